From an optimization exercise on the open Yosys and OpenROAD flow, aimed at a short achievable clock period and few clock cycles; shortcuts taken in it are not production practice. Where RTL was checked, it was by simulation tests only, not by an equivalence proof against the original. Runs are listed by start time; runs that overlapped did not see each other's results, and the first one shown may already differ from the original design. Some runs may be left out. An edit can pass the tests and still lose a function that they never use. For run 2, only the layout was checked, not whether the RTL still works. Power is estimated from default activity; no workload was simulated.

<file path="design/flow/config.mk">
export PLATFORM = sky130hd
export DESIGN_NAME = mips_cpu
export DESIGN_NICKNAME = mips_cpu
export VERILOG_FILES = /design/flow/design.v
export SDC_FILE = /design/flow/constraint.sdc
export NUM_CORES = 8
export LEC_CHECK = 0
export CAP_MARGIN = 20
export CORE_MARGIN = 2
export CORE_UTILIZATION = 55
export PLACE_DENSITY = 0.65
export SLEW_MARGIN = 20
</file>
<file path="design/flow/constraint.sdc">
create_clock -name core_clock -period 9.0 [get_ports {clk}]
set_input_delay 1.8000 -clock core_clock [delete_from_list [all_inputs] [get_ports {clk}]]
set_output_delay 1.8000 -clock core_clock [all_outputs]
set_load 0.01 [all_outputs]
</file>
<file path="design/flow/design.v">
package mips_pkg;
   localparam int DATA_W     = 32;
   localparam int REG_ADDR_W = 5;
   typedef logic [DATA_W-1:0]     word_t;
   typedef logic [REG_ADDR_W-1:0] reg_addr_t;
   typedef logic [15:0]           imm_t;
   typedef enum logic [5:0] {
      OP_RTYPE = 6'h00,
      OP_BEQ   = 6'h04,
      OP_BNE   = 6'h05,
      OP_ADDI  = 6'h08,
      OP_LW    = 6'h23,
      OP_SW    = 6'h2b
   } opcode_t;
   typedef enum logic [5:0] {
      F_ADD = 6'h20,
      F_SUB = 6'h22,
      F_AND = 6'h24,
      F_OR  = 6'h25,
      F_SLT = 6'h2a
   } funct_t;
   typedef enum logic [2:0] {
      ALU_ADD = 3'd0,
      ALU_SUB = 3'd1,
      ALU_AND = 3'd2,
      ALU_OR  = 3'd3,
      ALU_SLT = 3'd4
   } alu_op_t;
   typedef enum logic [1:0] {
      BR_NONE = 2'd0,
      BR_EQ   = 2'd1,
      BR_NE   = 2'd2
   } branch_t;
endpackage
`timescale 1ns/1ns
module mips_fetch #(
   parameter int IMEM_WORDS = 64
) (
   input  logic                          clk,
   input  logic                          arst_n,
   input  logic                          stall,
   input  logic                          branch_taken,
   input  mips_pkg::word_t               branch_target,
   input  logic                          imem_we,
   input  logic [$clog2(IMEM_WORDS)-1:0] imem_addr,
   input  mips_pkg::word_t               imem_wdata,
   output mips_pkg::word_t               pc,
   output mips_pkg::word_t               if_instr,
   output mips_pkg::word_t               if_pc4
);
   localparam int IDX_W = $clog2(IMEM_WORDS);
   mips_pkg::word_t  imem [IMEM_WORDS];
   mips_pkg::word_t  pc4;
   logic [IDX_W-1:0] pc_idx;
   assign pc_idx = pc[IDX_W+1:2];
   assign pc4    = pc + 32'd4;
   always_ff @(posedge clk) begin
      if (imem_we) begin
         imem[imem_addr] <= imem_wdata;
      end
   end
   always_ff @(posedge clk or negedge arst_n) begin
      if (!arst_n) begin
         pc       <= '0;
         if_instr <= '0;
      end else if (branch_taken) begin
         pc       <= branch_target;
         if_instr <= '0;
      end else if (!stall) begin
         pc       <= pc4;
         if_instr <= imem[pc_idx];
      end
   end
   always_ff @(posedge clk) begin
      if (!stall) begin
         if_pc4 <= pc4;
      end
   end
endmodule
`timescale 1ns/1ns
module mips_regfile (
   input  logic                clk,
   input  logic                arst_n,
   input  mips_pkg::reg_addr_t rs,
   input  mips_pkg::reg_addr_t rt,
   input  logic                rf_we,
   input  mips_pkg::reg_addr_t rf_waddr,
   input  mips_pkg::word_t     rf_wdata,
   output mips_pkg::word_t     rs_data,
   output mips_pkg::word_t     rt_data
);
   mips_pkg::word_t regs [32];
   always_ff @(posedge clk or negedge arst_n) begin
      if (!arst_n) begin
         for (int i = 0; i < 32; i++) begin
            regs[i] <= '0;
         end
      end else if (rf_we) begin
         regs[rf_waddr] <= rf_wdata;
      end
   end
   assign rs_data = (rs == '0) ? '0 :
                    (rf_we && rf_waddr == rs) ? rf_wdata : regs[rs];
   assign rt_data = (rt == '0) ? '0 :
                    (rf_we && rf_waddr == rt) ? rf_wdata : regs[rt];
endmodule
`timescale 1ns/1ns
module mips_decode (
   input  logic                clk,
   input  logic                arst_n,
   input  mips_pkg::word_t     if_instr,
   input  mips_pkg::word_t     if_pc4,
   input  mips_pkg::word_t     rs_data,
   input  mips_pkg::word_t     rt_data,
   input  logic                ex_mem_read,
   input  mips_pkg::reg_addr_t ex_dest,
   input  logic                branch_taken,
   output logic                stall,
   output mips_pkg::reg_addr_t rs,
   output mips_pkg::reg_addr_t rt,
   output mips_pkg::reg_addr_t id_rs,
   output mips_pkg::reg_addr_t id_rt,
   output mips_pkg::reg_addr_t id_dest,
   output mips_pkg::word_t     id_rs_data,
   output mips_pkg::word_t     id_rt_data,
   output mips_pkg::word_t     id_imm_ext,
   output mips_pkg::word_t     id_branch_target,
   output mips_pkg::alu_op_t   id_alu_op,
   output logic                id_use_imm,
   output logic                id_mem_read,
   output logic                id_mem_write,
   output logic                id_reg_write,
   output mips_pkg::branch_t   id_branch
);
   mips_pkg::opcode_t   opcode;
   mips_pkg::funct_t    funct;
   mips_pkg::reg_addr_t rd;
   mips_pkg::imm_t      imm;
   mips_pkg::word_t     imm_ext;
   mips_pkg::reg_addr_t dest;
   mips_pkg::alu_op_t   alu_op;
   mips_pkg::branch_t   branch;
   logic                use_imm;
   logic                mem_read;
   logic                mem_write;
   logic                reg_write;
   logic                dest_is_rd;
   assign opcode  = mips_pkg::opcode_t'(if_instr[31:26]);
   assign rs      = if_instr[25:21];
   assign rt      = if_instr[20:16];
   assign rd      = if_instr[15:11];
   assign funct   = mips_pkg::funct_t'(if_instr[5:0]);
   assign imm     = if_instr[15:0];
   assign imm_ext = {{16{imm[15]}}, imm};
   always_comb begin
      alu_op     = mips_pkg::ALU_ADD;
      branch     = mips_pkg::BR_NONE;
      use_imm    = 1'b0;
      mem_read   = 1'b0;
      mem_write  = 1'b0;
      reg_write  = 1'b0;
      dest_is_rd = 1'b0;
      case (opcode)
         mips_pkg::OP_RTYPE: begin
            dest_is_rd = 1'b1;
            reg_write  = 1'b1;
            case (funct)
               mips_pkg::F_ADD: alu_op = mips_pkg::ALU_ADD;
               mips_pkg::F_SUB: alu_op = mips_pkg::ALU_SUB;
               mips_pkg::F_AND: alu_op = mips_pkg::ALU_AND;
               mips_pkg::F_OR:  alu_op = mips_pkg::ALU_OR;
               mips_pkg::F_SLT: alu_op = mips_pkg::ALU_SLT;
               default:         reg_write = 1'b0;
            endcase
         end
         mips_pkg::OP_ADDI: begin
            use_imm   = 1'b1;
            reg_write = 1'b1;
         end
         mips_pkg::OP_LW: begin
            use_imm   = 1'b1;
            mem_read  = 1'b1;
            reg_write = 1'b1;
         end
         mips_pkg::OP_SW: begin
            use_imm   = 1'b1;
            mem_write = 1'b1;
         end
         mips_pkg::OP_BEQ: begin
            alu_op = mips_pkg::ALU_SUB;
            branch = mips_pkg::BR_EQ;
         end
         mips_pkg::OP_BNE: begin
            alu_op = mips_pkg::ALU_SUB;
            branch = mips_pkg::BR_NE;
         end
         default: ;
      endcase
   end
   assign dest = dest_is_rd ? rd : rt;
   assign stall = ex_mem_read && (ex_dest == rs || ex_dest == rt);
   always_ff @(posedge clk or negedge arst_n) begin
      if (!arst_n) begin
         id_mem_read  <= 1'b0;
         id_mem_write <= 1'b0;
         id_reg_write <= 1'b0;
         id_branch    <= mips_pkg::BR_NONE;
      end else if (stall || branch_taken) begin
         id_mem_read  <= 1'b0;
         id_mem_write <= 1'b0;
         id_reg_write <= 1'b0;
         id_branch    <= mips_pkg::BR_NONE;
      end else begin
         id_mem_read  <= mem_read;
         id_mem_write <= mem_write;
         id_reg_write <= reg_write && (dest != '0);
         id_branch    <= branch;
      end
   end
   always_ff @(posedge clk) begin
      id_rs            <= rs;
      id_rt            <= rt;
      id_dest          <= dest;
      id_rs_data       <= rs_data;
      id_rt_data       <= rt_data;
      id_imm_ext       <= imm_ext;
      id_branch_target <= if_pc4 + {imm_ext[29:0], 2'b00};
      id_alu_op        <= alu_op;
      id_use_imm       <= use_imm;
   end
endmodule
`timescale 1ns/1ns
module mips_execute (
   input  logic                clk,
   input  logic                arst_n,
   input  mips_pkg::reg_addr_t id_rs,
   input  mips_pkg::reg_addr_t id_rt,
   input  mips_pkg::reg_addr_t id_dest,
   input  mips_pkg::word_t     id_rs_data,
   input  mips_pkg::word_t     id_rt_data,
   input  mips_pkg::word_t     id_imm_ext,
   input  mips_pkg::word_t     id_branch_target,
   input  mips_pkg::alu_op_t   id_alu_op,
   input  logic                id_use_imm,
   input  logic                id_mem_read,
   input  logic                id_mem_write,
   input  logic                id_reg_write,
   input  mips_pkg::branch_t   id_branch,
   input  logic                branch_taken,
   input  logic                rf_we,
   input  mips_pkg::reg_addr_t rf_waddr,
   input  mips_pkg::word_t     rf_wdata,
   output logic                ex_mem_read,
   output mips_pkg::reg_addr_t ex_dest,
   output mips_pkg::word_t     mem_alu_result,
   output mips_pkg::word_t     mem_store_data,
   output mips_pkg::reg_addr_t mem_dest,
   output logic                mem_reg_write,
   output logic                mem_mem_read,
   output logic                mem_mem_write,
   output mips_pkg::branch_t   mem_branch,
   output logic                mem_zero,
   output mips_pkg::word_t     mem_branch_target
);
   mips_pkg::word_t op_a;
   mips_pkg::word_t op_rt;
   mips_pkg::word_t op_b;
   mips_pkg::word_t alu_result;
   assign ex_mem_read = id_mem_read;
   assign ex_dest     = id_dest;
   assign op_a = (mem_reg_write && mem_dest == id_rs) ? mem_alu_result :
                 (rf_we && rf_waddr == id_rs) ? rf_wdata : id_rs_data;
   assign op_rt = (mem_reg_write && mem_dest == id_rt) ? mem_alu_result :
                  (rf_we && rf_waddr == id_rt) ? rf_wdata : id_rt_data;
   assign op_b = id_use_imm ? id_imm_ext : op_rt;
   always_comb begin
      case (id_alu_op)
         mips_pkg::ALU_SUB: alu_result = op_a - op_b;
         mips_pkg::ALU_AND: alu_result = op_a & op_b;
         mips_pkg::ALU_OR:  alu_result = op_a | op_b;
         mips_pkg::ALU_SLT: alu_result = {31'd0, $signed(op_a) < $signed(op_b)};
         default:           alu_result = op_a + op_b;
      endcase
   end
   always_ff @(posedge clk or negedge arst_n) begin
      if (!arst_n) begin
         mem_reg_write <= 1'b0;
         mem_mem_read  <= 1'b0;
         mem_mem_write <= 1'b0;
         mem_branch    <= mips_pkg::BR_NONE;
      end else if (branch_taken) begin
         mem_reg_write <= 1'b0;
         mem_mem_read  <= 1'b0;
         mem_mem_write <= 1'b0;
         mem_branch    <= mips_pkg::BR_NONE;
      end else begin
         mem_reg_write <= id_reg_write;
         mem_mem_read  <= id_mem_read;
         mem_mem_write <= id_mem_write;
         mem_branch    <= id_branch;
      end
   end
   always_ff @(posedge clk) begin
      mem_alu_result    <= alu_result;
      mem_store_data    <= op_rt;
      mem_dest          <= id_dest;
      mem_zero          <= (alu_result == '0);
      mem_branch_target <= id_branch_target;
   end
endmodule
`timescale 1ns/1ns
module mips_memory #(
   parameter int DMEM_WORDS = 32
) (
   input  logic                clk,
   input  logic                arst_n,
   input  mips_pkg::word_t     mem_alu_result,
   input  mips_pkg::word_t     mem_store_data,
   input  mips_pkg::reg_addr_t mem_dest,
   input  logic                mem_reg_write,
   input  logic                mem_mem_read,
   input  logic                mem_mem_write,
   input  mips_pkg::branch_t   mem_branch,
   input  logic                mem_zero,
   input  mips_pkg::word_t     mem_branch_target,
   output logic                branch_taken,
   output mips_pkg::word_t     branch_target,
   output logic                rf_we,
   output mips_pkg::reg_addr_t rf_waddr,
   output mips_pkg::word_t     rf_wdata,
   output logic                wb_en,
   output mips_pkg::reg_addr_t wb_reg,
   output mips_pkg::word_t     wb_data
);
   localparam int IDX_W = $clog2(DMEM_WORDS);
   mips_pkg::word_t  dmem [DMEM_WORDS];
   logic [IDX_W-1:0] dmem_idx;
   mips_pkg::word_t  load_data;
   mips_pkg::word_t  wb_alu;
   mips_pkg::word_t  wb_load;
   logic             wb_is_load;
   assign dmem_idx  = mem_alu_result[IDX_W+1:2];
   assign load_data = dmem[dmem_idx];
   always_ff @(posedge clk or negedge arst_n) begin
      if (!arst_n) begin
         for (int i = 0; i < DMEM_WORDS; i++) begin
            dmem[i] <= '0;
         end
      end else if (mem_mem_write) begin
         dmem[dmem_idx] <= mem_store_data;
      end
   end
   assign branch_taken  = (mem_branch == mips_pkg::BR_EQ && mem_zero) ||
                          (mem_branch == mips_pkg::BR_NE && !mem_zero);
   assign branch_target = mem_branch_target;
   always_ff @(posedge clk or negedge arst_n) begin
      if (!arst_n) begin
         rf_we <= 1'b0;
      end else begin
         rf_we <= mem_reg_write;
      end
   end
   always_ff @(posedge clk) begin
      rf_waddr   <= mem_dest;
      wb_alu     <= mem_alu_result;
      wb_load    <= load_data;
      wb_is_load <= mem_mem_read;
   end
   assign rf_wdata = wb_is_load ? wb_load : wb_alu;
   assign wb_en   = rf_we;
   assign wb_reg  = rf_waddr;
   assign wb_data = rf_wdata;
endmodule
`timescale 1ns/1ns
module mips_cpu #(
   parameter int IMEM_WORDS = 64,
   parameter int DMEM_WORDS = 32
) (
   input  logic                          clk,
   input  logic                          arst_n,
   input  logic                          imem_we,
   input  logic [$clog2(IMEM_WORDS)-1:0] imem_addr,
   input  mips_pkg::word_t               imem_wdata,
   output logic                          wb_en,
   output mips_pkg::reg_addr_t           wb_reg,
   output mips_pkg::word_t               wb_data
);
   mips_pkg::word_t     pc;
   mips_pkg::word_t     if_instr;
   mips_pkg::word_t     if_pc4;
   logic                stall;
   logic                branch_taken;
   mips_pkg::word_t     branch_target;
   mips_pkg::reg_addr_t rs;
   mips_pkg::reg_addr_t rt;
   mips_pkg::word_t     rs_data;
   mips_pkg::word_t     rt_data;
   logic                rf_we;
   mips_pkg::reg_addr_t rf_waddr;
   mips_pkg::word_t     rf_wdata;
   mips_pkg::reg_addr_t id_rs;
   mips_pkg::reg_addr_t id_rt;
   mips_pkg::reg_addr_t id_dest;
   mips_pkg::word_t     id_rs_data;
   mips_pkg::word_t     id_rt_data;
   mips_pkg::word_t     id_imm_ext;
   mips_pkg::word_t     id_branch_target;
   mips_pkg::alu_op_t   id_alu_op;
   logic                id_use_imm;
   logic                id_mem_read;
   logic                id_mem_write;
   logic                id_reg_write;
   mips_pkg::branch_t   id_branch;
   logic                ex_mem_read;
   mips_pkg::reg_addr_t ex_dest;
   mips_pkg::word_t     mem_alu_result;
   mips_pkg::word_t     mem_store_data;
   mips_pkg::reg_addr_t mem_dest;
   logic                mem_reg_write;
   logic                mem_mem_read;
   logic                mem_mem_write;
   mips_pkg::branch_t   mem_branch;
   logic                mem_zero;
   mips_pkg::word_t     mem_branch_target;
   mips_fetch #(.IMEM_WORDS(IMEM_WORDS)) mips_fetch_inst (.*);
   mips_regfile mips_regfile_inst (.*);
   mips_decode mips_decode_inst (.*);
   mips_execute mips_execute_inst (.*);
   mips_memory #(.DMEM_WORDS(DMEM_WORDS)) mips_memory_inst (.*);
endmodule
</file>
<file path="design/flow/run.sh">
#!/bin/bash
# synth_recipe.tcl (not shown) runs the flow's synth.tcl, then flattens the netlist and writes it again
# the make line also repeats each setting of config.mk as NAME=value (left out here)
make -C /OpenROAD-flow-scripts/flow DESIGN_CONFIG=/design/flow/config.mk WORK_HOME=/design/flow/orfs CLKGATE_MAP_FILE= SYNTH_SCRIPT=/design/flow/synth_recipe.tcl finish
</file>
==> results.sh, run 1 <==
export IMPL_status="complete, no violations"
export IMPL_clockBufferDepth=4
export IMPL_grt_overflow_total=0
export IMPL_gp_congestion=0.954
export IMPL_irDropWorstVdd_uv=342
export IMPL_slowest_delay_ns=1.06
export IMPL_drt_iter0_drc=18300
export IMPL_crit_chain="buf_4 -> mux2i_4 -> nand2_1 -> o21ai_0 -> o21ai_0 -> mux2i_1 -> ha_1 -> nand2_1 -> or3_1 -> a21o_1 -> a211oi_1 -> o21ai_0 -> o41ai_1 -> mux2i_1 -> o2111ai_1 -> nor4_1 -> nand4bb_1 -> nor4_2"
export IMPL_rsz0062_at_grt="no"
export IMPL_netlist_area_leader_share_pct=33.7
export IMPL_synth_seq_cells=4370
export IMPL_endpoint_kind="flip-flop"
export IMPL_cts_buffers=443
export IMPL_final_antenna_net_count=0
export IMPL_cpMostUsedCell="o21ai_0"
export IMPL_synthesis_nets=13100
export IMPL_period_minus_slack_ns=7.52
export IMPL_grt_pass1_vias=123000
export IMPL_dp_hpwl_um=357000
export IMPL_nets=12900
export IMPL_drive_gt1_share_pct=23.4
export IMPL_yosys_warnings=7
export IMPL_die_h_um=581
export IMPL_timing_final_crit_share_pct=83.6
export IMPL_synthFlopType="dfrtp_1"
export IMPL_grt_total_usage_pct=37.1
export IMPL_yosysMostFrequentCell="dfrtp_1"
export IMPL_rows=211
export IMPL_area_growth_pct=12.0
export IMPL_antenna_found_initial=36
export IMPL_skew_ns=0.0580
export IMPL_initial_core_util_pct=55.3
export IMPL_setup_viol=0
export IMPL_cts_clk_slew_worst_paths_ns=0.07
export IMPL_grt_pass1_wl_um=901000
export IMPL_drt_total_wl_um=633000
export IMPL_dieArea_um2=337000
export IMPL_hold_class="flip-flop to flip-flop"
export IMPL_worst_ep_arrival_time_ns=8.42
export IMPL_detail_route_vias_per_cell=7.08
export IMPL_cts_tree="done"
export IMPL_port_buffers=78
export IMPL_synthCells=13000
export IMPL_slew_violations=0
export IMPL_crit_family="compound AO/OA/AOI/OAI gates"
export IMPL_die_w_um=581
export IMPL_yosys_area_top_type="edfxtp_1"
export IMPL_cts_hold_buffers_added=0
export IMPL_top_register="mips_fetch_inst.imem"
export IMPL_largest_reg_flops=2048
export IMPL_relSlewSlack_pct=12.5
export IMPL_cp_max_fo=34
export IMPL_cts_sinks=4370
export IMPL_via_count=124000
export IMPL_synth_area_leaders="edfxtp_1, dfrtp_1, mux4_2"
export IMPL_io_pins=79
export IMPL_coreArea_um2=331000
export IMPL_setup_tns_ns=0
export IMPL_cp_start_kind="flip-flop"
export IMPL_wire_per_inst_um=36.1
export IMPL_path_class="flip-flop to flip-flop"
export IMPL_synth_area_um2=183000
export IMPL_cts_root_buffer="clkbuf_16"
export IMPL_crit_slowest_cell="mux2i_4"
export IMPL_syn_mean_instance_area_um2=14.1
export IMPL_reg_largest_list="mips_fetch_inst.imem x2048, mips_memory_inst.dmem x1024, mips_regfile_inst.regs x992"
export IMPL_cts_resized=0
export IMPL_synth_common_cells="dfrtp_1, edfxtp_1, mux2_2"
export IMPL_hold_violations=0
export IMPL_p_leak_nw=80.7
export IMPL_postCtsSetupRepairBufs=0
export IMPL_critPathRequiredTime_ns=9.90
export IMPL_dp_cells=16700
export IMPL_ys_seq_area_share_pct=64.7
export IMPL_firstDrtPassIters=14
export IMPL_clk_latency_ns=1.03
export IMPL_layout_cells_non_filler=17500
export IMPL_cp_buffers_inverters=1
export IMPL_max_freq_ghz=0.133
export IMPL_h_tree_depth=5
export IMPL_synth_edf_count=2054
export IMPL_synth_cell_types=82
export IMPL_maxCapViolCount=0
export IMPL_fillers=24400
export IMPL_worstMarginPinSlew_ns=1.30
export IMPL_route_detailed_drc=0
export IMPL_p_per_area_nw_per_um2=293
export IMPL_async_flop_share_pct=47.3
export IMPL_grt_max_degree=178
## kinds of logic (layout without fill, tap and decap cells)
| group | count (synthesis) | count (layout) | synth area share, % |
|---|---|---|---|
| AND/OR/NAND/NOR | 2488 | 2488 | 6.00 |
| XOR/XNOR | 67 | 67 | 0.321 |
| adder cells (fa/ha/maj) | 106 | 106 | 0.735 |
| flip-flops | 4370 | 4370 | 64.7 |
| multiplexers | 1763 | 1763 | 14.9 |
| buffers and inverters | 1222 | 1381 | 2.52 |
| AO/OA/AOI/OAI | 2986 | 2986 | 10.8 |
| other | 0 | 15 | 0 |
## per-layer routing
layer  track usage (%)  routed length (µm)
met1              50.4              238000
met2              55.3              278000
met3              10.7               77800
met4              18.0               39000
met5            0.0850                 383
## area by class of cell
class | count | area [µm²] | share of cell area (%)
sequential | 4370 | 118000 | 57.8
multi-input combinational | 7410 | 62100 | 30.3
clock buffer | 610 | 12500 | 6.11
tap | 4366 | 5460 | 2.66
timing repair buffer | 425 | 3790 | 1.85
clock inverter | 211 | 2180 | 1.06
inverter | 135 | 507 | 0.247
antenna | 15 | 37.5 | 0.0183
## stage by stage
stage / instance area (µm²) / hold WS (ns) / util, % / worst slack (ns) / power (W)
floorplan: 183000 / 0.310 / - / 3.11 / 0.0343
global placement: 190000 / 0.314 / 57.4 / 1.75 / 0.0410
detailed placement: 190000 / 0.317 / 57.4 / 1.85 / 0.0412
CTS: 205000 / 0.335 / 61.8 / 1.75 / 0.0597
global route: 205000 / 0.334 / 62.0 / 1.17 / 0.0620
finish: 205000 / 0.334 / 62.0 / 1.48 / 0.0602
## cell usage in the layout (no fill, tap or decap), types with 27 or more instances in the layout
master / n
clkbuf_1: 96
a222oi_1: 96
nand2_1: 660
nor3_1: 133
clkinv_1: 59
a221oi_1: 223
a22o_1: 218
mux2_2: 1033
nor2_4: 165
nand3_1: 139
dfxtp_1: 233
nor4_1: 59
clkdlybuf4s50_1: 45
clkbuf_8: 60
bufinv_16: 37
inv_1: 134
clkbuf_16: 454
a22oi_1: 821
nor2_1: 864
xor2_1: 39
buf_4: 313
a32o_1: 33
nand2_2: 27
nand4_1: 239
nand2b_1: 36
clkinv_2: 73
dfrtp_1: 2058
edfxtp_1: 2054
a21oi_1: 841
o21ai_0: 578
mux2i_4: 32
mux4_2: 672
ha_1: 102
## path summary, 6_finish.rpt
kind | cells after the start | slack [ns] | endpoint | start
setup / recovery | 18 | 1.48 | mips_execute_inst.mem_zero | mips_memory_inst.wb_is_load
hold / removal | 0 | 0.33 | mips_execute_inst.mem_branch_target[2] | mips_decode_inst.id_branch_target[2]
setup reg to reg | 18 | 1.48 | mips_execute_inst.mem_zero | mips_memory_inst.wb_is_load
hold reg to reg | 0 | 0.33 | mips_execute_inst.mem_branch_target[2] | mips_decode_inst.id_branch_target[2]
max in group asynchronous | 4 | 6.15 | mips_memory_inst.dmem[19][7] | arst_n
min in group asynchronous | 1 | 0.73 | mips_regfile_inst.regs[9][27] | arst_n
## report_power, final
| group | switching [W] | total [W] | leakage [nW] | internal, W |
|---|---|---|---|---|
| clock | 0.00795 | 0.0187 | 7.22 | 0.0108 |
| sequential | 0.00206 | 0.0248 | 49.2 | 0.0228 |
| combinational | 0.0104 | 0.0166 | 24.3 | 0.00620 |
Testbench counts, summed over its fixed seeds: cycles 70,634.
==> inputs of run 2 (changes only) <==
==> design/flow/design.v (replaced) <==
package mips_pkg;
   localparam int DATA_W     = 32;
   localparam int REG_ADDR_W = 5;
   typedef logic [DATA_W-1:0]     word_t;
   typedef logic [REG_ADDR_W-1:0] reg_addr_t;
   localparam logic [5:0] OP_RTYPE = 6'h00;
   localparam logic [5:0] OP_BEQ   = 6'h04;
   localparam logic [5:0] OP_BNE   = 6'h05;
   localparam logic [5:0] OP_ADDI  = 6'h08;
   localparam logic [5:0] OP_LW    = 6'h23;
   localparam logic [5:0] OP_SW    = 6'h2b;
   localparam logic [5:0] F_ADD    = 6'h20;
   localparam logic [5:0] F_SUB    = 6'h22;
   localparam logic [5:0] F_AND    = 6'h24;
   localparam logic [5:0] F_OR     = 6'h25;
   localparam logic [5:0] F_SLT    = 6'h2a;
   function automatic reg_addr_t dest_of(input word_t w);
      dest_of = (w[31:26] == OP_RTYPE) ? w[15:11] : w[20:16];
   endfunction
   function automatic logic writes(input word_t w);
      logic rv;
      rv = w[31:26] == OP_RTYPE &&
           (w[5:0] == F_ADD || w[5:0] == F_SUB || w[5:0] == F_AND || w[5:0] == F_OR ||
            w[5:0] == F_SLT);
      writes = (rv || w[31:26] == OP_ADDI || w[31:26] == OP_LW) && dest_of(w) != '0;
   endfunction
   function automatic logic loads(input word_t w);
      loads = w[31:26] == OP_LW && w[20:16] != '0;
   endfunction
   function automatic logic stores(input word_t w);
      stores = w[31:26] == OP_SW;
   endfunction
   function automatic logic any_branch(input word_t w);
      any_branch = w[31:26] == OP_BEQ || w[31:26] == OP_BNE;
   endfunction
   typedef logic [15:0] oh_t;
   function automatic oh_t onehot(input logic [5:0] x);
      onehot = '0;
      onehot[8 + x[5:3]] = 1'b1;
      onehot[x[2:0]]     = 1'b1;
   endfunction
   function automatic logic [5:0] index_of(input oh_t o);
      index_of = '0;
      for (int k = 0; k < 8; k++) begin
         if (o[8 + k]) index_of[5:3] = index_of[5:3] | 3'(k);
         if (o[k])     index_of[2:0] = index_of[2:0] | 3'(k);
      end
   endfunction
   function automatic logic adds(input word_t w);
      adds = w[31:26] == OP_ADDI ||
             (w[31:26] == OP_RTYPE && (w[5:0] == F_ADD || w[5:0] == F_SUB));
   endfunction
   function automatic logic sum_is(input word_t a, input word_t b, input logic cin,
                                   input word_t c);
      word_t k;
      word_t g;
      k = a ^ b ^ c;
      g = {(a[30:0] & b[30:0]) | (k[30:0] & (a[30:0] ^ b[30:0])), cin};
      sum_is = k == g;
   endfunction
endpackage
`timescale 1ns/1ns
module mips_fetch (
   input  logic                clk,
   input  logic                arst_n,
   input  logic                imem_we,
   input  logic [5:0]          imem_addr,
   input  mips_pkg::word_t     imem_wdata,
   input  logic                redirect,
   input  logic                stall,
   input  logic [5:0]          rd_idx,
   output logic                fd_valid,
   output mips_pkg::word_t     fd_word,
   output logic                fd_fs,
   output logic                fd_sfirst,
   output logic [16:0]         fd_swf,
   output logic                fd_hasbr,
   output logic                fd_beq,
   output logic                fd_bm1,
   output logic                fd_bm2,
   output logic                fd_pred,
   output logic [5:0]          fd_alt,
   output logic [5:0]          fd_idx,
   input  logic                lp_rec,
   input  logic [5:0]          lp_a,
   input  logic [5:0]          lp_idx,
   input  logic [5:0]          lp_fall
);
   localparam int DW = 79;
   logic [63:0][31:0] imem;
   always_ff @(posedge clk) begin
      for (int i = 0; i < 64; i++) begin
         if (imem_we && imem_addr == 6'(i)) begin
            imem[i] <= imem_wdata;
         end
      end
   end
   logic              tv0;
   logic [63:0]       q_w;       
   logic [63:0]       q_lw;      
   logic [63:0]       q_sw;      
   logic [63:0]       q_br;      
   logic [63:0]       q_pred;    
   logic [63:0]       q_as;      
   logic [63:0]       q_rd1;     
   logic [63:0]       q_rd2;     
   logic [63:0]       q_z1;      
   logic [63:0]       q_z2;      
   logic [63:0]       q_zz;      
   logic [63:0][5:0]  q_tgt;     
   logic [63:0]       q_useful;
   always_ff @(posedge clk or negedge arst_n) begin
      if (!arst_n) begin
         tv0      <= 1'b0;
         q_w      <= '0;
         q_lw     <= '0;
         q_sw     <= '0;
         q_br     <= '0;
         q_pred   <= '0;
         q_as     <= '0;
         q_rd1    <= '0;
         q_rd2    <= '0;
         q_z1     <= '0;
         q_z2     <= '0;
         q_zz     <= '0;
         q_tgt    <= '0;
         q_useful <= '0;
      end else begin
         tv0 <= 1'b1;
         for (int i = 0; i < 64; i++) begin
            logic                w;
            logic                s;
            logic                br;
            mips_pkg::reg_addr_t d;
            mips_pkg::word_t     n1;
            mips_pkg::word_t     n2;
            w  = mips_pkg::writes(imem[i]);
            s  = mips_pkg::stores(imem[i]);
            br = (imem[i][31:26] == mips_pkg::OP_BEQ ||
                  (imem[i][31:26] == mips_pkg::OP_BNE && imem[i][25:21] != imem[i][20:16])) &&
                 imem[i][5:0] != '0;
            d  = mips_pkg::dest_of(imem[i]);
            n1 = imem[(i + 1) % 64];
            n2 = imem[(i + 2) % 64];
            q_w[i]      <= w;
            q_lw[i]     <= mips_pkg::loads(imem[i]);
            q_sw[i]     <= s;
            q_br[i]     <= br;
            q_pred[i]   <= imem[i][5] ||
                           (imem[i][31:26] == mips_pkg::OP_BEQ && imem[i][25:21] == imem[i][20:16]);
            q_as[i]     <= mips_pkg::adds(imem[i]);
            q_rd1[i]    <= n1[25:21] == d || n1[20:16] == d;
            q_rd2[i]    <= n2[25:21] == d || n2[20:16] == d;
            q_z1[i]     <= (n1[25:21] == '0 || n1[25:21] == d) && (n1[20:16] == '0 || n1[20:16] == d);
            q_z2[i]     <= (n2[25:21] == '0 || n2[25:21] == d) && (n2[20:16] == '0 || n2[20:16] == d);
            q_zz[i]     <= imem[i][25:21] == '0 && imem[i][20:16] == '0;
            q_tgt[i]    <= 6'(i + 1) + imem[i][5:0];
            q_useful[i] <= w || s || br;
         end
      end
   end
   logic [127:0]       sc_v   [7];
   logic [127:0][5:0]  sc_ix  [7];
   always_comb begin
      for (int q = 0; q < 128; q++) begin
         sc_v[0][q]  = q_useful[q % 64];
         sc_ix[0][q] = 6'(q % 64);
      end
      for (int l = 0; l < 6; l++) begin
         for (int q = 0; q < 128; q++) begin
            if (q + (1 << l) < 128 && !sc_v[l][q]) begin
               sc_v[l+1][q]  = sc_v[l][q + (1 << l)];
               sc_ix[l+1][q] = sc_ix[l][q + (1 << l)];
            end else begin
               sc_v[l+1][q]  = sc_v[l][q];
               sc_ix[l+1][q] = sc_ix[l][q];
            end
         end
      end
   end
   logic              tv1;
   logic [63:0][5:0]  nu;
   logic [63:0][1:0]  tu;
   always_ff @(posedge clk or negedge arst_n) begin
      if (!arst_n) begin
         tv1 <= 1'b0;
         nu  <= '0;
         tu  <= '0;
      end else begin
         tv1 <= tv0;
         for (int i = 0; i < 64; i++) begin
            logic [32:0] win;
            for (int k = 0; k < 33; k++) begin
               win[k] = q_useful[(i + 33 + k) % 64];
            end
            nu[i] <= sc_v[6][i + 1] ? sc_ix[6][i + 1] : 6'(i);
            tu[i] <= {win[6'(imem[i][4:0]) + 6'd1], win[imem[i][4:0]]};
         end
      end
   end
   logic [63:0][5:0]  bn;
   logic [63:0][5:0]  ba;
   always_comb begin
      for (int i = 0; i < 64; i++) begin
         logic [5:0] t;
         logic [5:0] t0;
         t  = q_tgt[i];
         t0 = !imem[i][5] ? t : tu[i][0] ? t : tu[i][1] ? t + 6'd1 : t;
         bn[i] = q_pred[i] ? t0 : nu[i];
         ba[i] = q_pred[i] ? nu[i] : t0;
      end
   end
   logic [63:0]       s_valid;
   logic [63:0]       s_sfirst;  
   logic [63:0]       s_fs;      
   logic [63:0]       s_hasbr;
   logic [63:0]       s_beq;
   logic [63:0]       s_bm1;     
   logic [63:0]       s_bm2;     
   logic [63:0]       s_pred;
   logic [63:0][5:0]  s_alt;
   logic [63:0][5:0]  s_next;
   always_ff @(posedge clk or negedge arst_n) begin
      if (!arst_n) begin
         s_valid  <= '0;
         s_sfirst <= '0;
         s_fs     <= '0;
         s_hasbr  <= '0;
         s_beq    <= '0;
         s_bm1    <= '0;
         s_bm2    <= '0;
         s_pred   <= '0;
         s_alt    <= '0;
         s_next   <= '0;
      end else begin
         for (int i = 0; i < 64; i++) begin
            int                  i1;
            int                  i2;
            int                  m;
            int                  b;
            logic                sf;
            logic                fs;
            logic                dep;
            logic                zr;
            logic                fb;
            mips_pkg::reg_addr_t d;
            i1 = (i + 1) % 64;
            i2 = (i + 2) % 64;
            sf  = q_sw[i] && q_w[i1];
            fs  = !sf && q_w[i] && q_sw[i1] && !q_rd1[i];
            m   = sf ? i1 : i;
            b   = (sf || fs) ? i2 : i1;
            dep = sf ? q_rd1[i1] : fs ? q_rd2[i] : q_rd1[i];
            zr  = sf ? q_z1[i1] : fs ? q_z2[i] : q_z1[i];
            fb  = q_br[b] && (q_w[m] ? zr && (!dep || q_as[m]) : q_sw[i] && q_zz[b]);
            if (!fb) b = i;
            d   = mips_pkg::dest_of(imem[m]);
            if (tv1) begin
               s_valid[i]  <= q_useful[i];
               s_sfirst[i] <= sf;
               s_fs[i]     <= sf || fs;
               s_hasbr[i]  <= fb || q_br[i];
               s_next[i]   <= (fb || q_br[i]) ? bn[b] : (sf || fs) ? nu[i1] : nu[i];
            end else begin
               s_valid[i]  <= mips_pkg::writes(imem[i]) || mips_pkg::stores(imem[i]);
               s_sfirst[i] <= 1'b0;
               s_fs[i]     <= 1'b0;
               s_hasbr[i]  <= 1'b0;
               s_next[i]   <= mips_pkg::any_branch(imem[i]) ? 6'(i) : 6'(i + 1);
            end
            s_beq[i]  <= imem[b][31:26] == mips_pkg::OP_BEQ;
            s_bm1[i]  <= fb && imem[b][25:21] != '0 && imem[b][25:21] == d;
            s_bm2[i]  <= fb && imem[b][20:16] != '0 && imem[b][20:16] == d;
            s_pred[i] <= q_pred[b];
            s_alt[i]  <= ba[b];
         end
      end
   end
   logic [63:0][DW-1:0] ent;
   always_comb begin
      for (int i = 0; i < 64; i++) begin
         mips_pkg::word_t sw;
         mips_pkg::word_t mw;
         sw = s_sfirst[i] ? imem[i] : imem[(i + 1) % 64];
         mw = s_sfirst[i] ? imem[(i + 1) % 64] : imem[i];
         ent[i] = {s_valid[i], mw, s_fs[i], s_sfirst[i], sw[25:16], sw[6:0], s_hasbr[i],
                   s_beq[i], s_bm1[i], s_bm2[i], s_pred[i], s_alt[i],
                   mips_pkg::onehot(s_next[i])};
      end
   end
   logic          first;
   logic [DW-1:0] ent0;
   assign ent0 = {mips_pkg::writes(imem[0]) || mips_pkg::stores(imem[0]), imem[0],
                  2'b00, 17'd0, 1'b0, 3'b000, 1'b0, 6'd0,
                  mips_pkg::onehot(mips_pkg::any_branch(imem[0]) ? 6'd0 : 6'd1)};
   always_ff @(posedge clk or negedge arst_n) begin
      if (!arst_n) begin
         first <= 1'b1;
      end else begin
         first <= 1'b0;
      end
   end
   logic [DW-1:0]       fe;
   logic [7:0][DW-1:0]  fg;
   mips_pkg::oh_t       fpc;
   always_comb begin
      fe = '0;
      for (int g = 0; g < 8; g++) begin
         fg[g] = '0;
         for (int k = 0; k < 8; k++) begin
            fg[g] = fg[g] | (ent[8 * g + k] & {DW{fpc[k]}});
         end
         fe = fe | (fg[g] & {DW{fpc[8 + g]}});
      end
   end
   logic          take;
   logic [DW-1:0] re;
   logic          lp_valid;
   mips_pkg::oh_t lp_oh;
   mips_pkg::oh_t lp_fall_oh;
   logic [5:0]    lp_cnt;
   logic          go;
   logic          hit;
   logic          flip;
   logic          same;
   logic [6:0]    rec_cnt;
   assign go      = !take && !stall;
   assign hit     = go && lp_valid && |(fpc[15:8] & lp_oh[15:8]) && |(fpc[7:0] & lp_oh[7:0]);
   assign flip    = hit && lp_cnt == '0;
   assign same    = go && fpc == mips_pkg::onehot(lp_idx);
   assign rec_cnt = {1'b0, lp_a} - 7'd2 - {6'd0, same};
   always_ff @(posedge clk or negedge arst_n) begin
      if (!arst_n) begin
         lp_valid   <= 1'b0;
         lp_oh      <= '0;
         lp_fall_oh <= '0;
         lp_cnt     <= '0;
      end else if (take) begin
         lp_valid   <= 1'b0;
      end else if (lp_rec && !rec_cnt[6]) begin
         lp_valid   <= 1'b1;
         lp_oh      <= mips_pkg::onehot(lp_idx);
         lp_fall_oh <= mips_pkg::onehot(lp_fall);
         lp_cnt     <= rec_cnt[5:0];
      end else if (hit) begin
         lp_valid   <= lp_cnt != '0;
         lp_cnt     <= lp_cnt - 6'd1;
      end
   end
   assign take = redirect || first;
   assign re   = first ? ent0 : {1'b0, ent0[DW-2:16], mips_pkg::onehot(rd_idx)};
   always_ff @(posedge clk or negedge arst_n) begin
      if (!arst_n) begin
         fpc      <= 16'h0101;
         fd_valid <= 1'b0;
      end else if (take) begin
         fpc      <= re[15:0];
         fd_valid <= re[DW-1];
      end else if (!stall) begin
         fpc      <= flip ? lp_fall_oh : fe[15:0];
         fd_valid <= fe[DW-1];
      end
   end
   always_ff @(posedge clk) begin
      if (take) begin
         {fd_word, fd_fs, fd_sfirst, fd_swf, fd_hasbr, fd_beq, fd_bm1, fd_bm2, fd_pred,
          fd_alt} <= re[DW-2:16];
         fd_idx <= first ? 6'd0 : rd_idx;
      end else if (!stall) begin
         {fd_word, fd_fs, fd_sfirst, fd_swf, fd_hasbr, fd_beq, fd_bm1, fd_bm2} <= fe[DW-2:23];
         fd_pred <= fe[22] ^ flip;
         fd_alt  <= flip ? mips_pkg::index_of(fe[15:0]) : fe[21:16];
         fd_idx  <= mips_pkg::index_of(fpc);
      end
   end
endmodule
`timescale 1ns/1ns
module mips_regfile (
   input  logic                     clk,
   input  logic                     arst_n,
   input  logic [3:0][4:0]          raddr,
   output mips_pkg::word_t [3:0]    rdata,
   input  logic                     w_valid,
   input  logic [31:1]              w_we,
   input  mips_pkg::reg_addr_t      w_dest,
   input  mips_pkg::word_t          w_data
);
   mips_pkg::word_t [31:1] regs;
   mips_pkg::word_t [31:0] rview;
   assign rview = {regs, 32'h0};
   always_ff @(posedge clk or negedge arst_n) begin
      if (!arst_n) begin
         regs <= '0;
      end else begin
         for (int i = 1; i < 32; i++) begin
            if (w_we[i]) begin
               regs[i] <= w_data;
            end
         end
      end
   end
   always_comb begin
      for (int p = 0; p < 4; p++) begin
         rdata[p] = (w_valid && w_dest == raddr[p]) ? w_data : rview[raddr[p]];
      end
   end
endmodule
`timescale 1ns/1ns
module mips_decode (
   input  logic                     clk,
   input  logic                     arst_n,
   input  logic                     redirect,
   output logic                     stall,
   input  logic                     fd_valid,
   input  mips_pkg::word_t          fd_word,
   input  logic                     fd_fs,
   input  logic                     fd_sfirst,
   input  logic [16:0]              fd_swf,
   input  logic                     fd_hasbr,
   input  logic                     fd_beq,
   input  logic                     fd_bm1,
   input  logic                     fd_bm2,
   input  logic                     fd_pred,
   input  logic [5:0]               fd_alt,
   input  logic [5:0]               fd_idx,
   output logic [3:0][4:0]          raddr,
   input  mips_pkg::word_t [3:0]    rdata,
   output logic                     de_valid,
   output logic                     de_w,
   output logic                     de_lw,
   output logic                     de_sw,
   output logic                     de_fs,
   output logic                     de_sfirst,
   output mips_pkg::reg_addr_t      de_dest,
   output logic [4:0]               de_op,
   output logic                     de_useimm,
   output mips_pkg::word_t          de_imm,
   output mips_pkg::word_t [3:0]    de_v,
   output logic [3:0]               de_f,
   output logic [6:0]               de_swimm,
   output logic                     de_hasbr,
   output logic                     de_beq,
   output logic                     de_pred,
   output logic                     de_bonly,
   output logic                     de_zchk,
   output logic [5:0]               de_idx,
   output logic [5:0]               de_altidx,
   output logic                     de_lpok
);
   logic [5:0]          opcode;
   logic [5:0]          funct;
   mips_pkg::reg_addr_t dest;
   logic                w;
   logic [4:0]          op;
   logic [3:0]          fwd;
   logic                useimm;
   mips_pkg::word_t     imm;
   logic                bonly;
   logic                zchk;
   logic                wait_e;
   assign opcode = fd_word[31:26];
   assign funct  = fd_word[5:0];
   assign dest   = mips_pkg::dest_of(fd_word);
   assign w      = mips_pkg::writes(fd_word);
   assign useimm = opcode != mips_pkg::OP_RTYPE;
   assign imm    = {{16{fd_word[15]}}, fd_word[15:0]};
   always_comb begin
      op = 5'b00001;
      if (opcode == mips_pkg::OP_RTYPE) begin
         case (funct)
            mips_pkg::F_SUB: op = 5'b00010;
            mips_pkg::F_AND: op = 5'b00100;
            mips_pkg::F_OR:  op = 5'b01000;
            mips_pkg::F_SLT: op = 5'b10000;
            default:         op = 5'b00001;
         endcase
      end
   end
   assign raddr[0] = fd_word[25:21];
   assign raddr[1] = fd_word[20:16];
   assign raddr[2] = fd_swf[16:12];
   assign raddr[3] = fd_swf[11:7];
   always_comb begin
      for (int p = 0; p < 4; p++) begin
         fwd[p] = de_valid && de_w && de_dest == raddr[p];
      end
   end
   assign bonly = !w && !mips_pkg::stores(fd_word);
   assign zchk  = w && (fd_bm1 != fd_bm2);
   assign wait_e = bonly ? (fwd[0] || fwd[1]) : zchk ? (fwd[0] || (!useimm && fwd[1])) : 1'b0;
   assign stall = fd_valid && fd_hasbr && wait_e;
   always_ff @(posedge clk or negedge arst_n) begin
      if (!arst_n) begin
         de_valid <= 1'b0;
      end else begin
         de_valid <= fd_valid && !redirect && !stall;
      end
   end
   always_ff @(posedge clk) begin
      de_w      <= w;
      de_lw     <= mips_pkg::loads(fd_word);
      de_sw     <= mips_pkg::stores(fd_word);
      de_fs     <= fd_fs;
      de_sfirst <= fd_sfirst;
      de_dest   <= dest;
      de_op     <= op;
      de_useimm <= useimm;
      de_imm    <= imm;
      de_v      <= rdata;
      de_f      <= fwd;
      de_swimm  <= fd_swf[6:0];
      de_hasbr  <= fd_hasbr;
      de_beq    <= fd_beq;
      de_pred   <= fd_pred;
      de_bonly  <= bonly;
      de_zchk   <= zchk;
      de_idx    <= fd_idx;
      de_altidx <= fd_alt;
      de_lpok   <= fd_hasbr && zchk && fd_pred && !fd_beq && opcode == mips_pkg::OP_ADDI &&
                   fd_word[15:0] == 16'hffff && fd_word[25:21] == fd_word[20:16];
   end
endmodule
`timescale 1ns/1ns
module mips_execute (
   input  logic                     clk,
   input  logic                     arst_n,
   input  logic                     de_valid,
   input  logic                     de_w,
   input  logic                     de_lw,
   input  logic                     de_sw,
   input  logic                     de_fs,
   input  logic                     de_sfirst,
   input  mips_pkg::reg_addr_t      de_dest,
   input  logic [4:0]               de_op,
   input  logic                     de_useimm,
   input  mips_pkg::word_t          de_imm,
   input  mips_pkg::word_t [3:0]    de_v,
   input  logic [3:0]               de_f,
   input  logic [6:0]               de_swimm,
   input  logic                     de_hasbr,
   input  logic                     de_beq,
   input  logic                     de_pred,
   input  logic                     de_bonly,
   input  logic                     de_zchk,
   input  logic [5:0]               de_idx,
   input  logic [5:0]               de_altidx,
   input  logic                     de_lpok,
   output logic                     redirect,
   output logic [5:0]               rd_idx,
   output logic                     lp_rec,
   output logic [5:0]               lp_a,
   output logic [5:0]               lp_idx,
   output logic [5:0]               lp_fall,
   output logic                     w_valid,
   output mips_pkg::reg_addr_t      w_dest,
   output mips_pkg::word_t          w_data,
   output logic [31:1]              w_we,
   output logic                     wb_en,
   output mips_pkg::reg_addr_t      wb_reg,
   output mips_pkg::word_t          wb_data
);
   mips_pkg::word_t [3:0] v;
   mips_pkg::word_t       a;
   mips_pkg::word_t       bs;
   mips_pkg::word_t       b;
   mips_pkg::word_t       bx;
   logic                  sub;
   mips_pkg::word_t       sum;
   logic                  lt;
   mips_pkg::word_t       alu;
   logic [6:0]            maddr;
   logic [6:0]            faddr;
   logic [4:0]            sidx;
   mips_pkg::word_t       sdata;
   mips_pkg::word_t       ld;
   mips_pkg::word_t       result;
   logic                  eq;
   mips_pkg::word_t       zb;
   mips_pkg::word_t       zbx;
   logic                  wr;
   always_comb begin
      for (int p = 0; p < 4; p++) begin
         v[p] = de_f[p] ? w_data : de_v[p];
      end
   end
   assign a  = v[0];
   assign bs = v[1];
   assign b  = de_useimm ? de_imm : bs;
   assign sub = de_op[1] || de_op[4];
   assign bx  = sub ? ~b : b;
   assign sum = a + bx + {31'd0, sub};
   assign lt  = (a[31] != b[31]) ? a[31] : sum[31];
   always_comb begin
      alu = sum;
      if (de_op[2]) alu = a & b;
      if (de_op[3]) alu = a | b;
      if (de_op[4]) alu = {31'd0, lt};
   end
   assign maddr = a[6:0] + de_imm[6:0];
   assign faddr = v[2][6:0] + de_swimm;
   assign sidx  = de_fs ? faddr[6:2] : maddr[6:2];
   assign sdata = de_fs ? v[3] : bs;
   mips_memory mips_memory_inst (
      .clk   (clk),
      .arst_n(arst_n),
      .ridx  (maddr[6:2]),
      .rdata (ld),
      .we    (de_valid && (de_sw || de_fs)),
      .widx  (sidx),
      .wdata (sdata)
   );
   assign result = !de_lw ? alu :
                   (de_sfirst && faddr[6:2] == maddr[6:2]) ? v[3] : ld;
   assign zb  = de_useimm ? de_imm : de_v[1];
   assign zbx = de_op[1] ? ~zb : zb;
   assign eq  = de_bonly ? de_v[0] == de_v[1] :
                de_zchk  ? ((de_v[0] ^ zbx) == {de_v[0][30:0] | zbx[30:0], de_op[1]}) : 1'b1;
   assign redirect = de_valid && de_hasbr && ((de_beq ? eq : !eq) != de_pred);
   assign rd_idx  = de_altidx;
   assign lp_rec  = de_valid && de_lpok && !redirect && de_v[0][31:6] == '0 && de_v[0][5:1] != '0;
   assign lp_a    = de_v[0][5:0];
   assign lp_idx  = de_idx;
   assign lp_fall = de_altidx;
   assign wr = de_valid && de_w;
   always_ff @(posedge clk or negedge arst_n) begin
      if (!arst_n) begin
         w_valid <= 1'b0;
         w_we    <= '0;
         wb_en   <= 1'b0;
      end else begin
         w_valid <= wr;
         wb_en   <= wr;
         for (int i = 1; i < 32; i++) begin
            w_we[i] <= wr && de_dest == 5'(i);
         end
      end
   end
   always_ff @(posedge clk) begin
      w_dest <= de_dest;
      w_data <= result;
   end
   always_ff @(posedge clk) begin
      if (wr) begin
         wb_reg  <= de_dest;
         wb_data <= result;
      end
   end
endmodule
`timescale 1ns/1ns
module mips_memory (
   input  logic            clk,
   input  logic            arst_n,
   input  logic [4:0]      ridx,
   output mips_pkg::word_t rdata,
   input  logic            we,
   input  logic [4:0]      widx,
   input  mips_pkg::word_t wdata
);
   mips_pkg::word_t [31:0] dmem;
   always_ff @(posedge clk or negedge arst_n) begin
      if (!arst_n) begin
         dmem <= '0;
      end else begin
         for (int i = 0; i < 32; i++) begin
            if (we && widx == 5'(i)) begin
               dmem[i] <= wdata;
            end
         end
      end
   end
   assign rdata = dmem[ridx];
endmodule
`timescale 1ns/1ns
module mips_cpu #(
   parameter int IMEM_WORDS = 64,
   parameter int DMEM_WORDS = 32
) (
   input  logic                          clk,
   input  logic                          arst_n,
   input  logic                          imem_we,
   input  logic [$clog2(IMEM_WORDS)-1:0] imem_addr,
   input  mips_pkg::word_t               imem_wdata,
   output logic                          wb_en,
   output mips_pkg::reg_addr_t           wb_reg,
   output mips_pkg::word_t               wb_data
);
   logic                  redirect;
   logic                  stall;
   logic [5:0]            rd_idx;
   logic                  lp_rec;
   logic [5:0]            lp_a;
   logic [5:0]            lp_idx;
   logic [5:0]            lp_fall;
   logic [5:0]            fd_idx;
   logic [5:0]            de_idx;
   logic [5:0]            de_altidx;
   logic                  de_lpok;
   logic                  fd_valid;
   mips_pkg::word_t       fd_word;
   logic                  fd_fs;
   logic                  fd_sfirst;
   logic [16:0]           fd_swf;
   logic                  fd_hasbr;
   logic                  fd_beq;
   logic                  fd_bm1;
   logic                  fd_bm2;
   logic                  fd_pred;
   logic [5:0]            fd_alt;
   logic [3:0][4:0]       raddr;
   mips_pkg::word_t [3:0] rdata;
   logic                  de_valid;
   logic                  de_w;
   logic                  de_lw;
   logic                  de_sw;
   logic                  de_fs;
   logic                  de_sfirst;
   mips_pkg::reg_addr_t   de_dest;
   logic [4:0]            de_op;
   logic                  de_useimm;
   mips_pkg::word_t       de_imm;
   mips_pkg::word_t [3:0] de_v;
   logic [3:0]            de_f;
   logic [6:0]            de_swimm;
   logic                  de_hasbr;
   logic                  de_beq;
   logic                  de_pred;
   logic                  de_bonly;
   logic                  de_zchk;
   logic                  w_valid;
   mips_pkg::reg_addr_t   w_dest;
   mips_pkg::word_t       w_data;
   logic [31:1]           w_we;
   mips_fetch mips_fetch_inst (.*);
   mips_decode mips_decode_inst (.*);
   mips_execute mips_execute_inst (.*);
   mips_regfile mips_regfile_inst (.*);
endmodule
--- a/design/flow/config.mk
+++ b/design/flow/config.mk
@@ -9,4 +9,5 @@
 export CORE_MARGIN = 2
-export CORE_UTILIZATION = 55
-export PLACE_DENSITY = 0.65
+export CORE_UTILIZATION = 45
+export PLACE_DENSITY = 0.6
+export SETUP_SLACK_MARGIN = 5
 export SLEW_MARGIN = 20
==> run 2 against run 1 <==
Effect of this change: the flow now stops in global routing (5_1_grt); area after synthesis increased to 2.8 times the previous value; synthesized cell count increased to 3.9 times the previous value.
==> results.sh, run 2 <==
export IMPL_cts_root_buffer="clkbuf_16"
export IMPL_synthCells=50900
export IMPL_netlist_area_leader_share_pct=24.3
export IMPL_error="[ERROR GRT-0232] Routing congestion too high. Check the congestion heatmap in the GUI."
export IMPL_async_flop_share_pct=67.9
export IMPL_die_w_um=1070
export IMPL_initial_core_util_pct=45.1
export IMPL_ys_seq_area_share_pct=37.7
export IMPL_cts_buffers=848
export IMPL_cts_hold_buffers_added=0
export IMPL_synth_seq_cells=7341
export IMPL_status="aborted with a tool error"
export IMPL_synthFlopType="dfrtp_1"
export IMPL_port_buffers=78
export IMPL_synth_cell_types=104
export IMPL_h_tree_depth=6
export IMPL_io_pins=79
export IMPL_syn_mean_instance_area_um2=10.1
export IMPL_dp_hpwl_um=2750000
export IMPL_grt_total_usage_pct=67.7
export IMPL_cts_sinks=7341
export IMPL_synthesis_nets=51600
export IMPL_die_h_um=1070
export IMPL_synth_area_leaders="dfrtp_1, edfxtp_1, mux4_2"
export IMPL_grt_max_degree=192
export IMPL_grt_overflow_total=37
export IMPL_clockBufferDepth=5
export IMPL_yosys_warnings=133
export IMPL_place_ws_ns=1.88
export IMPL_synth_edf_count=2153
export IMPL_synth_common_cells="mux2i_1, dfrtp_1, nand2_1"
export IMPL_synth_area_um2=514000
export IMPL_rows=392
export IMPL_yosys_area_top_type="dfrtp_1"
export IMPL_lastStage="global routing (5_1_grt)"
export IMPL_gp_congestion=1.22
export IMPL_yosysMostFrequentCell="mux2i_1"
-- run 2: cell types whose count changed after synthesis, sizes merged, moves of 1542 or more --
| cell | previous run | this run |
|---|---|---|
| clkbuf | 891 | 4054 |
| dfrtp | 2065 | 4985 |
| mux2i | 58 | 5448 |
| mux4 | 672 | 2718 |
| nand2 | 703 | 4894 |
| nor2 | 1029 | 3393 |
| o21ai | 580 | 2996 |
| o22ai | 11 | 1941 |
| xnor2 | 27 | 1569 |
-- run 2: cells by family after synthesis --
family | count (synthesis) | share of synthesized area [%]
compound gates | 11300 | 13.8
xor+xnor | 2879 | 4.91
fa+ha+maj | 588 | 1.43
buf+inv | 5957 | 4.39
flops | 7341 | 37.7
mux | 9745 | 26.0
other cells | 2 | 0.00146
simple gates | 13200 | 11.8
-- run 2: timing repair --
action | 4_1_cts
gates cloned | 199
gates resized for setup | 2770
pin swaps | 468
setup buffers | 537
endpoints found under the setup margin | 2065
-- run 2: worst min-delay path by stage --
stage,start,to,cells past startpoint
4_1_cts,mips_fetch_inst.fd_idx[3],mips_decode_inst.de_idx[3],0
3_5_place_dp,mips_fetch_inst.fd_idx[3],mips_decode_inst.de_idx[3],0
3_3_place_gp,mips_fetch_inst.fd_alt[4],mips_decode_inst.de_altidx[4],0
2_1_floorplan,mips_fetch_inst.fd_alt[0],mips_decode_inst.de_altidx[0],0
-- run 2: power by group through the flow --
stage	Combinational [W]	Sequential [W]	Clock, W
after floorplan	0.00400	0.0357	0
after global placement	0.00976	0.0363	0
after detailed placement	0.00986	0.0363	0
after CTS	0.0107	0.0356	0.0376
-- run 2: per-stage QoR --
step                cell area, µm²  cells
detailed placement          546000  64200
floorplan                   514000  50900
CTS                         596000  66500
global placement            545000  64200
-- run 2: layer usage --
metal,GRT overflow,GRT usage (%)
met1,2,70.3
met2,5,83.4
met3,10,49.9
met4,19,67.0
met5,1,23.1
==> inputs of run 3 (changes only) <==
--- a/design/flow/design.v
+++ b/design/flow/design.v
@@ -69,3 +69,2 @@
    input  logic                redirect,
-   input  logic                stall,
    input  logic [5:0]          rd_idx,
@@ -83,6 +82,11 @@
    output logic [5:0]          fd_idx,
+   output logic                first,
+   output mips_pkg::word_t     w0,
    input  logic                lp_rec,
-   input  logic [5:0]          lp_a,
-   input  logic [5:0]          lp_idx,
-   input  logic [5:0]          lp_fall
+   input  mips_pkg::oh_t       lp_idx_oh,
+   input  mips_pkg::oh_t       lp_fall_oh_in,
+   input  logic                lp_ok0,
+   input  logic [5:0]          lp_cnt0,
+   input  logic                lp_ok1,
+   input  logic [5:0]          lp_cnt1
 );
@@ -148,5 +152,4 @@
             q_br[i]     <= br;
-            q_pred[i]   <= imem[i][5] ||
-                           (imem[i][31:26] == mips_pkg::OP_BEQ && imem[i][25:21] == imem[i][20:16]);
-            q_as[i]     <= mips_pkg::adds(imem[i]);
+            q_pred[i]   <= imem[i][5] || imem[i][31:26] == mips_pkg::OP_BEQ;
+            q_as[i]     <= imem[i][31:26] == mips_pkg::OP_ADDI;
             q_rd1[i]    <= n1[25:21] == d || n1[20:16] == d;
@@ -161,18 +164,17 @@
    end
-   logic [127:0]       sc_v   [7];
-   logic [127:0][5:0]  sc_ix  [7];
+   logic [7:0]       g_any;
+   logic [7:0][2:0]  g_first;
+   logic [7:0][5:0]  g_next;    
    always_comb begin
-      for (int q = 0; q < 128; q++) begin
-         sc_v[0][q]  = q_useful[q % 64];
-         sc_ix[0][q] = 6'(q % 64);
-      end
-      for (int l = 0; l < 6; l++) begin
-         for (int q = 0; q < 128; q++) begin
-            if (q + (1 << l) < 128 && !sc_v[l][q]) begin
-               sc_v[l+1][q]  = sc_v[l][q + (1 << l)];
-               sc_ix[l+1][q] = sc_ix[l][q + (1 << l)];
-            end else begin
-               sc_v[l+1][q]  = sc_v[l][q];
-               sc_ix[l+1][q] = sc_ix[l][q];
-            end
+      for (int g = 0; g < 8; g++) begin
+         g_any[g]   = |q_useful[8 * g +: 8];
+         g_first[g] = 3'd0;
+         for (int k = 7; k >= 0; k--) begin
+            if (q_useful[8 * g + k]) g_first[g] = 3'(k);
+         end
+      end
+      for (int g = 0; g < 8; g++) begin
+         g_next[g] = 6'(8 * g);
+         for (int h = 8; h >= 1; h--) begin
+            if (g_any[(g + h) % 8]) g_next[g] = {3'((g + h) % 8), g_first[(g + h) % 8]};
          end
@@ -191,8 +193,15 @@
          for (int i = 0; i < 64; i++) begin
-            logic [32:0] win;
-            for (int k = 0; k < 33; k++) begin
-               win[k] = q_useful[(i + 33 + k) % 64];
+            logic [24:0] win;
+            logic [4:0]  ti;
+            logic [5:0]  n;
+            for (int k = 0; k < 25; k++) begin
+               win[k] = q_useful[(i + 49 + k) % 64];
+            end
+            ti = imem[i][5] ? {1'b0, imem[i][3:0]} : 5'd16 + {2'b00, imem[i][2:0]};
+            n = g_any != '0 ? g_next[i / 8] : 6'(i);
+            for (int k = 7; k > i % 8; k--) begin
+               if (q_useful[8 * (i / 8) + k]) n = 6'(8 * (i / 8) + k);
             end
-            nu[i] <= sc_v[6][i + 1] ? sc_ix[6][i + 1] : 6'(i);
-            tu[i] <= {win[6'(imem[i][4:0]) + 6'd1], win[imem[i][4:0]]};
+            nu[i] <= n;
+            tu[i] <= {win[ti + 5'd1], win[ti]};
          end
@@ -207,3 +216,4 @@
          t  = q_tgt[i];
-         t0 = !imem[i][5] ? t : tu[i][0] ? t : tu[i][1] ? t + 6'd1 : t;
+         t0 = (imem[i][5] ? imem[i][4] : imem[i][4:3] == 2'b00) ?
+              (tu[i][0] ? t : tu[i][1] ? t + 6'd1 : t) : t;
          bn[i] = q_pred[i] ? t0 : nu[i];
@@ -212,2 +222,23 @@
    end
+   logic [63:0]      c_useful;
+   logic [63:0]      c_br;
+   logic [63:0]      c_pred;
+   logic [63:0][5:0] c_tgt;
+   logic [63:0][5:0] c_nl;
+   always_comb begin
+      for (int i = 0; i < 64; i++) begin
+         c_br[i]     = (imem[i][31:26] == mips_pkg::OP_BEQ ||
+                        (imem[i][31:26] == mips_pkg::OP_BNE && imem[i][25:21] != imem[i][20:16])) &&
+                       imem[i][5:0] != '0;
+         c_useful[i] = mips_pkg::writes(imem[i]) || mips_pkg::stores(imem[i]) || c_br[i];
+         c_pred[i]   = imem[i][5] || imem[i][31:26] == mips_pkg::OP_BEQ;
+         c_tgt[i]    = 6'(i + 1) + imem[i][5:0];
+      end
+      for (int i = 0; i < 64; i++) begin
+         c_nl[i] = 6'(i + 5);
+         for (int k = 4; k >= 1; k--) begin
+            if (c_useful[(i + k) % 64]) c_nl[i] = 6'(i + k);
+         end
+      end
+   end
    logic [63:0]       s_valid;
@@ -264,7 +295,7 @@
             end else begin
-               s_valid[i]  <= mips_pkg::writes(imem[i]) || mips_pkg::stores(imem[i]);
+               s_valid[i]  <= c_useful[i];
                s_sfirst[i] <= 1'b0;
                s_fs[i]     <= 1'b0;
-               s_hasbr[i]  <= 1'b0;
-               s_next[i]   <= mips_pkg::any_branch(imem[i]) ? 6'(i) : 6'(i + 1);
+               s_hasbr[i]  <= c_br[i];
+               s_next[i]   <= (c_br[i] && c_pred[i]) ? c_tgt[i] : c_nl[i];
             end
@@ -273,4 +304,9 @@
             s_bm2[i]  <= fb && imem[b][20:16] != '0 && imem[b][20:16] == d;
-            s_pred[i] <= q_pred[b];
-            s_alt[i]  <= ba[b];
+            if (tv1) begin
+               s_pred[i] <= q_pred[b];
+               s_alt[i]  <= ba[b];
+            end else begin
+               s_pred[i] <= c_pred[i];
+               s_alt[i]  <= c_pred[i] ? c_nl[i] : c_tgt[i];
+            end
          end
@@ -290,7 +326,9 @@
    end
-   logic          first;
    logic [DW-1:0] ent0;
-   assign ent0 = {mips_pkg::writes(imem[0]) || mips_pkg::stores(imem[0]), imem[0],
+   assign w0   = imem[0];
+   assign ent0 = mips_pkg::any_branch(imem[0]) ?
+                 {1'b0, imem[0], 2'b00, 17'd0, 1'b0, 3'b000, 1'b0, 6'd0, mips_pkg::onehot(6'd0)} :
+                 {mips_pkg::writes(imem[1]) || mips_pkg::stores(imem[1]), imem[1],
                   2'b00, 17'd0, 1'b0, 3'b000, 1'b0, 6'd0,
-                  mips_pkg::onehot(mips_pkg::any_branch(imem[0]) ? 6'd0 : 6'd1)};
+                  mips_pkg::onehot(mips_pkg::any_branch(imem[1]) ? 6'd1 : 6'd2)};
    always_ff @(posedge clk or negedge arst_n) begin
@@ -305,2 +343,3 @@
    mips_pkg::oh_t       fpc;
+   mips_pkg::oh_t       fpx;       
    always_comb begin
@@ -310,5 +349,5 @@
          for (int k = 0; k < 8; k++) begin
-            fg[g] = fg[g] | (ent[8 * g + k] & {DW{fpc[k]}});
+            fg[g] = fg[g] | (ent[8 * g + k] & {{(DW - 16){!fpx[k]}}, {16{fpc[k]}}});
          end
-         fe = fe | (fg[g] & {DW{fpc[8 + g]}});
+         fe = fe | (fg[g] & {{(DW - 16){!fpx[8 + g]}}, {16{fpc[8 + g]}}});
       end
@@ -321,3 +360,2 @@
    logic [5:0]    lp_cnt;
-   logic          go;
    logic          hit;
@@ -325,8 +363,13 @@
    logic          same;
-   logic [6:0]    rec_cnt;
-   assign go      = !take && !stall;
-   assign hit     = go && lp_valid && |(fpc[15:8] & lp_oh[15:8]) && |(fpc[7:0] & lp_oh[7:0]);
+   assign hit     = lp_valid && |(fpc[15:8] & lp_oh[15:8]) && |(fpc[7:0] & lp_oh[7:0]);
    assign flip    = hit && lp_cnt == '0;
-   assign same    = go && fpc == mips_pkg::onehot(lp_idx);
-   assign rec_cnt = {1'b0, lp_a} - 7'd2 - {6'd0, same};
+   assign same    = |(fpc[15:8] & lp_idx_oh[15:8]) && |(fpc[7:0] & lp_idx_oh[7:0]);
+   logic rdq;
+   always_ff @(posedge clk or negedge arst_n) begin
+      if (!arst_n) begin
+         rdq <= 1'b0;
+      end else begin
+         rdq <= redirect;
+      end
+   end
    always_ff @(posedge clk or negedge arst_n) begin
@@ -337,9 +380,9 @@
          lp_cnt     <= '0;
-      end else if (take) begin
+      end else if (rdq) begin
          lp_valid   <= 1'b0;
-      end else if (lp_rec && !rec_cnt[6]) begin
+      end else if (lp_rec && (same ? lp_ok1 : lp_ok0)) begin
          lp_valid   <= 1'b1;
-         lp_oh      <= mips_pkg::onehot(lp_idx);
-         lp_fall_oh <= mips_pkg::onehot(lp_fall);
-         lp_cnt     <= rec_cnt[5:0];
+         lp_oh      <= lp_idx_oh;
+         lp_fall_oh <= lp_fall_oh_in;
+         lp_cnt     <= same ? lp_cnt1 : lp_cnt0;
       end else if (hit) begin
@@ -354,2 +397,3 @@
          fpc      <= 16'h0101;
+         fpx      <= 16'hfefe;
          fd_valid <= 1'b0;
@@ -357,5 +401,7 @@
          fpc      <= re[15:0];
+         fpx      <= ~re[15:0];
          fd_valid <= re[DW-1];
-      end else if (!stall) begin
+      end else begin
          fpc      <= flip ? lp_fall_oh : fe[15:0];
+         fpx      <= ~(flip ? lp_fall_oh : fe[15:0]);
          fd_valid <= fe[DW-1];
@@ -364,7 +410,7 @@
    always_ff @(posedge clk) begin
-      if (take) begin
+      if (first) begin
          {fd_word, fd_fs, fd_sfirst, fd_swf, fd_hasbr, fd_beq, fd_bm1, fd_bm2, fd_pred,
-          fd_alt} <= re[DW-2:16];
-         fd_idx <= first ? 6'd0 : rd_idx;
-      end else if (!stall) begin
+          fd_alt} <= ent0[DW-2:16];
+         fd_idx <= mips_pkg::any_branch(imem[0]) ? 6'd0 : 6'd1;
+      end else begin
          {fd_word, fd_fs, fd_sfirst, fd_swf, fd_hasbr, fd_beq, fd_bm1, fd_bm2} <= fe[DW-2:23];
@@ -412,3 +458,4 @@
    input  logic                     redirect,
-   output logic                     stall,
+   output logic [6:0]               d_imm7,
+   output logic [6:0]               d_simm7,
    input  logic                     fd_valid,
@@ -425,2 +472,4 @@
    input  logic [5:0]               fd_idx,
+   input  logic                     first,
+   input  mips_pkg::word_t          w0,
    output logic [3:0][4:0]          raddr,
@@ -434,14 +483,21 @@
    output mips_pkg::reg_addr_t      de_dest,
-   output logic [4:0]               de_op,
-   output logic                     de_useimm,
-   output mips_pkg::word_t          de_imm,
+   output logic [4:0]               de_sel,
+   output logic                     de_sub,
+   output logic                     de_fb,
+   output mips_pkg::word_t          de_bx,
    output mips_pkg::word_t [3:0]    de_v,
    output logic [3:0]               de_f,
-   output logic [6:0]               de_swimm,
+   output logic [4:0]               de_lidx,
+   output logic [4:0]               de_sidx,
+   output logic                     de_fwl,
+   output logic                     de_fws,
+   output mips_pkg::oh_t            de_idx_oh,
+   output mips_pkg::oh_t            de_alt_oh,
    output logic                     de_hasbr,
-   output logic                     de_beq,
-   output logic                     de_pred,
-   output logic                     de_bonly,
+   output logic                     de_inv,
+   output logic                     de_cmp,
+   output mips_pkg::word_t          de_zb,
    output logic                     de_zchk,
-   output logic [5:0]               de_idx,
+   output logic                     de_late,
+   output logic                     de_fzb,
    output logic [5:0]               de_altidx,
@@ -449,2 +505,7 @@
 );
+   mips_pkg::word_t     word;
+   logic                valid;
+   logic                fs;
+   logic                sfirst;
+   logic                hasbr;
    logic [5:0]          opcode;
@@ -459,9 +520,15 @@
    logic                zchk;
-   logic                wait_e;
-   assign opcode = fd_word[31:26];
-   assign funct  = fd_word[5:0];
-   assign dest   = mips_pkg::dest_of(fd_word);
-   assign w      = mips_pkg::writes(fd_word);
+   logic [6:0]          laddr;
+   logic [6:0]          saddr;
+   assign word   = first ? w0 : fd_word;
+   assign valid  = first ? mips_pkg::writes(w0) || mips_pkg::stores(w0) : fd_valid;
+   assign fs     = fd_fs && !first;
+   assign sfirst = fd_sfirst && !first;
+   assign hasbr  = fd_hasbr && !first;
+   assign opcode = word[31:26];
+   assign funct  = word[5:0];
+   assign dest   = mips_pkg::dest_of(word);
+   assign w      = mips_pkg::writes(word);
    assign useimm = opcode != mips_pkg::OP_RTYPE;
-   assign imm    = {{16{fd_word[15]}}, fd_word[15:0]};
+   assign imm    = {{16{word[15]}}, word[15:0]};
    always_comb begin
@@ -487,6 +554,8 @@
    end
-   assign bonly = !w && !mips_pkg::stores(fd_word);
+   assign laddr = rdata[0][6:0] + imm[6:0];
+   assign saddr = rdata[2][6:0] + fd_swf[6:0];
+   assign bonly = !w && !mips_pkg::stores(word);
    assign zchk  = w && (fd_bm1 != fd_bm2);
-   assign wait_e = bonly ? (fwd[0] || fwd[1]) : zchk ? (fwd[0] || (!useimm && fwd[1])) : 1'b0;
-   assign stall = fd_valid && fd_hasbr && wait_e;
+   assign d_imm7  = imm[6:0];
+   assign d_simm7 = fd_swf[6:0];
    always_ff @(posedge clk or negedge arst_n) begin
@@ -495,3 +564,3 @@
       end else begin
-         de_valid <= fd_valid && !redirect && !stall;
+         de_valid <= valid && !redirect;
       end
@@ -500,22 +569,30 @@
       de_w      <= w;
-      de_lw     <= mips_pkg::loads(fd_word);
-      de_sw     <= mips_pkg::stores(fd_word);
-      de_fs     <= fd_fs;
-      de_sfirst <= fd_sfirst;
+      de_lw     <= mips_pkg::loads(word);
+      de_sw     <= mips_pkg::stores(word);
+      de_fs     <= fs;
+      de_sfirst <= sfirst;
       de_dest   <= dest;
-      de_op     <= op;
-      de_useimm <= useimm;
-      de_imm    <= imm;
+      de_sel    <= mips_pkg::loads(word) ? 5'b10000 :
+                   {1'b0, op[4], op[3], op[2], op[0] || op[1]};
+      de_sub    <= op[1] || op[4];
+      de_fb     <= fwd[1] && !useimm;
+      de_bx     <= (useimm ? imm : rdata[1]) ^ {32{op[1] || op[4]}};
       de_v      <= rdata;
       de_f      <= fwd;
-      de_swimm  <= fd_swf[6:0];
-      de_hasbr  <= fd_hasbr;
-      de_beq    <= fd_beq;
-      de_pred   <= fd_pred;
-      de_bonly  <= bonly;
+      de_lidx   <= laddr[6:2];
+      de_fwl    <= fwd[0] && (opcode == mips_pkg::OP_LW || opcode == mips_pkg::OP_SW);
+      de_fws    <= fwd[2] && fs;
+      de_idx_oh <= mips_pkg::onehot(fd_idx);
+      de_alt_oh <= mips_pkg::onehot(fd_alt);
+      de_sidx   <= saddr[6:2];
+      de_hasbr  <= hasbr;
+      de_inv    <= !fd_beq ^ fd_pred;
+      de_cmp    <= bonly || zchk;
+      de_zb     <= bonly ? rdata[1] : imm;
       de_zchk   <= zchk;
-      de_idx    <= fd_idx;
+      de_late   <= hasbr && (bonly ? (fwd[0] || fwd[1]) : zchk && fwd[0]);
+      de_fzb    <= bonly && fwd[1];
       de_altidx <= fd_alt;
-      de_lpok   <= fd_hasbr && zchk && fd_pred && !fd_beq && opcode == mips_pkg::OP_ADDI &&
-                   fd_word[15:0] == 16'hffff && fd_word[25:21] == fd_word[20:16];
+      de_lpok   <= hasbr && zchk && fd_pred && !fd_beq && opcode == mips_pkg::OP_ADDI &&
+                   word[15:0] == 16'hffff && word[25:21] == word[20:16];
    end
@@ -533,14 +610,23 @@
    input  mips_pkg::reg_addr_t      de_dest,
-   input  logic [4:0]               de_op,
-   input  logic                     de_useimm,
-   input  mips_pkg::word_t          de_imm,
+   input  logic [4:0]               de_sel,
+   input  logic                     de_sub,
+   input  logic                     de_fb,
+   input  mips_pkg::word_t          de_bx,
    input  mips_pkg::word_t [3:0]    de_v,
    input  logic [3:0]               de_f,
-   input  logic [6:0]               de_swimm,
+   input  logic [4:0]               de_lidx,
+   input  logic [4:0]               de_sidx,
+   input  logic                     de_fwl,
+   input  logic                     de_fws,
+   input  mips_pkg::oh_t            de_idx_oh,
+   input  mips_pkg::oh_t            de_alt_oh,
+   input  logic [6:0]               d_imm7,
+   input  logic [6:0]               d_simm7,
    input  logic                     de_hasbr,
-   input  logic                     de_beq,
-   input  logic                     de_pred,
-   input  logic                     de_bonly,
+   input  logic                     de_inv,
+   input  logic                     de_cmp,
+   input  mips_pkg::word_t          de_zb,
    input  logic                     de_zchk,
-   input  logic [5:0]               de_idx,
+   input  logic                     de_late,
+   input  logic                     de_fzb,
    input  logic [5:0]               de_altidx,
@@ -550,5 +636,8 @@
    output logic                     lp_rec,
-   output logic [5:0]               lp_a,
-   output logic [5:0]               lp_idx,
-   output logic [5:0]               lp_fall,
+   output mips_pkg::oh_t            lp_idx_oh,
+   output mips_pkg::oh_t            lp_fall_oh_in,
+   output logic                     lp_ok0,
+   output logic [5:0]               lp_cnt0,
+   output logic                     lp_ok1,
+   output logic [5:0]               lp_cnt1,
    output logic                     w_valid,
@@ -564,12 +653,7 @@
    mips_pkg::word_t       bs;
-   mips_pkg::word_t       b;
    mips_pkg::word_t       bx;
-   logic                  sub;
+   logic [4:0]            wsel;
+   mips_pkg::word_t       tresult;
    mips_pkg::word_t       sum;
    logic                  lt;
-   mips_pkg::word_t       alu;
-   logic [6:0]            maddr;
-   logic [6:0]            faddr;
-   logic [4:0]            sidx;
-   mips_pkg::word_t       sdata;
    mips_pkg::word_t       ld;
@@ -577,4 +661,9 @@
    logic                  eq;
-   mips_pkg::word_t       zb;
-   mips_pkg::word_t       zbx;
+   mips_pkg::word_t       cmpv;
+   mips_pkg::word_t       zl;
+   mips_pkg::word_t       cmpl;
+   logic                  eql;
+   logic                  mis_l;
+   logic                  late;
+   logic [5:0]            w_altidx;
    logic                  wr;
@@ -587,17 +676,17 @@
    assign bs = v[1];
-   assign b  = de_useimm ? de_imm : bs;
-   assign sub = de_op[1] || de_op[4];
-   assign bx  = sub ? ~b : b;
-   assign sum = a + bx + {31'd0, sub};
-   assign lt  = (a[31] != b[31]) ? a[31] : sum[31];
-   always_comb begin
-      alu = sum;
-      if (de_op[2]) alu = a & b;
-      if (de_op[3]) alu = a | b;
-      if (de_op[4]) alu = {31'd0, lt};
-   end
-   assign maddr = a[6:0] + de_imm[6:0];
-   assign faddr = v[2][6:0] + de_swimm;
-   assign sidx  = de_fs ? faddr[6:2] : maddr[6:2];
-   assign sdata = de_fs ? v[3] : bs;
+   assign bx  = de_fb ? (w_data ^ {32{de_sub}}) : de_bx;
+   assign sum = a + bx + {31'd0, de_sub};
+   assign lt  = (a[31] != (bx[31] ^ de_sub)) ? a[31] : sum[31];
+   logic                  st_v;
+   logic [4:0]            st_idx;
+   mips_pkg::word_t       st_data;
+   mips_pkg::word_t       ldm;
+   logic [4:0]            lidx;
+   logic [4:0]            sidx;
+   logic [4:0]            nx_lidx;
+   logic [4:0]            nx_sidx;
+   logic [6:0]            nl;
+   logic [6:0]            ns;
+   assign lidx = de_fwl ? nx_lidx : de_lidx;
+   assign sidx = de_fws ? nx_sidx : de_sidx;
    mips_memory mips_memory_inst (
@@ -605,21 +694,52 @@
       .arst_n(arst_n),
-      .ridx  (maddr[6:2]),
-      .rdata (ld),
-      .we    (de_valid && (de_sw || de_fs)),
-      .widx  (sidx),
-      .wdata (sdata)
+      .ridx  (lidx),
+      .rdata (ldm),
+      .we    (st_v),
+      .widx  (st_idx),
+      .wdata (st_data)
    );
-   assign result = !de_lw ? alu :
-                   (de_sfirst && faddr[6:2] == maddr[6:2]) ? v[3] : ld;
-   assign zb  = de_useimm ? de_imm : de_v[1];
-   assign zbx = de_op[1] ? ~zb : zb;
-   assign eq  = de_bonly ? de_v[0] == de_v[1] :
-                de_zchk  ? ((de_v[0] ^ zbx) == {de_v[0][30:0] | zbx[30:0], de_op[1]}) : 1'b1;
-   assign redirect = de_valid && de_hasbr && ((de_beq ? eq : !eq) != de_pred);
-   assign rd_idx  = de_altidx;
-   assign lp_rec  = de_valid && de_lpok && !redirect && de_v[0][31:6] == '0 && de_v[0][5:1] != '0;
-   assign lp_a    = de_v[0][5:0];
-   assign lp_idx  = de_idx;
-   assign lp_fall = de_altidx;
-   assign wr = de_valid && de_w;
+   assign ld = (de_sfirst && sidx == lidx) ? v[3] :
+               (st_v && st_idx == lidx) ? st_data : ldm;
+   always_ff @(posedge clk or negedge arst_n) begin
+      if (!arst_n) begin
+         st_v <= 1'b0;
+      end else begin
+         st_v <= de_valid && !late && (de_sw || de_fs);
+      end
+   end
+   always_ff @(posedge clk) begin
+      st_idx  <= de_fs ? sidx : lidx;
+      st_data <= de_fs ? v[3] : bs;
+   end
+   function automatic mips_pkg::word_t pick(input logic [4:0] s, input mips_pkg::word_t sm,
+                                            input mips_pkg::word_t an, input mips_pkg::word_t orr,
+                                            input logic l, input mips_pkg::word_t ldv);
+      pick = (sm & {32{s[0]}}) | (an & {32{s[1]}}) | (orr & {32{s[2]}}) |
+             {31'd0, l & s[3]} | (ldv & {32{s[4]}});
+   endfunction
+   assign wsel   = de_sel & {5{wr}};
+   assign nl = result[6:0] + d_imm7;
+   assign ns = result[6:0] + d_simm7;
+   always_ff @(posedge clk) begin
+      nx_lidx <= nl[6:2];
+      nx_sidx <= ns[6:2];
+   end
+   assign result = pick(de_sel, sum, a & bx, a | bx, lt, ld);
+   assign tresult = pick(wsel, sum, a & bx, a | bx, lt, ld);
+   assign cmpv = (de_v[0] ^ de_zb) ^ ({de_v[0][30:0] | de_zb[30:0], 1'b0} & {32{de_zchk}});
+   assign eq   = !de_cmp || cmpv == '0;
+   assign zl    = de_fzb ? w_data : de_zb;
+   assign cmpl  = (a ^ zl) ^ ({a[30:0] | zl[30:0], 1'b0} & {32{de_zchk}});
+   assign eql   = !de_cmp || cmpl == '0;
+   assign mis_l = de_valid && !late && de_hasbr && de_late && (eql ^ de_inv);
+   assign redirect = late || (de_valid && de_hasbr && !de_late && (eq ^ de_inv));
+   assign rd_idx  = late ? w_altidx : de_altidx;
+   assign lp_rec        = de_valid && !late && de_lpok && de_v[0][31:6] == '0;
+   assign lp_idx_oh     = de_idx_oh;
+   assign lp_fall_oh_in = de_alt_oh;
+   assign lp_ok0        = de_v[0][5:1] != '0;
+   assign lp_cnt0       = de_v[0][5:0] - 6'd2;
+   assign lp_ok1        = de_v[0][5:0] > 6'd2;
+   assign lp_cnt1       = de_v[0][5:0] - 6'd3;
+   assign wr = de_valid && !late && de_w;
    always_ff @(posedge clk or negedge arst_n) begin
@@ -627,2 +747,3 @@
          w_valid <= 1'b0;
+         late    <= 1'b0;
          w_we    <= '0;
@@ -631,2 +752,3 @@
          w_valid <= wr;
+         late    <= mis_l;
          wb_en   <= wr;
@@ -638,3 +760,4 @@
    always_ff @(posedge clk) begin
-      w_dest <= de_dest;
+      w_dest   <= de_dest;
+      w_altidx <= de_altidx;
       w_data <= result;
@@ -642,6 +765,4 @@
    always_ff @(posedge clk) begin
-      if (wr) begin
-         wb_reg  <= de_dest;
-         wb_data <= result;
-      end
+      wb_reg  <= de_dest & {5{wr}};
+      wb_data <= tresult;
    end
@@ -687,10 +808,19 @@
    logic                  redirect;
-   logic                  stall;
+   logic [6:0]            d_imm7;
+   logic [6:0]            d_simm7;
+   logic                  de_fwl;
+   logic                  de_fws;
+   mips_pkg::oh_t         de_idx_oh;
+   mips_pkg::oh_t         de_alt_oh;
+   mips_pkg::oh_t         lp_idx_oh;
+   mips_pkg::oh_t         lp_fall_oh_in;
+   logic                  lp_ok0;
+   logic [5:0]            lp_cnt0;
+   logic                  lp_ok1;
+   logic [5:0]            lp_cnt1;
+   logic                  first;
+   mips_pkg::word_t       w0;
    logic [5:0]            rd_idx;
    logic                  lp_rec;
-   logic [5:0]            lp_a;
-   logic [5:0]            lp_idx;
-   logic [5:0]            lp_fall;
    logic [5:0]            fd_idx;
-   logic [5:0]            de_idx;
    logic [5:0]            de_altidx;
@@ -717,13 +847,17 @@
    mips_pkg::reg_addr_t   de_dest;
-   logic [4:0]            de_op;
-   logic                  de_useimm;
-   mips_pkg::word_t       de_imm;
+   logic [4:0]            de_sel;
+   logic                  de_sub;
+   logic                  de_fb;
+   mips_pkg::word_t       de_bx;
    mips_pkg::word_t [3:0] de_v;
    logic [3:0]            de_f;
-   logic [6:0]            de_swimm;
+   logic [4:0]            de_lidx;
+   logic [4:0]            de_sidx;
    logic                  de_hasbr;
-   logic                  de_beq;
-   logic                  de_pred;
-   logic                  de_bonly;
+   logic                  de_inv;
+   logic                  de_cmp;
+   mips_pkg::word_t       de_zb;
    logic                  de_zchk;
+   logic                  de_late;
+   logic                  de_fzb;
    logic                  w_valid;
--- a/design/flow/config.mk
+++ b/design/flow/config.mk
@@ -7,7 +7,7 @@
 export LEC_CHECK = 0
-export CAP_MARGIN = 20
+export CAP_MARGIN = 40
 export CORE_MARGIN = 2
-export CORE_UTILIZATION = 45
-export PLACE_DENSITY = 0.6
+export CORE_UTILIZATION = 35
+export PLACE_DENSITY = 0.5
 export SETUP_SLACK_MARGIN = 5
-export SLEW_MARGIN = 20
+export SLEW_MARGIN = 30
==> run 3 against run 2 <==
Effect of this change: now clean on timing, DRC and antenna; area after synthesis is 3.6% higher; synthesized cell count is 5.0% higher.
==> results.sh, run 3 <==
export IMPL_nets=54300
export IMPL_irDropWorstVdd_uv=208
export IMPL_final_core_util_pct=41.2
export IMPL_dp_cells=72100
export IMPL_synthesis_nets=54300
export IMPL_synthAdderAreaFrac_pct=1.93
export IMPL_synth_cell_types=121
export IMPL_fin_area_um2=626000
export IMPL_cts_tree="done"
export IMPL_yosysMostFrequentCell="mux2i_1"
export IMPL_grt_pass1_vias=470000
export IMPL_netlist_area_leader_share_pct=23.5
export IMPL_drt_iter0_drc=85900
export IMPL_slowest_delay_ns=0.72
export IMPL_slew_violations=0
export IMPL_die_h_um=1240
export IMPL_h_tree_depth=6
export IMPL_fillers=148000
export IMPL_layout_common_cells="mux2i_1, dfrtp_1, nand2_1"
export IMPL_io_pins=79
export IMPL_area_growth_pct=17.6
export IMPL_synth_mux_area_share_pct=25.6
export IMPL_endpoint_kind="flip-flop"
export IMPL_cts_sinks=7486
export IMPL_hold_class="flip-flop to flip-flop"
export IMPL_final_common_cell="mux2i_1"
export IMPL_final_antenna_net_count=0
export IMPL_yosys_warnings=5
export IMPL_layout_cells_non_filler=75800
export IMPL_path_class="flip-flop to flip-flop"
export IMPL_p_leak_nw=239
export IMPL_worstMarginPinSlew_ns=1.28
export IMPL_synth_area_leaders="dfrtp_1, edfxtp_1, mux2i_1"
export IMPL_synthCells=53500
export IMPL_max_freq_ghz=0.227
export IMPL_cts_buffers=932
export IMPL_ys_seq_area_share_pct=36.7
export IMPL_yosys_area_share_simple_pct=12.5
export IMPL_drt_total_wl_um=3660000
export IMPL_dieArea_um2=1530000
export IMPL_synth_common_cells="mux2i_1, dfrtp_1, nand2_1"
export IMPL_crit_family="compound AO/OA/AOI/OAI gates"
export IMPL_setup_tns_ns=0
export IMPL_via_count=523000
export IMPL_cp_start_kind="flip-flop"
export IMPL_synth_area_um2=532000
export IMPL_crit_chain="buf_12 -> buf_16 -> inv_12 -> buf_12 -> a22oi_2 -> a41oi_2 -> buf_4 -> or4_4 -> nor4_2 -> a21oi_1 -> o21a_1"
export IMPL_synth_compound_area_share_pct=13.8
export IMPL_cp_buffers_inverters=5
export IMPL_firstDrtPassIters=21
export IMPL_cpMostUsedCell="buf_12"
export IMPL_dp_hpwl_um=2750000
export IMPL_initial_core_util_pct=35.0
export IMPL_timing_rr_start="mips_fetch_inst.fpx[6]"
export IMPL_synth_seq_cells=7486
export IMPL_maxCapViolCount=0
export IMPL_drive_gt1_share_pct=23.9
export IMPL_timing_final_crit_share_pct=49.0
export IMPL_wire_per_inst_um=48.3
export IMPL_route_detailed_drc=0
export IMPL_cts_root_buffer="clkbuf_16"
export IMPL_cts_clk_slew_worst_paths_ns=0.06
export IMPL_status="complete, no violations"
export IMPL_die_w_um=1240
export IMPL_period_minus_slack_ns=4.41
export IMPL_relSlewSlack_pct=14.3
export IMPL_port_buffers=78
export IMPL_grt_max_degree=155
export IMPL_rows=453
export IMPL_syn_mean_instance_area_um2=9.95
export IMPL_clockBufferDepth=5
export IMPL_synthFlopType="dfrtp_1"
export IMPL_async_flop_share_pct=66.9
export IMPL_hold_start="mips_fetch_inst.tv0"
export IMPL_crit_slowest_cell="or4_4"
export IMPL_reg_largest_list="mips_fetch_inst.imem x2048, mips_execute_inst.mips_memory_inst.dmem x1024, mips_regfile_inst.regs x992"
export IMPL_detail_route_vias_per_cell=6.90
export IMPL_top_register="mips_fetch_inst.imem"
export IMPL_largest_reg_flops=2048
export IMPL_yosys_area_share_xor_xnor_pct=4.91
export IMPL_rsz0062_at_grt="yes"
export IMPL_clk_latency_ns=1.40
export IMPL_coreArea_um2=1520000
export IMPL_setup_viol=0
export IMPL_startpoint="mips_fetch_inst.fpx[6]"
export IMPL_worst_ep_arrival_time_ns=5.60
export IMPL_placed_area_um2=576000
export IMPL_yosys_area_top_type="dfrtp_1"
export IMPL_grt_total_usage_pct=45.7
export IMPL_skew_ns=0.165
export IMPL_synth_edf_count=2048
export IMPL_grt_overflow_total=0
export IMPL_gp_congestion=1.08
export IMPL_synth_comb_area_leader="multiplexers"
export IMPL_p_per_area_nw_per_um2=158
export IMPL_antenna_found_initial=740
export IMPL_hold_violations=0
export IMPL_cp_max_fo=43
export IMPL_critPathRequiredTime_ns=10.19
export IMPL_grt_pass1_wl_um=4720000
[run 3: final timing paths]
kind	endpoint	slack, ns	cells past startpoint
hold / removal	mips_fetch_inst.tv1	0.35	0
hold reg to reg	mips_fetch_inst.tv1	0.35	0
min in group asynchronous	mips_fetch_inst.q_rd1[43]	0.51	1
setup / recovery	mips_fetch_inst.fd_alt[3]	4.59	11
setup reg to reg	mips_fetch_inst.fd_alt[3]	4.59	11
max in group asynchronous	mips_fetch_inst.s_sfirst[11]	6.08	3
[run 3: final cells by class]
class                      count  area, µm²  area share (%)
inverter                    1376       5450           0.871
timing repair buffer        4143      38500            6.15
clock buffer                1274      26500            4.23
sequential                  7486     196000            31.3
antenna                     1281       3210           0.512
clock inverter               488       6490            1.04
multi-input combinational  39500     324000            51.8
tap                        20200      25300            4.05
timing repair inverter         1       5.00        0.000800
[run 3: per-layer routing]
metal	vias up	GRT usage [%]	wire, µm
met4	282	35.0	338000
li1	201000	-	-
met3	10300	18.1	485000
met2	42300	62.3	1460000
met1	268000	57.4	1380000
met5	-	0.0982	3110
[run 3: metrics by stage]
step,total power (W),hold WS [ns],setup slack [ns]
2_1_floorplan,0.0436,0.329,4.57
3_3_place_gp,0.0550,0.336,3.13
3_5_place_dp,0.0552,0.336,3.51
4_1_cts,0.0969,0.348,4.79
5_1_grt,0.0995,0.356,4.93
6_report,0.0986,0.349,4.59
[run 3: kinds of logic after synthesis]
| family | Yosys count |
|---|---|
| xor gates and xnor gates | 2980 |
| and+or+nand+nor | 14100 |
| buffers and inverters | 6487 |
| AOI/OAI and AO/OA | 11100 |
| adders and majority gates | 819 |
| muxes | 10500 |
| DFF | 7486 |
| other | 2 |
[run 3: worst reg2reg max path, stage by stage, from the launching register on]
cell	delay, ns
dfstp_4	0.64
buf_12	0.11
buf_16	0.23
inv_12	0.22
buf_12	0.23
a22oi_2	1.00
a41oi_2	0.21
buf_4	0.27
or4_4	0.76
nor4_2	0.35
a21oi_1	0.11
o21a_1	0.15
[run 3: timing repair]
item	4_1_cts	5_1_grt
gates cloned	33	18
setup buffers	270	230
hold buffers	0	0
pin swaps	70	69
setup endpoints to repair	1116	503
resized for setup	1071	560
[run 3: report_power, final]
group	switching, W	internal [W]
Combinational	0.0147	0.00522
Clock	0.0178	0.0239
Sequential	0.00140	0.0357
Total	0.0338	0.0648
Testbench counts for the RTL of run 3, summed over its fixed seeds: cycles 31,564.
==> inputs of run 4 (changes only) <==
--- a/design/flow/design.v
+++ b/design/flow/design.v
@@ -185,7 +185,21 @@
    logic [63:0][1:0]  tu;
+   logic [63:0]       f_sf;      
+   logic [63:0]       f_fs;      
+   logic [63:0]       f_fb;      
+   logic [63:0][1:0]  f_bpos;    
+   logic [63:0]       f_beq;
+   logic [63:0]       f_bm1;     
+   logic [63:0]       f_bm2;     
    always_ff @(posedge clk or negedge arst_n) begin
       if (!arst_n) begin
-         tv1 <= 1'b0;
-         nu  <= '0;
-         tu  <= '0;
+         tv1    <= 1'b0;
+         nu     <= '0;
+         tu     <= '0;
+         f_sf   <= '0;
+         f_fs   <= '0;
+         f_fb   <= '0;
+         f_bpos <= '0;
+         f_beq  <= '0;
+         f_bm1  <= '0;
+         f_bm2  <= '0;
       end else begin
@@ -193,2 +207,12 @@
          for (int i = 0; i < 64; i++) begin
+            int                  i1;
+            int                  i2;
+            int                  m;
+            int                  b;
+            logic                sf;
+            logic                fs;
+            logic                dep;
+            logic                zr;
+            logic                fb;
+            mips_pkg::reg_addr_t d;
             logic [24:0] win;
@@ -196,2 +220,20 @@
             logic [5:0]  n;
+            i1 = (i + 1) % 64;
+            i2 = (i + 2) % 64;
+            sf  = q_sw[i] && q_w[i1];
+            fs  = !sf && q_w[i] && q_sw[i1] && !q_rd1[i];
+            m   = sf ? i1 : i;
+            b   = (sf || fs) ? i2 : i1;
+            dep = sf ? q_rd1[i1] : fs ? q_rd2[i] : q_rd1[i];
+            zr  = sf ? q_z1[i1] : fs ? q_z2[i] : q_z1[i];
+            fb  = q_br[b] && (q_w[m] ? zr && (!dep || q_as[m]) : q_sw[i] && q_zz[b]);
+            if (!fb) b = i;
+            d   = mips_pkg::dest_of(imem[m]);
+            f_sf[i]   <= sf;
+            f_fs[i]   <= sf || fs;
+            f_fb[i]   <= fb;
+            f_bpos[i] <= !fb ? 2'd0 : (sf || fs) ? 2'd2 : 2'd1;
+            f_beq[i]  <= imem[b][31:26] == mips_pkg::OP_BEQ;
+            f_bm1[i]  <= fb && imem[b][25:21] != '0 && imem[b][25:21] == d;
+            f_bm2[i]  <= fb && imem[b][20:16] != '0 && imem[b][20:16] == d;
             for (int k = 0; k < 25; k++) begin
@@ -267,29 +309,15 @@
          for (int i = 0; i < 64; i++) begin
-            int                  i1;
-            int                  i2;
-            int                  m;
-            int                  b;
-            logic                sf;
-            logic                fs;
-            logic                dep;
-            logic                zr;
-            logic                fb;
-            mips_pkg::reg_addr_t d;
-            i1 = (i + 1) % 64;
-            i2 = (i + 2) % 64;
-            sf  = q_sw[i] && q_w[i1];
-            fs  = !sf && q_w[i] && q_sw[i1] && !q_rd1[i];
-            m   = sf ? i1 : i;
-            b   = (sf || fs) ? i2 : i1;
-            dep = sf ? q_rd1[i1] : fs ? q_rd2[i] : q_rd1[i];
-            zr  = sf ? q_z1[i1] : fs ? q_z2[i] : q_z1[i];
-            fb  = q_br[b] && (q_w[m] ? zr && (!dep || q_as[m]) : q_sw[i] && q_zz[b]);
-            if (!fb) b = i;
-            d   = mips_pkg::dest_of(imem[m]);
+            int b;
+            b = f_bpos[i] == 2'd1 ? (i + 1) % 64 : f_bpos[i] == 2'd2 ? (i + 2) % 64 : i;
             if (tv1) begin
                s_valid[i]  <= q_useful[i];
-               s_sfirst[i] <= sf;
-               s_fs[i]     <= sf || fs;
-               s_hasbr[i]  <= fb || q_br[i];
-               s_next[i]   <= (fb || q_br[i]) ? bn[b] : (sf || fs) ? nu[i1] : nu[i];
+               s_sfirst[i] <= f_sf[i];
+               s_fs[i]     <= f_fs[i];
+               s_hasbr[i]  <= f_fb[i] || q_br[i];
+               s_beq[i]    <= f_beq[i];
+               s_bm1[i]    <= f_bm1[i];
+               s_bm2[i]    <= f_bm2[i];
+               s_next[i]   <= (f_fb[i] || q_br[i]) ? bn[b] : f_fs[i] ? nu[(i + 1) % 64] : nu[i];
+               s_pred[i]   <= q_pred[b];
+               s_alt[i]    <= ba[b];
             end else begin
@@ -299,13 +327,8 @@
                s_hasbr[i]  <= c_br[i];
+               s_beq[i]    <= imem[i][31:26] == mips_pkg::OP_BEQ;
+               s_bm1[i]    <= 1'b0;
+               s_bm2[i]    <= 1'b0;
                s_next[i]   <= (c_br[i] && c_pred[i]) ? c_tgt[i] : c_nl[i];
-            end
-            s_beq[i]  <= imem[b][31:26] == mips_pkg::OP_BEQ;
-            s_bm1[i]  <= fb && imem[b][25:21] != '0 && imem[b][25:21] == d;
-            s_bm2[i]  <= fb && imem[b][20:16] != '0 && imem[b][20:16] == d;
-            if (tv1) begin
-               s_pred[i] <= q_pred[b];
-               s_alt[i]  <= ba[b];
-            end else begin
-               s_pred[i] <= c_pred[i];
-               s_alt[i]  <= c_pred[i] ? c_nl[i] : c_tgt[i];
+               s_pred[i]   <= c_pred[i];
+               s_alt[i]    <= c_pred[i] ? c_nl[i] : c_tgt[i];
             end
==> design/flow/flow/run.sh (new file) <==
#!/bin/bash
# Layout: the standard flow (standard synthesis, floorplan, placement, CTS, routing),
# with two settings of its own:
#  - the port buffers are plain buffers (buf_4) rather than the delay cells buffer_ports
#    picks by default; every input and output port is still buffered;
#  - timing repair aims 5.5 ns below the clock period rather than at most 5.
# standard.sh's full output goes to standard.log; ORFS writes each step's log under orfs/logs.
set -o pipefail
export BUFFER_PORTS_ARGS="-buffer_cell sky130_fd_sc_hd__buf_4"
export SETUP_SLACK_MARGIN=5.5
bash standard.sh > standard.log 2>&1
==> design/flow/standard.sh (new file) <==
#!/bin/bash
# synth_recipe.tcl (not shown) runs the flow's synth.tcl, then flattens the netlist and writes it again
# the make line also repeats each setting of config.mk as NAME=value (left out here)
make -C /OpenROAD-flow-scripts/flow DESIGN_CONFIG=/design/flow/config.mk WORK_HOME=/design/flow/orfs CLKGATE_MAP_FILE= SYNTH_SCRIPT=/design/flow/synth_recipe.tcl "${@:-finish}"
--- a/design/flow/config.mk
+++ b/design/flow/config.mk
@@ -11,3 +11,2 @@
 export PLACE_DENSITY = 0.5
-export SETUP_SLACK_MARGIN = 5
 export SLEW_MARGIN = 30
removed: design/flow/run.sh
==> run 4 against run 3 <==
Effect of this change: power down 2.4%; area after synthesis up 12%; sequential cell count up 512; register-to-register slack better by 0.34 ns; critical path depth up 1; first-iteration DRC count up 18%; die area up 12%; synthesized cell count up 4.5%; fmax up 8.4%; sequential share of layout area down 2.6 points; wire length up 4.6%.
==> results.sh, run 4 <==
export IMPL_startpoint="mips_fetch_inst.fpc[7]"
export IMPL_cts_tree="done"
export IMPL_path_class="flip-flop to flip-flop"
export IMPL_firstDrtPassIters=12
export IMPL_dp_hpwl_um=2720000
export IMPL_maxCapViolCount=0
export IMPL_synth_area_um2=598000
export IMPL_timing_rr_start="mips_fetch_inst.fpc[7]"
export IMPL_synth_seq_cells=7998
export IMPL_drive_gt1_share_pct=33.5
export IMPL_hold_class="flip-flop to flip-flop"
export IMPL_p_leak_nw=275
export IMPL_reg_largest_list="mips_fetch_inst.imem x2048, mips_execute_inst.mips_memory_inst.dmem x1024, mips_regfile_inst.regs x992"
export IMPL_multi_input_area_um2=389000
export IMPL_synthCells=55800
export IMPL_drt_total_wl_um=3830000
export IMPL_cts_clk_slew_worst_paths_ns=0.07
export IMPL_synth_common_cells="mux2i_1, dfrtp_1, clkbuf_1"
export IMPL_power_w=0.0962
export IMPL_layout_cells_non_filler=81200
export IMPL_layout_common_cells="mux2i_1, dfrtp_1, buf_4"
export IMPL_io_pins=79
export IMPL_dp_cells=76300
export IMPL_gp_congestion=1.07
export IMPL_async_flop_share_pct=69.0
export IMPL_setup_tns_ns=0
export IMPL_rows=480
export IMPL_drt_iter0_drc=101000
export IMPL_endpoint_kind="flip-flop"
export IMPL_antenna_found_initial=639
export IMPL_rsz0062_at_grt="yes"
export IMPL_grt_pass1_vias=516000
export IMPL_clk_latency_ns=1.39
export IMPL_hold_violations=0
export IMPL_critPathRequiredTime_ns=10.21
export IMPL_grt_total_usage_pct=42.2
export IMPL_yosysMostFrequentCell="mux2i_1"
export IMPL_ys_seq_area_share_pct=34.8
export IMPL_timing_final_crit_share_pct=45.2
export IMPL_detail_route_vias_per_cell=7.00
export IMPL_skew_ns=0.166
export IMPL_final_core_util_pct=42.7
export IMPL_cp_max_fo=3
export IMPL_netlist_area_leader_share_pct=23.0
export IMPL_hold_start="mips_fetch_inst.tv0"
export IMPL_synth_area_leaders="dfrtp_1, mux4_2, mux2i_1"
export IMPL_irDropWorstVdd_uv=216
export IMPL_fillers=162000
export IMPL_syn_mean_instance_area_um2=10.7
export IMPL_grt_max_degree=178
export IMPL_route_detailed_drc=0
export IMPL_nets=58100
export IMPL_area_growth_pct=21.9
export IMPL_status="complete, no violations"
export IMPL_wire_per_inst_um=47.2
export IMPL_yosys_area_top_type="dfrtp_1"
export IMPL_synthesis_nets=56900
export IMPL_max_freq_ghz=0.246
export IMPL_synthFlopType="dfrtp_1"
export IMPL_worst_ep_arrival_time_ns=5.28
export IMPL_period_minus_slack_ns=4.07
export IMPL_relSlewSlack_pct=21.2
export IMPL_cts_sinks=7998
export IMPL_clockBufferDepth=5
export IMPL_die_h_um=1310
export IMPL_h_tree_depth=6
export IMPL_largest_reg_flops=2048
export IMPL_die_w_um=1310
export IMPL_final_common_cell="mux2i_1"
export IMPL_dieArea_um2=1720000
export IMPL_synth_edf_count=2048
export IMPL_grt_pass1_wl_um=4960000
export IMPL_cts_buffers=954
export IMPL_holdWs_ns=0.339
export IMPL_synth_cell_types=132
export IMPL_cts_root_buffer="clkbuf_16"
export IMPL_top_register="mips_fetch_inst.imem"
export IMPL_port_buffers=78
export IMPL_worstMarginPinSlew_ns=1.18
export IMPL_via_count=568000
export IMPL_seqCellArea_um2=209000
export IMPL_yosys_warnings=5
export IMPL_slew_violations=0
export IMPL_setup_viol=0
export IMPL_cp_start_kind="flip-flop"
export IMPL_coreArea_um2=1710000
export IMPL_grt_overflow_total=0
export IMPL_p_per_area_nw_per_um2=132
export IMPL_final_antenna_net_count=0
export IMPL_initial_core_util_pct=35.1
run 4: cell count changes after synthesis, sizes merged, moves of 299 or more:
cell    change
nand2    -1029
a21oi     -299
mux4     +2092
clkbuf    +695
nor2      -596
dfrtp     +512
mux2      +330
mux2i     +792
run 4: cell type report:
| class | instances | area share, % |
|---|---|---|
| tap | 22700 | 3.89 |
| antenna | 591 | 0.203 |
| sequential | 7998 | 28.7 |
| clock inverter | 455 | 0.798 |
| clock buffer | 1353 | 3.81 |
| inverter | 1588 | 0.884 |
| multi-input combinational | 40500 | 53.4 |
| timing repair buffer | 6037 | 8.32 |
| timing repair inverter | 2 | 0.00240 |
run 4: per-layer routing:
layer / track usage, % / wire length [µm]
met4: 27.7 / 322000
met2: 54.2 / 1430000
met5: 1.00 / 7540
met3: 23.5 / 650000
met1: 53.5 / 1420000
run 4: final timing paths:
check                      slack [ns]  depth (start not counted)                           to
max in group asynchronous        5.88                          4  mips_regfile_inst.regs[981]
max                              4.93                         12       mips_fetch_inst.fpc[4]
min in group asynchronous        0.55                          1     mips_fetch_inst.f_fs[30]
min reg2reg                      0.34                          0          mips_fetch_inst.tv1
min                              0.34                          0          mips_fetch_inst.tv1
max reg2reg                      4.93                         12       mips_fetch_inst.fpc[4]
run 4: cells by family (layout without fill, tap and decap cells):
| logic type | count (synthesis) | after routing | share of synthesized area [%] |
|---|---|---|---|
| flip-flops | 7998 | 7998 | 34.8 |
| AND/OR/NAND/NOR | 12900 | 12900 | 10.6 |
| other | 2 | 593 | 0.00126 |
| buffers and inverters | 7377 | 9435 | 4.69 |
| multiplexers | 13700 | 13700 | 32.6 |
| XOR/XNOR | 3005 | 3005 | 4.40 |
| adder cells (fa/ha/maj) | 980 | 980 | 2.05 |
| AO/OA/AOI/OAI | 9849 | 9849 | 10.9 |
run 4: stage by stage:
stage	setup slack [ns]	instance area (µm²)
floorplan	4.98	599000
global placement	1.75	636000
detailed placement	2.93	643000
CTS	5.06	708000
global route	5.01	728000
finish	4.93	729000
run 4: repair_timing:
item                                    in CTS  in global routing
setup buffers                             1312                813
cloned                                     121                 56
hold buffers                                 0                  0
resized for setup                         3554               1982
endpoints found under the setup margin    1630                991
pin swaps                                  529                704
run 4: power by group:
part	internal [W]	total (W)	switching, W	leakage (nW)
Sequential	0.0379	0.0390	0.00115	94.5
Clock	0.0242	0.0425	0.0183	16.4
Combinational	0.00468	0.0147	0.0100	164
Total	0.0667	0.0962	0.0295	275
run 4: worst max-delay path, cell delays in order, from the launching register on:
cell       delay (ns)
dfrtp_4          0.50
buf_12           0.17
buf_12           0.14
buf_4            0.13
nor3b_2          0.16
o21ai_2          0.10
o2111ai_2        0.18
o41ai_4          0.78
nand4_1          0.71
a2111o_1         0.61
mux2i_1          0.18
mux2i_1          0.11
and2_1           0.16
Testbench counts for the RTL of run 4, summed over its fixed seeds: cycles 31,564.
==> inputs of run 5 (changes only) <==
--- a/design/flow/design.v
+++ b/design/flow/design.v
@@ -164,2 +164,3 @@
    end
+   logic [63:0]      u0;
    logic [7:0]       g_any;
@@ -168,9 +169,24 @@
    always_comb begin
-      for (int g = 0; g < 8; g++) begin
-         g_any[g]   = |q_useful[8 * g +: 8];
-         g_first[g] = 3'd0;
-         for (int k = 7; k >= 0; k--) begin
-            if (q_useful[8 * g + k]) g_first[g] = 3'(k);
+      for (int i = 0; i < 64; i++) begin
+         u0[i] = mips_pkg::writes(imem[i]) || mips_pkg::stores(imem[i]) ||
+                 ((imem[i][31:26] == mips_pkg::OP_BEQ ||
+                   (imem[i][31:26] == mips_pkg::OP_BNE && imem[i][25:21] != imem[i][20:16])) &&
+                  imem[i][5:0] != '0);
+      end
+   end
+   always_ff @(posedge clk or negedge arst_n) begin
+      if (!arst_n) begin
+         g_any   <= '0;
+         g_first <= '0;
+      end else begin
+         for (int g = 0; g < 8; g++) begin
+            g_any[g]   <= |u0[8 * g +: 8];
+            g_first[g] <= 3'd0;
+            for (int k = 7; k >= 0; k--) begin
+               if (u0[8 * g + k]) g_first[g] <= 3'(k);
+            end
          end
       end
+   end
+   always_comb begin
       for (int g = 0; g < 8; g++) begin
@@ -365,12 +381,24 @@
    logic [7:0][DW-1:0]  fg;
+   logic [15:0]         ny;
+   logic [7:0][15:0]    nyg;
    mips_pkg::oh_t       fpc;
-   mips_pkg::oh_t       fpx;       
+   mips_pkg::oh_t       fpx;
+   mips_pkg::oh_t       fpy;
+   mips_pkg::oh_t       fpz;
+   function automatic logic [DW-1:0] selbits(input logic c, input logic x, input logic y,
+                                             input logic z);
+      selbits = {{21{!x}}, {21{y}}, {21{!z}}, {16{c}}};
+   endfunction
    always_comb begin
       fe = '0;
+      ny = '0;
       for (int g = 0; g < 8; g++) begin
-         fg[g] = '0;
+         fg[g]  = '0;
+         nyg[g] = '0;
          for (int k = 0; k < 8; k++) begin
-            fg[g] = fg[g] | (ent[8 * g + k] & {{(DW - 16){!fpx[k]}}, {16{fpc[k]}}});
+            fg[g]  = fg[g] | (ent[8 * g + k] & selbits(fpc[k], fpx[k], fpy[k], fpz[k]));
+            nyg[g] = nyg[g] | (ent[8 * g + k][15:0] & {16{fpy[k]}});
          end
-         fe = fe | (fg[g] & {{(DW - 16){!fpx[8 + g]}}, {16{fpc[8 + g]}}});
+         fe = fe | (fg[g] & selbits(fpc[8 + g], fpx[8 + g], fpy[8 + g], fpz[8 + g]));
+         ny = ny | (nyg[g] & {16{fpy[8 + g]}});
       end
@@ -421,2 +449,4 @@
          fpx      <= 16'hfefe;
+         fpy      <= 16'h0101;
+         fpz      <= 16'hfefe;
          fd_valid <= 1'b0;
@@ -425,2 +455,4 @@
          fpx      <= ~re[15:0];
+         fpy      <= re[15:0];
+         fpz      <= ~re[15:0];
          fd_valid <= re[DW-1];
@@ -429,2 +461,4 @@
          fpx      <= ~(flip ? lp_fall_oh : fe[15:0]);
+         fpy      <= flip ? lp_fall_oh : ny;
+         fpz      <= ~(flip ? lp_fall_oh : ny);
          fd_valid <= fe[DW-1];
@@ -526,2 +560,3 @@
    output logic [5:0]               de_altidx,
+   output logic [5:0]               de_idx,
    output logic                     de_lpok
@@ -618,2 +653,3 @@
       de_altidx <= fd_alt;
+      de_idx    <= fd_idx;
       de_lpok   <= hasbr && zchk && fd_pred && !fd_beq && opcode == mips_pkg::OP_ADDI &&
@@ -655,2 +691,3 @@
    input  logic [5:0]               de_altidx,
+   input  logic [5:0]               de_idx,
    input  logic                     de_lpok,
@@ -710,4 +747,8 @@
    logic [4:0]            nx_sidx;
+   logic [6:0]            alu7;
+   logic                  w_ld;
+   logic                  bad;
    logic [6:0]            nl;
    logic [6:0]            ns;
+   assign bad  = de_valid && !late && (de_fwl || de_fws) && w_ld;
    assign lidx = de_fwl ? nx_lidx : de_lidx;
@@ -729,3 +770,3 @@
       end else begin
-         st_v <= de_valid && !late && (de_sw || de_fs);
+         st_v <= de_valid && !late && !bad && (de_sw || de_fs);
       end
@@ -743,4 +784,6 @@
    assign wsel   = de_sel & {5{wr}};
-   assign nl = result[6:0] + d_imm7;
-   assign ns = result[6:0] + d_simm7;
+   assign alu7 = (sum[6:0] & {7{de_sel[0]}}) | ((a[6:0] & bx[6:0]) & {7{de_sel[1]}}) |
+                 ((a[6:0] | bx[6:0]) & {7{de_sel[2]}}) | {6'd0, lt & de_sel[3]};
+   assign nl   = alu7 + d_imm7;
+   assign ns   = alu7 + d_simm7;
    always_ff @(posedge clk) begin
@@ -756,6 +799,6 @@
    assign eql   = !de_cmp || cmpl == '0;
-   assign mis_l = de_valid && !late && de_hasbr && de_late && (eql ^ de_inv);
-   assign redirect = late || (de_valid && de_hasbr && !de_late && (eq ^ de_inv));
-   assign rd_idx  = late ? w_altidx : de_altidx;
-   assign lp_rec        = de_valid && !late && de_lpok && de_v[0][31:6] == '0;
+   assign mis_l = de_valid && !late && !bad && de_hasbr && de_late && (eql ^ de_inv);
+   assign redirect = late || bad || (de_valid && de_hasbr && !de_late && (eq ^ de_inv));
+   assign rd_idx  = late ? w_altidx : bad ? de_idx : de_altidx;
+   assign lp_rec        = de_valid && !late && !bad && de_lpok && de_v[0][31:6] == '0;
    assign lp_idx_oh     = de_idx_oh;
@@ -766,3 +809,3 @@
    assign lp_cnt1       = de_v[0][5:0] - 6'd3;
-   assign wr = de_valid && !late && de_w;
+   assign wr = de_valid && !late && !bad && de_w;
    always_ff @(posedge clk or negedge arst_n) begin
@@ -770,2 +813,3 @@
          w_valid <= 1'b0;
+         w_ld    <= 1'b0;
          late    <= 1'b0;
@@ -775,2 +819,3 @@
          w_valid <= wr;
+         w_ld    <= wr && de_sel[4];
          late    <= mis_l;
@@ -849,2 +894,3 @@
    logic [5:0]            de_altidx;
+   logic [5:0]            de_idx;
    logic                  de_lpok;
==> run 5 against run 4 <==
Effect of this change: clock skew is 0.017 ns lower; die area up 1.5%; critical path type unchanged; cell count up 3.7%; area after synthesis up 1.5%; wire length rose by 8.7%; still clean on timing, DRC and antenna; non-clock buffer count grew 361; power up 1.5%.
==> results.sh, run 5 <==
export IMPL_status="complete, no violations"
export IMPL_critPathRequiredTime_ns=10.15
export IMPL_p_int_w=0.0685
export IMPL_p_per_area_nw_per_um2=131
export IMPL_cts_hold_buffers_added=0
export IMPL_layout_cells_non_filler=84200
export IMPL_area_growth_pct=22.4
export IMPL_yosys_warnings=5
export IMPL_cts_clk_slew_worst_paths_ns=0.07
export IMPL_startpoint="mips_fetch_inst.imem[1605]"
export IMPL_nets=60500
export IMPL_syn_mean_instance_area_um2=10.5
export IMPL_top_register="mips_fetch_inst.imem"
export IMPL_async_flop_share_pct=69.2
export IMPL_synth_common_cells="mux2i_1, dfrtp_1, clkbuf_1"
export IMPL_irDropWorstVdd_uv=162
export IMPL_io_pins=79
export IMPL_synth_seq_cells=8069
export IMPL_firstDrtPassIters=13
export IMPL_path_class="flip-flop to flip-flop"
export IMPL_yosysMostFrequentCell="mux2i_1"
export IMPL_coreArea_um2=1730000
export IMPL_dieArea_um2=1750000
export IMPL_cp_max_fo=6
export IMPL_detail_route_vias_per_cell=7.20
export IMPL_crit_chain="buf_4 -> nand2_1 -> a2111oi_4 -> xnor2_2 -> a21oi_1 -> buf_6 -> mux4_2 -> mux4_2 -> o211ai_1 -> o221ai_1"
export IMPL_placed_area_um2=653000
export IMPL_cts_root_buffer="clkbuf_16"
export IMPL_antenna_found_initial=738
export IMPL_cp_start_kind="flip-flop"
export IMPL_drt_total_wl_um=4160000
export IMPL_hold_violations=0
export IMPL_max_freq_ghz=0.248
export IMPL_largest_reg_flops=2048
export IMPL_fillers=165000
export IMPL_grt_max_degree=174
export IMPL_p_seq_share_pct=40.1
export IMPL_worstMarginPinSlew_ns=1.25
export IMPL_final_antenna_net_count=0
export IMPL_worstReg2RegEnd="mips_fetch_inst.s_next[330]"
export IMPL_grt_overflow_total=0
export IMPL_synthCells=57800
export IMPL_fin_area_um2=743000
export IMPL_setup_tns_ns=0
export IMPL_dp_hpwl_um=2940000
export IMPL_p_comb_share_pct=13.3
export IMPL_initial_core_util_pct=35.1
export IMPL_endpoint_kind="flip-flop"
export IMPL_hold_start="mips_decode_inst.de_altidx[5]"
export IMPL_hold_end="mips_execute_inst.w_altidx[5]"
export IMPL_hold_class="flip-flop to flip-flop"
export IMPL_drt_iter0_drc=109000
export IMPL_synth_cell_types=117
export IMPL_netlist_area_leader_share_pct=22.9
export IMPL_grt_pass1_wl_um=5330000
export IMPL_crit_family="compound AO/OA/AOI/OAI gates"
export IMPL_setup_viol=0
export IMPL_route_detailed_drc=0
export IMPL_p_sw_w=0.0292
export IMPL_die_w_um=1320
export IMPL_die_h_um=1320
export IMPL_switching_share_pct=29.9
export IMPL_crit_slowest_cell="o211ai_1"
export IMPL_whs_path_depth=0
export IMPL_synth_edf_count=2048
export IMPL_final_common_cell="mux2i_1"
export IMPL_p_leak_nw=281
export IMPL_cpMostUsedCell="mux4_2"
export IMPL_synthFlopType="dfrtp_1"
export IMPL_worst_ep_arrival_time_ns=5.19
export IMPL_maxCapViolCount=0
export IMPL_cp_buffers_inverters=2
export IMPL_cts_tree="done"
export IMPL_h_tree_depth=7
export IMPL_ys_seq_area_share_pct=34.6
export IMPL_layout_common_cells="mux2i_1, dfrtp_1, buf_4"
export IMPL_cts_sinks=8069
export IMPL_skew_ns=0.149
export IMPL_slew_violations=0
export IMPL_synthesis_nets=58800
export IMPL_r2r_cells=10
export IMPL_dp_cells=78800
export IMPL_clk_latency_ns=1.46
export IMPL_slowest_delay_ns=0.66
export IMPL_rows=483
export IMPL_clockBufferDepth=6
export IMPL_synth_area_um2=607000
export IMPL_relSlewSlack_pct=15.3
export IMPL_grt_pass1_vias=540000
export IMPL_power_share_clock_pct=46.6
export IMPL_yosys_area_top_type="dfrtp_1"
export IMPL_timing_rr_start="mips_fetch_inst.imem[1605]"
export IMPL_gp_congestion=1.09
export IMPL_period_minus_slack_ns=4.04
export IMPL_synth_area_leaders="dfrtp_1, mux4_2, edfxtp_1"
export IMPL_drive_gt1_share_pct=32.8
export IMPL_ff2ff_setup_slack_ns=4.96
export IMPL_grt_total_usage_pct=45.1
export IMPL_port_buffers=78
export IMPL_rsz0062_at_grt="yes"
export IMPL_cts_buffers=1103
export IMPL_wire_per_inst_um=49.4
export IMPL_reg_largest_list="mips_fetch_inst.imem x2048, mips_execute_inst.mips_memory_inst.dmem x1024, mips_regfile_inst.regs x992"
export IMPL_via_count=606000
export IMPL_timing_final_crit_share_pct=44.9
## run 5: changes by cell type in the layout (fill, tap and decap cells not counted), sizes merged, moves of 223 or more
cell	previous run	this run
nand2	3838	4167
buf	5852	6215
mux2i	6358	5975
nor2	2808	3066
diode	591	868
nand2b	391	614
## run 5: kinds of logic after synthesis
| logic type | after synthesis | synth area share, % |
|---|---|---|
| DFF | 8069 | 34.6 |
| and+or+nand+nor | 14000 | 11.2 |
| xor gates and xnor gates | 3012 | 4.35 |
| adders and majority gates | 980 | 2.02 |
| muxes | 13200 | 31.1 |
| AOI/OAI and AO/OA | 11000 | 12.2 |
| other | 2 | 0.00124 |
| buffers and inverters | 7458 | 4.63 |
## run 5: repair_timing
action	4_1_cts	5_1_grt
setup buffers	1497	817
pin swaps	513	686
setup endpoints to repair	1472	986
cloned	114	57
hold endpoints to repair	0	0
gates resized for setup	3541	2080
## run 5: final cells by class
class	count	area [µm²]	share of cell area, %
multi-input cells	42300	396000	53.2
repair buffers	6398	63300	8.51
inverters	1640	6700	0.901
repair inverters	12	114	0.0153
well taps	23000	28800	3.88
clock inverters	410	4390	0.591
clock buffers	1488	31300	4.21
diodes	868	2170	0.292
flip-flops and latches	8069	211000	28.4
## run 5: worst max-delay path by stage
| stage | slack [ns] | end | depth (start not counted) |
|---|---|---|---|
| CTS | 5.09 | wb_en | 1 |
| floorplan | 4.98 | mips_fetch_inst.imem[1696] | 3 |
| detailed placement | 3.82 | mips_fetch_inst.fd_word[3] | 9 |
| finish | 4.96 | mips_fetch_inst.s_next[330] | 10 |
| global route | 5.02 | mips_fetch_inst.s_next[330] | 11 |
| global placement | 2.41 | mips_fetch_inst.fd_word[29] | 9 |
## run 5: layer usage
metal	track usage, %	routed length (µm)	share of wire, %
met5	1.72	7380	0.18
met4	32.3	379000	9.1
met3	26.2	725000	17
met2	57.0	1540000	37
met1	56.1	1510000	36
## run 5: worst reg2reg max path, stage by stage (launching register included)
cell and delay [ns]:
edfxtp_1 0.50, buf_4 0.17, nand2_1 0.23, a2111oi_4 0.48
xnor2_2 0.23, a21oi_1 0.15, buf_6 0.17, mux4_2 0.51
mux4_2 0.48, o211ai_1 0.66, o221ai_1 0.27
## run 5: power groups by stage
stage,clock network [W],logic (W),registers [W]
2_1_floorplan,0,0.00456,0.0391
5_1_grt,0.0468,0.0128,0.0391
3_5_place_dp,0,0.0105,0.0398
6_report,0.0455,0.0130,0.0391
4_1_cts,0.0454,0.0117,0.0391
3_3_place_gp,0,0.0103,0.0399
## run 5: stage by stage
step	setup WS, ns	hold slack, ns	total power [W]	utilization [%]
after detailed placement	3.82	0.341	0.0504	37.8
after CTS	5.09	0.338	0.0961	41.7
after global placement	2.41	0.336	0.0502	37.3
after global routing	5.02	0.343	0.0987	42.9
after floorplan	4.98	0.329	0.0437	-
final	4.96	0.333	0.0977	43.0
Testbench counts for the RTL of run 5, summed over its fixed seeds: cycles 31,739.

==> what the ideal ports hide <==
No port has a modelled driver above. Below, the same layouts with a new extraction and two added sets of constraints.
Step 1 assumes that a clkbuf_16 drives the clock port and a buf_2 every other input.
Step 2, shift: input delay + t, output delay - t, t = (earliest + latest rising clock arrival at the registers) / 2. This alone moves slack from input paths to output paths.
Three values: ideal, step 1, step 2; two values: the first two.
run	t (ns)	slack for setup (ns)	clock arrival spread, ns
run 1	1.108	1.479 / 1.479 / 1.479	0.063 / 0.063
run 3	1.514	4.593 / 4.593 / 3.427	0.176 / 0.176
run 4	1.492	4.935 / 4.935 / 4.057	0.167 / 0.166
run 5	1.607	4.963 / 4.915 / 3.968	0.165 / 0.164
After both steps setup and hold are still met in every run listed. The setup slack of run 3, which loses most, moves by 0.000 ns with the drivers and by -1.166 ns with both steps.
